This is an optimization exercise on Yosys and OpenROAD, whose aim is small area, a short achievable clock period and few clock cycles per item, not a production implementation.
RTL that was checked went through simulation tests only; none was proved equivalent to the original.
Order is by start time. A run may have started before the one above it ended, and the first run may already hold edits.
Some runs may be left out. An edit can pass the tests and still lose a function that they never use.
No functional check of the RTL was part of run 2.
Power is estimated from default activity; no workload was simulated.

**design/flow/design.v**
```verilog
package cache_pkg;
  typedef enum logic [1:0] {
    IDLE      = 2'd0,
    REFILL    = 2'd1,
    FILL_DONE = 2'd2
  } cache_state_e;
  localparam int unsigned BYTE_SEL_BITS = 2;
  function automatic integer tag_size(input integer line_size,
                                      input integer index_depth,
                                      input integer offset_size);
    tag_size = line_size - index_depth - offset_size - BYTE_SEL_BITS;
  endfunction
  function automatic integer index_lsb(input integer offset_size);
    index_lsb = offset_size + BYTE_SEL_BITS;
  endfunction
  function automatic integer tag_lsb(input integer index_depth,
                                     input integer offset_size);
    tag_lsb = index_depth + offset_size + BYTE_SEL_BITS;
  endfunction
endpackage
module way_compare
#(
  parameter int unsigned WAYS_LOG2 = 1,
  parameter int unsigned TAG_SIZE  = 24
) (
  input  logic [(1<<WAYS_LOG2)-1:0][TAG_SIZE-1:0] set_tags,
  input  logic [(1<<WAYS_LOG2)-1:0]               set_valid,
  input  logic [TAG_SIZE-1:0]                     req_tag,
  output logic                                    hit,
  output logic [WAYS_LOG2-1:0]                    hit_way
);
  localparam int unsigned WAYS = 1 << WAYS_LOG2;
  always_comb begin
    hit     = 1'b0;
    hit_way = '0;
    for (int unsigned w = WAYS; w > 0; w--) begin
      if (set_valid[w-1] && (set_tags[w-1] == req_tag)) begin
        hit     = 1'b1;
        hit_way = WAYS_LOG2'(w - 1);
      end
    end
  end
endmodule
module assoc_read_cache
#(
  parameter int unsigned LINE_SIZE   = 32,
  parameter int unsigned WAYS_LOG2   = 1,
  parameter int unsigned INDEX_DEPTH = 4,
  parameter int unsigned OFFSET_SIZE = 2
) (
  input  logic                 clk,
  input  logic                 reset,
  input  logic                 req_valid,
  input  logic [LINE_SIZE-1:0] address,
  input  logic                 flush,
  output logic [LINE_SIZE-1:0] data,
  output logic                 busywait,
  output logic                 mem_read,
  output logic [LINE_SIZE-1:0] mem_address,
  input  logic [LINE_SIZE-1:0] mem_readdata,
  input  logic                 mem_busywait
);
  localparam int unsigned TAG_SIZE = cache_pkg::tag_size(LINE_SIZE, INDEX_DEPTH, OFFSET_SIZE);
  localparam int unsigned WAYS     = 1 << WAYS_LOG2;
  localparam int unsigned SETS     = 1 << INDEX_DEPTH;
  localparam int unsigned WORDS    = 1 << OFFSET_SIZE;
  localparam int unsigned IDX_LSB  = cache_pkg::index_lsb(OFFSET_SIZE);
  localparam int unsigned TAG_LSB  = cache_pkg::tag_lsb(INDEX_DEPTH, OFFSET_SIZE);
  cache_pkg::cache_state_e  state;
  logic [OFFSET_SIZE-1:0]   word_cnt;
  logic [WAYS-1:0]          valid  [0:SETS-1];
  logic [WAYS_LOG2-1:0]     rr_ptr [0:SETS-1];
  logic                     flush_pending;
  logic [WAYS_LOG2-1:0]     victim;
  logic [WAYS_LOG2-1:0]     victim_sel;
  logic [TAG_SIZE-1:0]      miss_tag;
  logic [INDEX_DEPTH-1:0]   miss_index;
  logic [WAYS-1:0][TAG_SIZE-1:0]    tag_mem  [0:SETS-1];
  logic [WORDS-1:0][LINE_SIZE-1:0]  data_mem [0:SETS-1][0:WAYS-1];
  logic [TAG_SIZE-1:0]    req_tag;
  logic [INDEX_DEPTH-1:0] req_index;
  logic [OFFSET_SIZE-1:0] req_off;
  logic                   byte_sel_unused;
  logic                   hit;
  logic [WAYS_LOG2-1:0]   hit_way;
  assign req_tag         = address[TAG_LSB +: TAG_SIZE];
  assign req_index       = address[IDX_LSB +: INDEX_DEPTH];
  assign req_off         = address[cache_pkg::BYTE_SEL_BITS +: OFFSET_SIZE];
  assign byte_sel_unused = ^address[cache_pkg::BYTE_SEL_BITS-1:0];
  way_compare #(
    .WAYS_LOG2 (WAYS_LOG2),
    .TAG_SIZE  (TAG_SIZE)
  ) u_way_compare (
    .set_tags  (tag_mem[req_index]),
    .set_valid (valid[req_index]),
    .req_tag   (req_tag),
    .hit       (hit),
    .hit_way   (hit_way)
  );
  always_comb begin
    victim_sel = rr_ptr[req_index];
    for (int unsigned w = WAYS; w > 0; w--) begin
      if (!valid[req_index][w-1]) victim_sel = WAYS_LOG2'(w - 1);
    end
  end
  always_comb begin
    data        = (req_valid && hit) ? data_mem[req_index][hit_way][req_off] : '0;
    busywait    = (state != cache_pkg::IDLE) || (req_valid && !hit);
    mem_read    = (state == cache_pkg::REFILL);
    mem_address = (state == cache_pkg::REFILL) ?
                  {miss_tag, miss_index, word_cnt, {cache_pkg::BYTE_SEL_BITS{1'b0}}} : '0;
  end
  always_ff @(posedge clk or negedge reset) begin
    if (!reset) begin
      state         <= cache_pkg::IDLE;
      word_cnt      <= '0;
      flush_pending <= 1'b0;
      victim        <= '0;
      miss_tag      <= '0;
      miss_index    <= '0;
      for (int unsigned s = 0; s < SETS; s++) begin
        valid[s]  <= '0;
        rr_ptr[s] <= '0;
      end
    end else begin
      case (state)
        cache_pkg::IDLE: begin
          if (flush || flush_pending) begin
            flush_pending <= 1'b0;
            for (int unsigned s = 0; s < SETS; s++) valid[s] <= '0;
          end
          if (req_valid && !hit) begin
            state      <= cache_pkg::REFILL;
            victim     <= victim_sel;
            miss_tag   <= req_tag;
            miss_index <= req_index;
            word_cnt   <= '0;
          end
        end
        cache_pkg::REFILL: begin
          if (flush) flush_pending <= 1'b1;
          if (!mem_busywait) begin
            word_cnt <= word_cnt + 1'b1;
            if (word_cnt == '1) begin
              valid[miss_index][victim] <= 1'b1;
              rr_ptr[miss_index]        <= rr_ptr[miss_index] + 1'b1;
              state                     <= cache_pkg::FILL_DONE;
            end
          end
        end
        cache_pkg::FILL_DONE: begin
          if (flush) flush_pending <= 1'b1;
          state <= cache_pkg::IDLE;
        end
        default: state <= cache_pkg::IDLE;
      endcase
    end
  end
  always_ff @(posedge clk) begin
    if (state == cache_pkg::REFILL && !mem_busywait) begin
      data_mem[miss_index][victim][word_cnt] <= mem_readdata;
      if (word_cnt == '1) tag_mem[miss_index][victim] <= miss_tag;
    end
  end
endmodule
```
**design/flow/run.sh**
```bash
#!/bin/bash
# synth_recipe.tcl (not shown) runs the flow's synth.tcl, then flattens the netlist and writes it again
# the make line also repeats each setting of config.mk as NAME=value (left out here)
make -C /OpenROAD-flow-scripts/flow DESIGN_CONFIG=/design/flow/config.mk WORK_HOME=/design/flow/orfs CLKGATE_MAP_FILE= SYNTH_SCRIPT=/design/flow/synth_recipe.tcl finish
```
**design/flow/config.mk**
```make
export PLATFORM = sky130hd
export DESIGN_NAME = assoc_read_cache
export DESIGN_NICKNAME = assoc_read_cache
export VERILOG_FILES = /design/flow/design.v
export SDC_FILE = /design/flow/constraint.sdc
export NUM_CORES = 4
export LEC_CHECK = 0
export CAP_MARGIN = 20
export CORE_MARGIN = 2
export CORE_UTILIZATION = 30
export SLEW_MARGIN = 20
```
**design/flow/constraint.sdc**
```tcl
create_clock -name core_clock -period 13.0 [get_ports {clk}]
set_input_delay 2.6000 -clock core_clock [delete_from_list [all_inputs] [get_ports {clk}]]
set_output_delay 2.6000 -clock core_clock [all_outputs]
set_load 0.01 [all_outputs]
```
==> results.yml, run 1 <==
timing:
  hold_viol: 0
  setup_viol: 0
  max_clock_freq_mhz: 79.1
  max_slew_margin_pct: 19.6
  min_period_ps: 12640
  fin_skew_ps: 92.3
  hold-worst-slack_ps: 498
  final_max_slew_viol_count: 0
  finalCritPeriodShare_pct: 97.3
  rsz0062_at_grt: "false"
  tightest_slew_ps: 1200
  tns_ps: 0
finish:
  drive_above_1_share_pct: 19.5
  multiInputGateArea_sq_um: 45200
  area_growth_pct: 15.1
  final_cell_mix: "4864 x edfxtp_1, 710 x mux4_2, 663 x nand2_1"
  layout_commonest_cell: "edfxtp_1"
  nets: 11200
  final_util_pct: 34.7
  final-seq-area_sq_um: 148000
  fillCellCount: 60700
cts:
  clk_pin_slew_worst_paths_ps: 60
  cts_setup_buffers: 0
  cts_root_buf: "clkbuf_16"
  insertion_delay_ps: 1100
  clkSinkCount: 4946
  cts_max_path_buffers: 4
  holdBufCountCts: 0
  cts_tree: "built"
  cts_resized: 0
  numCtsBuffers: 448
  htree_num_levels: 5
grt:
  grt_pass1_vias: 107000
  antenna_found_initial: 86
  grt_remaining_overflow: 0
  grt_first_pass_wirelength_microns: 902000
  grt_use_total_pct: 19.5
  grt_max_degree: 113
logic_synthesis:
  synth.distinct_cells: 93
  ys.flop_type: "edfxtp_1"
  ys_seq_area_share_pct: 75.6
  syn-instance-count: 10900
  synth.avg_cell_area_sq_um: 18.0
  yosysTopAreaCell: "edfxtp_1"
  syn-cell-area_sq_um: 196000
  yosysWarnings: 6
  yosys_register_bits: 4946
  synth_edf_count: 4864
  async_flop_share_pct: 1.66
  synthTopCellsByArea: "edfxtp_1 75%, mux4_2 8.2%, mux2i_1 2.3%"
  yosysTopAreaCellShare_pct: 74.6
floorplanning:
  rows: 296
  die_h_microns: 812
  io_pins: 135
  die_x_microns: 812
  start_util_pct: 30.1
  dieArea_sq_um: 659000
  core_sq_um: 650000
job:
  maxCapViolations: 0
pwr:
  power.density_nw_per_um2: 157
  ir_worst_vdd_v: 0.000139
  cellLeakagePower_uw: 0.0717
critical_path:
  cp-start-kind: "input pin"
  cp.arrival_ps: 10040
  crit_path_end_kind: "primary output"
  cp.required_ps: 10400
  critPathMaxFanout: 72
  worstSetupPathType: "input pin to primary output"
hold_path:
  hold_path_class: "flop to flop"
drt:
  wl_met3_microns: 76600
  post-route-drc-count: 0
  ant_nets: 0
  drt-initial-drc-count: 18100
  wl_met2_microns: 308000
  vias: 114000
  first_pass_iters: 7
  post_drt_wl_per_cell_microns: 32.8
  drt-vias-per-instance: 5.62
  drt_wl_total_microns: 667000
  wl_met1_microns: 241000
  highest_layer: "met5"
status:
  status: "no timing/DRC/antenna violations"
placed_design:
  port_buffers: 130
  place_congestion: 0.850
  dp_hpwl_microns: 357000
==> per-stage QoR <==
step | instance area (sq um) | worst slack, ps | cells | power, uW
2_1_floorplan | 196000 | 3510 | 10900 | 20600
3_3_place_gp | 210000 | 344 | 19300 | 22100
3_5_place_dp | 210000 | 337 | 19400 | 22200
4_1_cts | 225000 | 313 | 20200 | 35500
5_1_grt | 225000 | 194 | 20200 | 36300
6_report | 225000 | 356 | 20300 | 35500
==> worst paths after layout <==
kind | slack (ps) | end | startpoint | depth (start not counted)
worst min register to register | 500 | valid[11][1] | valid[11][1] | 2
worst max-delay path | 360 | data[16] | address[6] | 18
worst max register to register | 8390 | miss_tag[4] | tag_mem[6][27] | 12
min in group asynchronous | 1490 | miss_tag[19] | reset | 1
max in group asynchronous | 10220 | victim | reset | 2
worst min-delay path | 500 | valid[11][1] | valid[11][1] | 2
==> metal layers <==
metal | up-vias | GRT usage, %
li1 | 44700 | -
met1 | 60100 | 25.1
met2 | 7855 | 30.5
met3 | 1555 | 4.09
met4 | 40 | 11.3
met5 | - | 0
==> sequential cells by signal, indices dropped and copies added, names as in the netlist <==
name	cells
data_mem	4096
tag_mem	768
valid	32
miss_tag	24
rr_ptr	16
miss_index	4
state	2
word_cnt	2
flush_pending	1
victim	1
==> critical path, cell delays in order <==
cell	delay, ps
buf_8	500
buf_4	350
mux2_2	370
o22ai_1	140
or3b_2	180
nand4_1	130
o31ai_1	530
o2111ai_2	410
or3_4	550
nor2_8	450
buf_12	450
buf_4	370
mux4_2	540
a22oi_1	230
nand2_1	100
a32oi_1	670
nand3_1	520
clkdlybuf4s50_1	620
==> cell usage after synthesis (all sizes together) (113+ instances only) <==
library cell	number
nor2	501
edfxtp	4864
buf	319
a21oi	342
a22oi	154
o21ai	405
mux2i	455
and2	113
and3	151
mux4	710
mux2	114
nor3	155
nand3	206
nand2	675
clkbuf	447
a31oi	114
==> report_power, final <==
| group | switching (uW) | leakage, uW | total, uW | internal [uW] |
|---|---|---|---|---|
| clock | 6100 | 0.00722 | 13500 | 7430 |
| combinational | 2380 | 0.0175 | 3040 | 655 |
| sequential | 263 | 0.0470 | 18900 | 18600 |
==> cells by family after synthesis <==
logic type	count (synthesis)	share of synthesized area, %
flip-flops	4946	75.6
AND/OR/NAND/NOR	2031	4.83
AO/OA/AOI/OAI	1736	5.98
multiplexers	1279	11.2
buffers and inverters	800	2.09
XOR/XNOR	60	0.268
adder cells (fa/ha/maj)	6	0.0383
other	1	0.00191
==> cell type report <==
class | count | area share [%]
sequential | 4946 | 65.7
multi-input combinational | 5114 | 20.1
clock buffer | 534 | 5.15
tap | 8642 | 4.80
timing repair buffer | 620 | 2.59
clock inverter | 306 | 1.46
antenna | 115 | 0.128
inverter | 34 | 0.0661
Testbench counts, summed over its fixed seeds: cycles 64,990, items 24,000.
==> run 2, diff against run 1 <==
==> design/flow/design.v (replaced) <==
package cache_pkg;
  typedef enum logic [1:0] {
    IDLE      = 2'd0,
    REFILL    = 2'd1,
    FILL_DONE = 2'd2
  } cache_state_e;
  localparam int unsigned BYTE_SEL_BITS = 2;
  function automatic integer tag_size(input integer line_size,
                                      input integer index_depth,
                                      input integer offset_size);
    tag_size = line_size - index_depth - offset_size - BYTE_SEL_BITS;
  endfunction
  function automatic integer index_lsb(input integer offset_size);
    index_lsb = offset_size + BYTE_SEL_BITS;
  endfunction
  function automatic integer tag_lsb(input integer index_depth,
                                     input integer offset_size);
    tag_lsb = index_depth + offset_size + BYTE_SEL_BITS;
  endfunction
endpackage
module way_compare
#(
  parameter int unsigned WAYS_LOG2 = 1,
  parameter int unsigned TAG_SIZE  = 24
) (
  input  logic [(1<<WAYS_LOG2)-1:0][TAG_SIZE-1:0] set_tags,
  input  logic [(1<<WAYS_LOG2)-1:0]               set_valid,
  input  logic [TAG_SIZE-1:0]                     req_tag,
  output logic                                    hit,
  output logic [WAYS_LOG2-1:0]                    hit_way
);
  localparam int unsigned WAYS = 1 << WAYS_LOG2;
  always_comb begin
    hit     = 1'b0;
    hit_way = '0;
    for (int unsigned w = WAYS; w > 0; w--) begin
      if (set_valid[w-1] && (set_tags[w-1] == req_tag)) begin
        hit     = 1'b1;
        hit_way = WAYS_LOG2'(w - 1);
      end
    end
  end
endmodule
module assoc_read_cache
#(
  parameter int unsigned LINE_SIZE   = 32,
  parameter int unsigned WAYS_LOG2   = 1,
  parameter int unsigned INDEX_DEPTH = 4,
  parameter int unsigned OFFSET_SIZE = 2
) (
  input  logic                 clk,
  input  logic                 reset,
  input  logic                 req_valid,
  input  logic [LINE_SIZE-1:0] address,
  input  logic                 flush,
  output logic [LINE_SIZE-1:0] data,
  output logic                 busywait,
  output logic                 mem_read,
  output logic [LINE_SIZE-1:0] mem_address,
  input  logic [LINE_SIZE-1:0] mem_readdata,
  input  logic                 mem_busywait
);
  localparam int unsigned TAG_SIZE = cache_pkg::tag_size(LINE_SIZE, INDEX_DEPTH, OFFSET_SIZE);
  localparam int unsigned SETS     = 1 << INDEX_DEPTH;
  localparam int unsigned WORDS    = 1 << OFFSET_SIZE;
  localparam int unsigned LA       = TAG_SIZE + INDEX_DEPTH;           
  localparam int unsigned ENTRIES  = SETS * 2;                         
  logic [TAG_SIZE-1:0]          tag_mem [0:SETS-1][0:1];
  logic [1:0]                   valid   [0:SETS-1];
  logic                         rr_ptr  [0:SETS-1];
  logic [WORDS*LINE_SIZE-1:0]   dline   [0:ENTRIES-1];
  logic [LA-1:0]          a_line;
  logic [INDEX_DEPTH-1:0] a_set;
  logic [OFFSET_SIZE-1:0] a_w;
  logic [SETS-1:0]        a_set_oh;
  assign a_line = address[LINE_SIZE-1 -: LA];
  assign a_set  = address[cache_pkg::index_lsb(OFFSET_SIZE) +: INDEX_DEPTH];
  assign a_w    = address[cache_pkg::BYTE_SEL_BITS +: OFFSET_SIZE];
  always_comb for (int s = 0; s < SETS; s++) a_set_oh[s] = (a_set == s);
  logic [LA-1:0]          cand_line;
  logic                   cand_v, cand_hit, cand_way;
  logic [ENTRIES-1:0]     p1_oh;           
  logic [LA-1:0]          nxt_line;
  logic [SETS-1:0]        nxt_set_oh;
  logic                   nxt_v, nxt_miss;
  logic [LA-1:0]          fill_line;
  logic                   fill_way;
  logic [WORDS-1:0]       fetched;         
  logic [OFFSET_SIZE-1:0] crit;
  logic [1:0][TAG_SIZE-1:0] a_tags;
  logic [1:0]               a_valid;
  logic                     a_rr;
  always_comb begin
    a_tags  = '0;
    a_valid = '0;
    a_rr    = 1'b0;
    for (int s = 0; s < SETS; s++) begin
      a_tags[0] |= {TAG_SIZE{a_set_oh[s]}} & tag_mem[s][0];
      a_tags[1] |= {TAG_SIZE{a_set_oh[s]}} & tag_mem[s][1];
      a_valid   |= {2{a_set_oh[s]}} & valid[s];
      a_rr      |= a_set_oh[s] & rr_ptr[s];
    end
  end
  logic lkA_hit, lkA_way;
  way_compare #(.WAYS_LOG2(1), .TAG_SIZE(TAG_SIZE)) u_cmp_a (
    .set_tags (a_tags),
    .set_valid(a_valid),
    .req_tag  (address[LINE_SIZE-1 -: TAG_SIZE]),
    .hit      (lkA_hit),
    .hit_way  (lkA_way)
  );
  logic victim;
  assign victim = !a_valid[0] ? 1'b0 : (!a_valid[1] ? 1'b1 : a_rr);
  localparam int unsigned PTAG = 8;
  logic [1:0][PTAG-1:0] b_tags;
  logic [1:0]           b_valid;
  logic                 lkB_miss;
  always_comb begin
    b_tags  = '0;
    b_valid = '0;
    for (int s = 0; s < SETS; s++) begin
      b_tags[0] |= {PTAG{nxt_set_oh[s]}} & tag_mem[s][0][PTAG-1:0];
      b_tags[1] |= {PTAG{nxt_set_oh[s]}} & tag_mem[s][1][PTAG-1:0];
      b_valid   |= {2{nxt_set_oh[s]}} & valid[s];
    end
    lkB_miss = (!b_valid[0] || (b_tags[0] != nxt_line[INDEX_DEPTH +: PTAG])) &&
               (!b_valid[1] || (b_tags[1] != nxt_line[INDEX_DEPTH +: PTAG]));
  end
  logic [WORDS*LINE_SIZE-1:0] p1_line;
  always_comb begin
    p1_line = '0;
    for (int e = 0; e < ENTRIES; e++) p1_line |= {WORDS*LINE_SIZE{p1_oh[e]}} & dline[e];
  end
  logic active, m_c, m_n, fw, cand_is_fill, rd_fill, rd_miss, can_alloc, alloc;
  logic use_mem, hit_arr, sel_p1, xfer;
  logic [OFFSET_SIZE-1:0] bg_w, mw;
  assign active       = (fetched != '1);
  assign m_c          = cand_v && (a_line == cand_line);
  assign m_n          = nxt_v && nxt_miss && (a_line == nxt_line);
  assign fw           = fetched[a_w];
  assign cand_is_fill = active && cand_hit && (cand_line[INDEX_DEPTH-1:0] == fill_line[INDEX_DEPTH-1:0])
                        && (cand_way == fill_way);
  assign rd_fill      = m_c && cand_hit && cand_is_fill;
  assign rd_miss      = (m_c && !cand_hit) || m_n;
  assign can_alloc    = rd_miss && !active;
  assign alloc        = req_valid && can_alloc;
  assign use_mem      = can_alloc || (rd_fill && !fw);
  assign sel_p1       = cand_hit && (!cand_is_fill || fw);
  assign hit_arr      = m_c && sel_p1;
  always_comb begin
    bg_w = crit;
    for (int i = WORDS - 1; i >= 1; i--)
      if (!fetched[OFFSET_SIZE'(crit + i)]) bg_w = OFFSET_SIZE'(crit + i);
  end
  assign mw = fw ? bg_w : a_w;
  logic [LINE_SIZE-1:0] word_out [0:WORDS-1];
  always_comb
    for (int k = 0; k < WORDS; k++)
      word_out[k] = (cand_hit && (!cand_is_fill || fetched[k])) ? p1_line[k*LINE_SIZE +: LINE_SIZE]
                                                               : mem_readdata;
  always_comb begin
    data        = (a_line[0] == cand_line[0]) ? word_out[a_w] : mem_readdata;
    busywait    = !(hit_arr || (use_mem && !mem_busywait));
    mem_read    = active || alloc;
    mem_address = active ? {fill_line, mw, {cache_pkg::BYTE_SEL_BITS{1'b0}}}
                         : {a_line, a_w, {cache_pkg::BYTE_SEL_BITS{1'b0}}};
  end
  assign xfer = mem_read && !mem_busywait;
  logic [INDEX_DEPTH-1:0] w_set;
  logic                   w_way;
  logic [OFFSET_SIZE-1:0] w_word;
  assign w_set  = active ? fill_line[INDEX_DEPTH-1:0] : a_set;
  assign w_way  = active ? fill_way : victim;
  assign w_word = active ? mw : a_w;
  always_ff @(posedge clk) begin
    for (int e = 0; e < ENTRIES; e++)
      for (int k = 0; k < WORDS; k++)
        if (xfer && (e == {w_set, w_way}) && (k == w_word))
          dline[e][k*LINE_SIZE +: LINE_SIZE] <= mem_readdata;
  end
  always_ff @(posedge clk) begin
    if (alloc) tag_mem[a_set][victim] <= address[LINE_SIZE-1 -: TAG_SIZE];
  end
  logic [LA-1:0] a_line_inc, nxt_line_inc;
  assign a_line_inc   = a_line + 1'b1;
  assign nxt_line_inc = nxt_line + 1'b1;
  always_ff @(posedge clk or negedge reset) begin
    if (!reset) begin
      for (int s = 0; s < SETS; s++) begin
        valid[s]  <= '0;
        rr_ptr[s] <= 1'b0;
      end
      cand_line  <= '0;
      cand_v     <= 1'b0;
      cand_hit   <= 1'b0;
      cand_way   <= 1'b0;
      p1_oh      <= '0;
      nxt_line   <= '0;
      nxt_set_oh <= SETS'(1);
      nxt_v      <= 1'b0;
      nxt_miss   <= 1'b0;
      fill_line  <= '0;
      fill_way   <= 1'b0;
      fetched    <= '1;
      crit       <= '0;
    end else begin
      if (flush)
        for (int s = 0; s < SETS; s++) valid[s] <= '0;
      if (alloc) begin
        valid[a_set][victim] <= 1'b1;
        rr_ptr[a_set]        <= !rr_ptr[a_set];
      end
      if (alloc) begin
        fill_line <= a_line;
        fill_way  <= victim;
        crit      <= a_w;
        fetched   <= mem_busywait ? '0 : WORDS'(1) << a_w;
      end else if (active && !mem_busywait) begin
        fetched[mw] <= 1'b1;
      end
      nxt_v   <= cand_v;
      nxt_miss <= lkB_miss || flush;
      if (req_valid && !m_c) begin
        nxt_v <= 1'b0;
        if (m_n) begin
          cand_line  <= nxt_line;
          cand_hit   <= alloc;
          cand_way   <= victim;
          p1_oh      <= ENTRIES'(1) << {a_set, victim};
          nxt_line   <= nxt_line_inc;
          nxt_set_oh <= {nxt_set_oh[SETS-2:0], nxt_set_oh[SETS-1]};
        end else begin
          cand_line  <= a_line;
          cand_hit   <= lkA_hit;
          cand_way   <= lkA_way;
          p1_oh      <= ENTRIES'(1) << {a_set, lkA_way};
          nxt_line   <= a_line_inc;
          nxt_set_oh <= {a_set_oh[SETS-2:0], a_set_oh[SETS-1]};
        end
        cand_v <= 1'b1;
      end else begin
        if (alloc) begin
          cand_hit <= 1'b1;
          cand_way <= victim;
          p1_oh    <= ENTRIES'(1) << {a_set, victim};
        end else if (flush && !req_valid) begin
          cand_hit <= 1'b0;
        end
      end
    end
  end
endmodule
==> design/flow/flow/run.sh (new file) <==
#!/bin/bash
set -euo pipefail
bash standard.sh SETUP_SLACK_MARGIN=7 TNS_END_PERCENT=100 finish > orfs_make.log 2>&1
==> design/flow/standard.sh (new file) <==
#!/bin/bash
# synth_recipe.tcl (not shown) runs the flow's synth.tcl, then flattens the netlist and writes it again
# the make line also repeats each setting of config.mk as NAME=value (left out here)
make -C /OpenROAD-flow-scripts/flow DESIGN_CONFIG=/design/flow/config.mk WORK_HOME=/design/flow/orfs CLKGATE_MAP_FILE= SYNTH_SCRIPT=/design/flow/synth_recipe.tcl "${@:-finish}"
--- a/design/flow/config.mk
+++ b/design/flow/config.mk
@@ -7,5 +7,7 @@
 export LEC_CHECK = 0
 export CAP_MARGIN = 20
 export CORE_MARGIN = 2
-export CORE_UTILIZATION = 30
+export CORE_UTILIZATION = 40
+export CTS_BUF_LIST = sky130_fd_sc_hd__clkbuf_8
+export CTS_CLUSTER_SIZE = 30
 export SLEW_MARGIN = 20
removed: design/flow/run.sh
==> results.yml, run 2 <==
cts:
  cts_tree: "built"
  cts_max_path_buffers: 4
  numCtsBuffers: 751
  holdBufCountCts: 0
  insertion_delay_ps: 1330
  htree_num_levels: 6
  cts_root_buf: "clkbuf_8"
  clk_pin_slew_worst_paths_ps: 60
  clkSinkCount: 5056
grt:
  grt_use_total_pct: 34.0
  grt_first_pass_wirelength_microns: 1100000
  antenna_found_initial: 84
  grt_pass1_vias: 122000
  grt_remaining_overflow: 0
  grt_max_degree: 97
floorplanning:
  rows: 252
  io_pins: 135
  dieArea_sq_um: 477000
  die_h_microns: 691
  start_util_pct: 40.1
  die_x_microns: 691
  core_sq_um: 470000
finish:
  design_area_sq_um: 228000
  final_cell_mix: "4864 x edfxtp_1, 1156 x a22oi_1, 781 x clkbuf_8"
  final_util_pct: 48.5
  layout_commonest_cell: "edfxtp_1"
  largest_reg_flops: 4096
  nets: 12000
  largest-register: "dline"
  instances_no_fill: 18800
  area_growth_pct: 21.0
  drive_above_1_share_pct: 23.1
  largestRegisters: "dline (4096), tag_mem (768)"
drt:
  vias: 132000
  post-route-drc-count: 0
  wl_met1_microns: 264000
  wl_met3_microns: 152000
  drt-vias-per-instance: 7.00
  drt-initial-drc-count: 26500
  highest_layer: "met5"
  post_drt_wl_per_cell_microns: 44.9
  drt_wl_total_microns: 844000
  wl_met2_microns: 349000
  ant_nets: 0
  first_pass_iters: 7
logic_synthesis:
  synthTopCellsByArea: "edfxtp_1 77%, a22oi_1 4.7%, a221oi_1 2.9%"
  syn-cell-area_sq_um: 189000
  synth.avg_cell_area_sq_um: 17.7
  ys_seq_area_share_pct: 79.9
  synth_edf_count: 4864
  yosysWarnings: 6
  synth.distinct_cells: 81
  syn-instance-count: 10700
  yosysMostFrequentCell: "edfxtp_1"
  ys.flop_type: "edfxtp_1"
  synth_common_cells: "4864 x edfxtp_1, 1170 x a22oi_1, 630 x a221oi_1, 610 x a22o_1, 462 x clkbuf_1"
  yosys_register_bits: 5056
  async_flop_share_pct: 3.80
  yosysTopAreaCellShare_pct: 77.4
  yosysTopAreaCell: "edfxtp_1"
critical_path:
  worstSetupPathType: "flop to primary output"
  cp.arrival_ps: 4740
  crit_path_end_kind: "primary output"
  cp-start-kind: "flop"
  critPathMaxFanout: 6
  cp.required_ps: 10400
timing:
  final_max_slew_viol_count: 0
  tns_ps: 0
  max_clock_freq_mhz: 136
  rsz0062_at_grt: "true"
  hold_viol: 0
  fin_skew_ps: 112
  finalCritPeriodShare_pct: 56.5
  max_slew_margin_pct: 14.7
  setup_viol: 0
  min_period_ps: 7340
  tightest_slew_ps: 1270
pwr:
  cellLeakagePower_uw: 0.0735
  ir_worst_vdd_v: 0.000125
  power.density_nw_per_um2: 145
job:
  maxCapViolations: 0
placed_design:
  port_buffers: 130
  place_congestion: 0.931
  dp_hpwl_microns: 397000
  dp.cells: 16800
  placed_area_sq_um: 201000
status:
  status: "no timing/DRC/antenna violations"
hold_path:
  hold_path_class: "flop to flop"
run 2: cell count changes after synthesis, sizes merged, moves of 128 or more:
cell    previous run  this run
mux2i            455        95
nor2             501       288
nand4             60       445
and3             151        23
a21oi            342       115
nand3            206        39
mux4             710        14
a221oi            41       633
a22o              19       610
nand2            675       329
a22oi            154      1170
o21ai            405       144
run 2: logic make-up after synthesis:
kind of cell / after synthesis / synth area share [%]
AO/OA/AOI/OAI: 2997 / 12.5
adder cells (fa/ha/maj): 1 / 0.00663
AND/OR/NAND/NOR: 1507 / 4.17
multiplexers: 176 / 1.08
other: 1 / 0.00199
flip-flops: 5056 / 79.9
XOR/XNOR: 128 / 0.594
buffers and inverters: 787 / 1.76
run 2: layout make-up:
class	instances	area (sq um)
inverter	48	244
clock inverter	583	2890
clock buffer	773	10600
sequential	5056	151000
antenna	67	168
tap	6223	7790
multi-input combinational	4815	39100
timing repair buffer	1242	16500
fill	38600	242000
run 2: worst paths after layout:
kind,startpoint,to,slack [ps],depth (start not counted)
worst max-delay path,p1_oh[7],data[8],5660,11
worst min-delay path,fill_line[12],fill_line[12],470,2
worst max register to register,fetched[0],dline[5][123],7970,15
worst min register to register,fill_line[12],fill_line[12],470,2
max in group asynchronous,reset,p1_oh[4],9500,3
min in group asynchronous,reset,crit[1],1250,1
run 2: per-layer routing:
| layer | GRT usage, % | vias up |
|---|---|---|
| met2 | 48.2 | 14400 |
| li1 | - | 47600 |
| met3 | 14.6 | 3475 |
| met1 | 41.3 | 66100 |
| met5 | 0.130 | - |
| met4 | 25.1 | 40 |
run 2: where the power goes:
part / leakage [uW] / internal (uW) / switching, uW
combinational: 0.0195 / 872 / 2190
clock: 0.00789 / 5750 / 6350
sequential: 0.0462 / 17900 / 50.2
run 2: what timing repair did:
item | 4_1_cts | 5_1_grt
pin swaps | 255 | 167
gates resized for setup | 1262 | 249
endpoints found under the setup margin | 4537 | 3909
setup buffers | 411 | 79
gates cloned | 103 | 8
run 2: metrics by stage:
| step | worst slack, ps | power (uW) | hold WS (ps) |
|---|---|---|---|
| finish | 5660 | 33200 | 471 |
| detailed placement | 3780 | 20700 | 458 |
| global placement | 3770 | 20600 | 463 |
| global route | 5690 | 33800 | 493 |
| floorplan | 6160 | 19400 | 439 |
| CTS | 5730 | 32900 | 473 |
run 2: worst max-delay path: stages, from the launching register on:
cell and delay, ps:
dfrtp_4 640, buf_12 240, buf_16 160, a22o_1 230
a221oi_2 190, nand4_1 200, nor3_4 590, o22ai_4 260
nor3_2 240, a22oi_1 90, o22a_2 380, buf_6 170
==> run 3, diff against run 2 <==
==> design/flow/design.v (replaced) <==
package cache_pkg;
  typedef enum logic [1:0] {
    IDLE      = 2'd0,
    REFILL    = 2'd1,
    FILL_DONE = 2'd2
  } cache_state_e;
  localparam int unsigned BYTE_SEL_BITS = 2;
  function automatic integer tag_size(input integer line_size,
                                      input integer index_depth,
                                      input integer offset_size);
    tag_size = line_size - index_depth - offset_size - BYTE_SEL_BITS;
  endfunction
  function automatic integer index_lsb(input integer offset_size);
    index_lsb = offset_size + BYTE_SEL_BITS;
  endfunction
  function automatic integer tag_lsb(input integer index_depth,
                                     input integer offset_size);
    tag_lsb = index_depth + offset_size + BYTE_SEL_BITS;
  endfunction
endpackage
module way_compare
#(
  parameter int unsigned WAYS_LOG2 = 1,
  parameter int unsigned TAG_SIZE  = 24
) (
  input  logic [(1<<WAYS_LOG2)-1:0][TAG_SIZE-1:0] set_tags,
  input  logic [(1<<WAYS_LOG2)-1:0]               set_valid,
  input  logic [TAG_SIZE-1:0]                     req_tag,
  output logic                                    hit,
  output logic [WAYS_LOG2-1:0]                    hit_way
);
  localparam int unsigned WAYS = 1 << WAYS_LOG2;
  always_comb begin
    hit     = 1'b0;
    hit_way = '0;
    for (int unsigned w = WAYS; w > 0; w--) begin
      if (set_valid[w-1] && (set_tags[w-1] == req_tag)) begin
        hit     = 1'b1;
        hit_way = WAYS_LOG2'(w - 1);
      end
    end
  end
endmodule
module assoc_read_cache
#(
  parameter int unsigned LINE_SIZE   = 32,
  parameter int unsigned WAYS_LOG2   = 1,
  parameter int unsigned INDEX_DEPTH = 4,
  parameter int unsigned OFFSET_SIZE = 2
) (
  input  logic                 clk,
  input  logic                 reset,
  input  logic                 req_valid,
  input  logic [LINE_SIZE-1:0] address,
  input  logic                 flush,
  output logic [LINE_SIZE-1:0] data,
  output logic                 busywait,
  output logic                 mem_read,
  output logic [LINE_SIZE-1:0] mem_address,
  input  logic [LINE_SIZE-1:0] mem_readdata,
  input  logic                 mem_busywait
);
  localparam int unsigned TAG_SIZE = cache_pkg::tag_size(LINE_SIZE, INDEX_DEPTH, OFFSET_SIZE);
  localparam int unsigned SETS     = 1 << INDEX_DEPTH;
  localparam int unsigned WORDS    = 1 << OFFSET_SIZE;
  localparam int unsigned LA       = TAG_SIZE + INDEX_DEPTH;           
  localparam int unsigned ENTRIES  = SETS * 2;                         
  localparam int unsigned PTAG     = 8;                                
  logic [TAG_SIZE-1:0]          tag_mem [0:SETS-1][0:1];
  logic [1:0]                   valid   [0:SETS-1];
  logic                         rr_ptr  [0:SETS-1];
  logic [WORDS*LINE_SIZE-1:0]   dline   [0:ENTRIES-1];
  logic [LA-1:0]          a_line;
  logic [INDEX_DEPTH-1:0] a_set;
  logic [OFFSET_SIZE-1:0] a_w;
  logic [SETS-1:0]        a_set_oh;
  assign a_line = address[LINE_SIZE-1 -: LA];
  assign a_set  = address[cache_pkg::index_lsb(OFFSET_SIZE) +: INDEX_DEPTH];
  assign a_w    = address[cache_pkg::BYTE_SEL_BITS +: OFFSET_SIZE];
  always_comb for (int s = 0; s < SETS; s++) a_set_oh[s] = (a_set == s);
  logic [LA-1:0]          cand_line;
  logic                   cand_v, cand_hit, cand_way;
  logic [SETS-1:0]        cand_set_oh;
  logic [ENTRIES-1:0]     p1_oh;
  logic [LA-1:0]          nxt_line;
  logic [SETS-1:0]        nxt_set_oh;
  logic                   nxt_v, nxt_miss;
  logic [LA-1:0]          fill_line;
  logic [SETS-1:0]        fill_set_oh;
  logic                   fill_way;
  logic [WORDS-1:0]       fetched;
  logic [OFFSET_SIZE-1:0] crit;
  logic [1:0][TAG_SIZE-1:0] a_tags;
  logic [1:0]               a_valid;
  always_comb begin
    a_tags  = '0;
    a_valid = '0;
    for (int s = 0; s < SETS; s++) begin
      a_tags[0] |= {TAG_SIZE{a_set_oh[s]}} & tag_mem[s][0];
      a_tags[1] |= {TAG_SIZE{a_set_oh[s]}} & tag_mem[s][1];
      a_valid   |= {2{a_set_oh[s]}} & valid[s];
    end
  end
  logic lkA_hit, lkA_way;
  way_compare #(.WAYS_LOG2(1), .TAG_SIZE(TAG_SIZE)) u_cmp_a (
    .set_tags (a_tags),
    .set_valid(a_valid),
    .req_tag  (address[LINE_SIZE-1 -: TAG_SIZE]),
    .hit      (lkA_hit),
    .hit_way  (lkA_way)
  );
  logic [1:0][PTAG-1:0] b_tags;
  logic [1:0]           b_valid;
  logic                 b_rr, lkB_miss;
  always_comb begin
    b_tags  = '0;
    b_valid = '0;
    b_rr    = 1'b0;
    for (int s = 0; s < SETS; s++) begin
      b_tags[0] |= {PTAG{nxt_set_oh[s]}} & tag_mem[s][0][PTAG-1:0];
      b_tags[1] |= {PTAG{nxt_set_oh[s]}} & tag_mem[s][1][PTAG-1:0];
      b_valid   |= {2{nxt_set_oh[s]}} & valid[s];
      b_rr      |= nxt_set_oh[s] & rr_ptr[s];
    end
    lkB_miss = (!b_valid[0] || (b_tags[0] != nxt_line[INDEX_DEPTH +: PTAG])) &&
               (!b_valid[1] || (b_tags[1] != nxt_line[INDEX_DEPTH +: PTAG]));
  end
  logic [1:0] c_valid;
  logic       c_rr;
  always_comb begin
    c_valid = '0;
    c_rr    = 1'b0;
    for (int s = 0; s < SETS; s++) begin
      c_valid |= {2{cand_set_oh[s]}} & valid[s];
      c_rr    |= cand_set_oh[s] & rr_ptr[s];
    end
  end
  logic [WORDS*LINE_SIZE-1:0] p1_line;
  always_comb begin
    p1_line = '0;
    for (int e = 0; e < ENTRIES; e++) p1_line |= {WORDS*LINE_SIZE{p1_oh[e]}} & dline[e];
  end
  logic                   on_c, active, m_c, m_n, fw, cand_is_fill, rd_fill, rd_miss;
  logic                   can_alloc, alloc, use_mem, hit_arr, xfer;
  logic [WORDS-1:0]       ok_w;
  logic [LA-1:0]          al_line;
  logic [SETS-1:0]        al_set_oh;
  logic                   victim;
  logic [OFFSET_SIZE-1:0] bg_w, mw;
  assign on_c         = (a_line[0] == cand_line[0]);
  assign active       = (fetched != '1);
  assign m_c          = cand_v && (a_line == cand_line);
  assign m_n          = nxt_v && nxt_miss && (a_line == nxt_line);
  assign fw           = fetched[a_w];
  assign cand_is_fill = active && ((cand_set_oh & fill_set_oh) != '0) && (cand_way == fill_way);
  assign ok_w         = {WORDS{cand_hit}} & ({WORDS{!cand_is_fill}} | fetched);
  assign rd_fill      = m_c && cand_hit && cand_is_fill;
  assign rd_miss      = (m_c && !cand_hit) || m_n;
  assign can_alloc    = rd_miss && !active;
  assign alloc        = req_valid && can_alloc;
  assign use_mem      = can_alloc || (rd_fill && !fw);
  assign hit_arr      = m_c && ok_w[a_w];
  assign al_line   = on_c ? cand_line : nxt_line;
  assign al_set_oh = on_c ? cand_set_oh : nxt_set_oh;
  assign victim    = on_c ? (!c_valid[0] ? 1'b0 : (!c_valid[1] ? 1'b1 : c_rr))
                          : (!b_valid[0] ? 1'b0 : (!b_valid[1] ? 1'b1 : b_rr));
  always_comb begin
    bg_w = crit;
    for (int i = WORDS - 1; i >= 1; i--)
      if (!fetched[OFFSET_SIZE'(crit + i)]) bg_w = OFFSET_SIZE'(crit + i);
  end
  assign mw = fw ? bg_w : a_w;
  always_comb begin
    data = {LINE_SIZE{!(on_c && ok_w[a_w])}} & mem_readdata;
    for (int k = 0; k < WORDS; k++)
      data |= {LINE_SIZE{on_c && (a_w == k) && ok_w[k]}} & p1_line[k*LINE_SIZE +: LINE_SIZE];
    busywait    = !(hit_arr || (use_mem && !mem_busywait));
    mem_read    = active || alloc;
    mem_address = active ? {fill_line, mw, {cache_pkg::BYTE_SEL_BITS{1'b0}}}
                         : {a_line, a_w, {cache_pkg::BYTE_SEL_BITS{1'b0}}};
  end
  assign xfer = mem_read && !mem_busywait;
  logic [SETS-1:0]        w_set_oh;
  logic                   w_way;
  logic [OFFSET_SIZE-1:0] w_word;
  assign w_set_oh = active ? fill_set_oh : al_set_oh;
  assign w_way    = active ? fill_way : victim;
  assign w_word   = active ? mw : a_w;
  always_ff @(posedge clk) begin
    for (int s = 0; s < SETS; s++)
      for (int v = 0; v < 2; v++)
        for (int k = 0; k < WORDS; k++)
          if (xfer && w_set_oh[s] && (w_way == v) && (w_word == k))
            dline[s*2+v][k*LINE_SIZE +: LINE_SIZE] <= mem_readdata;
  end
  always_ff @(posedge clk) begin
    for (int s = 0; s < SETS; s++)
      for (int v = 0; v < 2; v++)
        if (alloc && al_set_oh[s] && (victim == v)) tag_mem[s][v] <= al_line[LA-1 -: TAG_SIZE];
  end
  logic [LA-1:0] a_line_inc, nxt_line_inc;
  assign a_line_inc   = a_line + 1'b1;
  assign nxt_line_inc = nxt_line + 1'b1;
  always_ff @(posedge clk or negedge reset) begin
    if (!reset) begin
      for (int s = 0; s < SETS; s++) begin
        valid[s]  <= '0;
        rr_ptr[s] <= 1'b0;
      end
      cand_line   <= '0;
      cand_v      <= 1'b0;
      cand_hit    <= 1'b0;
      cand_way    <= 1'b0;
      cand_set_oh <= SETS'(1);
      p1_oh       <= '0;
      nxt_line    <= '0;
      nxt_set_oh  <= SETS'(1);
      nxt_v       <= 1'b0;
      nxt_miss    <= 1'b0;
      fill_line   <= '0;
      fill_set_oh <= SETS'(1);
      fill_way    <= 1'b0;
      fetched     <= '1;
      crit        <= '0;
    end else begin
      for (int s = 0; s < SETS; s++) begin
        if (flush) valid[s] <= '0;
        if (alloc && al_set_oh[s]) begin
          valid[s][victim] <= 1'b1;
          rr_ptr[s]        <= !rr_ptr[s];
        end
      end
      if (alloc) begin
        fill_line   <= al_line;
        fill_set_oh <= al_set_oh;
        fill_way    <= victim;
        crit        <= a_w;
        fetched     <= mem_busywait ? '0 : WORDS'(1) << a_w;
      end else if (active && !mem_busywait) begin
        fetched[mw] <= 1'b1;
      end
      nxt_v    <= cand_v;
      nxt_miss <= lkB_miss || flush;
      if (req_valid && !m_c) begin
        nxt_v  <= 1'b0;
        cand_v <= 1'b1;
        if (m_n) begin
          cand_line   <= nxt_line;
          cand_set_oh <= nxt_set_oh;
          cand_hit    <= alloc;
          cand_way    <= victim;
          nxt_line    <= nxt_line_inc;
          nxt_set_oh  <= {nxt_set_oh[SETS-2:0], nxt_set_oh[SETS-1]};
        end else begin
          cand_line   <= a_line;
          cand_set_oh <= a_set_oh;
          cand_hit    <= lkA_hit;
          cand_way    <= lkA_way;
          nxt_line    <= a_line_inc;
          nxt_set_oh  <= {a_set_oh[SETS-2:0], a_set_oh[SETS-1]};
        end
      end else if (alloc) begin
        cand_hit <= 1'b1;
        cand_way <= victim;
      end else if (flush && !req_valid) begin
        cand_hit <= 1'b0;
      end
      if (req_valid && !m_c && !m_n) begin
        for (int s = 0; s < SETS; s++)
          for (int v = 0; v < 2; v++) p1_oh[s*2+v] <= a_set_oh[s] && (lkA_way == v);
      end else if (alloc) begin
        for (int s = 0; s < SETS; s++)
          for (int v = 0; v < 2; v++) p1_oh[s*2+v] <= al_set_oh[s] && (victim == v);
      end
    end
  end
endmodule
==> design/flow/flow/run.sh (replaced) <==
#!/bin/bash
# Standard ORFS layout (standard.sh, standard synthesis unchanged), with:
#  - a clock tree of clkbuf_16 sink clusters without dummy loads (far fewer clock buffers).
set -euo pipefail
bash standard.sh \
  SETUP_SLACK_MARGIN=7 \
  TNS_END_PERCENT=100 \
  "CTS_ARGS=-sink_clustering_enable -repair_clock_nets -dont_use_dummy_load -sink_clustering_size 24 -sink_clustering_max_diameter 80 -buf_list sky130_fd_sc_hd__clkbuf_16" \
  finish > orfs_make.log 2>&1
--- a/design/flow/config.mk
+++ b/design/flow/config.mk
@@ -8,6 +8,4 @@
 export CAP_MARGIN = 20
 export CORE_MARGIN = 2
 export CORE_UTILIZATION = 40
-export CTS_BUF_LIST = sky130_fd_sc_hd__clkbuf_8
-export CTS_CLUSTER_SIZE = 30
 export SLEW_MARGIN = 20
==> results.yml, run 3 <==
placed_design:
  port_buffers: 130
  place_congestion: 0.929
  dp_hpwl_microns: 387000
critical_path:
  critPathMaxFanout: 62
  worst_path_max_delay_cell: "o41ai_2"
  cp-startpoint: "p1_oh[3]"
  critPathTopFamily: "compound AO/OA/AOI/OAI gates"
  cp-start-kind: "flop"
  cp.arrival_ps: 5200
  worstSetupPathType: "flop to primary output"
  crit_path_end_kind: "primary output"
  cp_cell_sequence: "buf_12 -> buf_4 -> a22oi_1 -> nand4_1 -> o41ai_2 -> nand4_1 -> buf_2"
  r2r-start: "fetched[2]"
  slowest_delay_ps: 1020
  cp.required_ps: 10400
  cpMostUsedCell: "nand4_1"
  path_buf_inv: 3
timing:
  tns_ps: 0
  setup_viol: 0
  tightest_slew_ps: 1260
  finalCritPeriodShare_pct: 60.0
  max_clock_freq_mhz: 128
  hold-worst-slack_ps: 509
  fin_skew_ps: 162
  hold_viol: 0
  final_max_slew_viol_count: 0
  max_slew_margin_pct: 15.5
  rsz0062_at_grt: "true"
  min_period_ps: 7800
logic_synthesis:
  synth.distinct_cells: 95
  yosys_register_bits: 5074
  synth_edf_count: 4864
  yosysTopAreaCell: "edfxtp_1"
  yosys.area_share.simple_pct: 4.05
  synth_xor_area_share_pct: 0.637
  synth_common_cells: "4864 x edfxtp_1, 1642 x a22oi_1, 431 x clkbuf_1, 387 x a22o_1, 379 x a221oi_1"
  yosysTopAreaCellShare_pct: 77.0
  yosys-mux-area-fraction_pct: 1.50
  synthAdderAreaFrac_pct: 0.00660
  yosysWarnings: 6
  synthTopCellsByArea: "edfxtp_1 77%, a22oi_1 6.5%, dfrtp_1 2.7%"
  yosysMostFrequentCell: "edfxtp_1"
  synth_comb_area_leader: "compound AO/OA/AOI/OAI gates"
  synth_compound_area_share_pct: 12.3
  synth.avg_cell_area_sq_um: 17.7
  syn-instance-count: 10700
  async_flop_share_pct: 4.14
  ys_seq_area_share_pct: 79.8
  syn-cell-area_sq_um: 190000
  ys.flop_type: "edfxtp_1"
floorplanning:
  io_pins: 135
  die_x_microns: 693
  rows: 252
  start_util_pct: 40.2
  die_h_microns: 693
  dieArea_sq_um: 480000
  core_sq_um: 472000
grt:
  grt_remaining_overflow: 0
  antenna_found_initial: 53
  grt_max_degree: 116
  grt_use_total_pct: 30.4
  grt_first_pass_wirelength_microns: 1000000
  grt_pass1_vias: 114000
drt:
  post_drt_wl_per_cell_microns: 43.6
  post-route-drc-count: 0
  first_pass_iters: 8
  ant_nets: 0
  drt-vias-per-instance: 7.03
  vias: 122000
  drt-initial-drc-count: 23600
  drt_wl_total_microns: 756000
pwr:
  cellLeakagePower_uw: 0.0655
  ir_worst_vdd_v: 0.000148
  power.density_nw_per_um2: 136
cts:
  clkSinkCount: 5074
  cts_tree: "built"
  clk_pin_slew_worst_paths_ps: 90
  cts_root_buf: "clkbuf_16"
  numCtsBuffers: 240
  holdBufCountCts: 0
  insertion_delay_ps: 1100
  htree_num_levels: 4
  cts_max_path_buffers: 4
finish:
  final_cell_mix: "4864 x edfxtp_1, 1609 x a22oi_1, 476 x buf_4"
  final_util_pct: 45.1
  layout_commonest_cell: "edfxtp_1"
  largest-register: "dline"
  largest_reg_flops: 4096
  drive_above_1_share_pct: 15.3
  nets: 11100
  largestRegisters: "dline (4096), tag_mem (768)"
  area_growth_pct: 12.2
job:
  maxCapViolations: 0
hold_path:
  hp-start: "fill_line[0]"
  hold_path_class: "flop to flop"
status:
  status: "no timing/DRC/antenna violations"
run 3: worst paths after layout:
path	depth (start not counted)	endpoint	slack [ps]
max	7	data[1]	5200
min	2	fill_line[0]	510
max reg2reg	9	dline[8][1]	8160
min reg2reg	2	fill_line[0]	510
max in group asynchronous	3	fill_set_oh[1]	9270
min in group asynchronous	1	fill_line[27]	1620
run 3: power by group:
| group | internal, uW | leakage (uW) | switching, uW |
|---|---|---|---|
| Clock | 3280 | 0.00296 | 4940 |
| Sequential | 18100 | 0.0464 | 120 |
| Combinational | 637 | 0.0161 | 1880 |
run 3: logic make-up (layout without fill, tap and decap cells):
family,after synthesis,after routing
other cells,1,26
simple gates,1440,1440
compound gates,3031,3031
fa+ha+maj,1,1
buf+inv,785,1137
mux,250,250
flops,5074,5074
xor+xnor,138,138
run 3: worst reg2reg max path, cell delays in order, from the launching register on:
cell	delay [ps]
dfstp_2	450
nand4_1	170
buf_4	480
buf_6	400
mux2_4	400
buf_4	190
nor2_1	950
nand2_4	560
nor2_4	260
buf_6	520
run 3: metal layers:
metal,share of wire (%),global-route usage (%),wire [microns]
met4,7.1,17.3,53800
met3,15,8.65,111000
met5,0.035,0,262
met2,45,47.1,338000
met1,33,38.5,253000
run 3: what timing repair did:
item                                    4_1_cts  5_1_grt
cloned                                       21        7
setup buffers                               132       66
endpoints found under the setup margin     4671     3566
gates resized for setup                     770      167
pin swaps                                    86       62
run 3: final cells by class:
type	count	area (sq um)
Fill cell	39900	259000
Antenna cell	24	60.1
Sequential cell	5074	151000
Multi-Input combinational cell	4862	38100
Inverter	45	189
Clock buffer	240	6010
Tap cell	6223	7790
Timing Repair Buffer	852	9330
run 3: through the flow:
stage / cell area (sq um) / std cells / setup slack (ps) / total power, uW
final: 213000 / 17300 / 5200 / 28900
after global routing: 213000 / 17300 / 5330 / 29400
after CTS: 211000 / 17200 / 5300 / 28800
after detailed placement: 202000 / 16800 / 3700 / 20800
after global placement: 202000 / 16800 / 3750 / 20800
after floorplan: 191000 / 10700 / 6130 / 19500
Testbench counts for the RTL of run 3, summed over its fixed seeds: cycles 43,603, items 24,000.
==> run 4, diff against run 3 <==
--- a/design/flow/design.v
+++ b/design/flow/design.v
@@ -64,12 +64,21 @@
   localparam int unsigned SETS     = 1 << INDEX_DEPTH;
   localparam int unsigned WORDS    = 1 << OFFSET_SIZE;
   localparam int unsigned LA       = TAG_SIZE + INDEX_DEPTH;           
-  localparam int unsigned ENTRIES  = SETS * 2;                         
+  localparam int unsigned EB       = INDEX_DEPTH + 1;                  
+  localparam int unsigned ENTRIES  = 1 << EB;                          
+  localparam int unsigned LW       = WORDS * LINE_SIZE;                
+  localparam int unsigned PORT_LOG = 3;                                
   localparam int unsigned PTAG     = 8;                                
-  logic [TAG_SIZE-1:0]          tag_mem [0:SETS-1][0:1];
-  logic [1:0]                   valid   [0:SETS-1];
-  logic                         rr_ptr  [0:SETS-1];
-  logic [WORDS*LINE_SIZE-1:0]   dline   [0:ENTRIES-1];
+  logic [TAG_SIZE-1:0] tag_mem [0:SETS-1][0:1];
+  logic [1:0]          valid   [0:SETS-1];
+  logic                rr_ptr  [0:SETS-1];
+  logic [LW-1:0]       ring    [0:ENTRIES-1];
+  logic [EB-1:0]       rot;
+  logic [LW-1:0]       fb_data [0:1];
+  logic [EB-1:0]       fb_entry[0:1];
+  logic [1:0]          fb_busy;         
+  logic [1:0]          fb_pend;         
+  logic                fb_cur;          
   logic [LA-1:0]          a_line;
   logic [INDEX_DEPTH-1:0] a_set;
   logic [OFFSET_SIZE-1:0] a_w;
@@ -82,14 +91,22 @@
   logic                   cand_v, cand_hit, cand_way;
   logic [SETS-1:0]        cand_set_oh;
   logic [ENTRIES-1:0]     p1_oh;
+  logic [1:0]             c_fb;
   logic [LA-1:0]          nxt_line;
   logic [SETS-1:0]        nxt_set_oh;
   logic                   nxt_v, nxt_miss;
   logic [LA-1:0]          fill_line;
-  logic [SETS-1:0]        fill_set_oh;
-  logic                   fill_way;
   logic [WORDS-1:0]       fetched;
   logic [OFFSET_SIZE-1:0] crit;
+  logic [INDEX_DEPTH-1:0] cand_set, nxt_set;
+  always_comb begin
+    cand_set = '0;
+    nxt_set  = '0;
+    for (int s = 0; s < SETS; s++) begin
+      if (cand_set_oh[s]) cand_set = INDEX_DEPTH'(s);
+      if (nxt_set_oh[s])  nxt_set  = INDEX_DEPTH'(s);
+    end
+  end
   logic [1:0][TAG_SIZE-1:0] a_tags;
   logic [1:0]               a_valid;
   always_comb begin
@@ -135,63 +152,80 @@
       c_rr    |= cand_set_oh[s] & rr_ptr[s];
     end
   end
-  logic [WORDS*LINE_SIZE-1:0] p1_line;
+  logic [LW-1:0] p1_line;
   always_comb begin
     p1_line = '0;
-    for (int e = 0; e < ENTRIES; e++) p1_line |= {WORDS*LINE_SIZE{p1_oh[e]}} & dline[e];
+    for (int p = 0; p < ENTRIES; p++) p1_line |= {LW{p1_oh[p]}} & ring[p];
+    p1_line |= ({LW{c_fb[0]}} & fb_data[0]) | ({LW{c_fb[1]}} & fb_data[1]);
   end
   logic                   on_c, active, m_c, m_n, fw, cand_is_fill, rd_fill, rd_miss;
   logic                   can_alloc, alloc, use_mem, hit_arr, xfer;
   logic [WORDS-1:0]       ok_w;
   logic [LA-1:0]          al_line;
   logic [SETS-1:0]        al_set_oh;
-  logic                   victim;
+  logic [INDEX_DEPTH-1:0] al_set;
+  logic                   victim, al_fb;
+  logic [EB-1:0]          al_entry;
   logic [OFFSET_SIZE-1:0] bg_w, mw;
   assign on_c         = (a_line[0] == cand_line[0]);
   assign active       = (fetched != '1);
   assign m_c          = cand_v && (a_line == cand_line);
   assign m_n          = nxt_v && nxt_miss && (a_line == nxt_line);
   assign fw           = fetched[a_w];
-  assign cand_is_fill = active && ((cand_set_oh & fill_set_oh) != '0) && (cand_way == fill_way);
+  assign cand_is_fill = active && c_fb[fb_cur];
   assign ok_w         = {WORDS{cand_hit}} & ({WORDS{!cand_is_fill}} | fetched);
   assign rd_fill      = m_c && cand_hit && cand_is_fill;
   assign rd_miss      = (m_c && !cand_hit) || m_n;
-  assign can_alloc    = rd_miss && !active;
+  assign can_alloc    = rd_miss && !active && (fb_busy != 2'b11);
   assign alloc        = req_valid && can_alloc;
   assign use_mem      = can_alloc || (rd_fill && !fw);
   assign hit_arr      = m_c && ok_w[a_w];
   assign al_line   = on_c ? cand_line : nxt_line;
   assign al_set_oh = on_c ? cand_set_oh : nxt_set_oh;
+  assign al_set    = on_c ? cand_set : nxt_set;
   assign victim    = on_c ? (!c_valid[0] ? 1'b0 : (!c_valid[1] ? 1'b1 : c_rr))
                           : (!b_valid[0] ? 1'b0 : (!b_valid[1] ? 1'b1 : b_rr));
+  assign al_entry  = {al_set, victim};
+  assign al_fb     = fb_busy[0];
   always_comb begin
     bg_w = crit;
     for (int i = WORDS - 1; i >= 1; i--)
       if (!fetched[OFFSET_SIZE'(crit + i)]) bg_w = OFFSET_SIZE'(crit + i);
   end
-  assign mw = fw ? bg_w : a_w;
+  logic [OFFSET_SIZE-1:0] wsel [0:WORDS-1];
+  always_comb
+    for (int k = 0; k < WORDS; k++) wsel[k] = (active && fetched[k]) ? bg_w : OFFSET_SIZE'(k);
+  assign mw = wsel[a_w];
   always_comb begin
     data = {LINE_SIZE{!(on_c && ok_w[a_w])}} & mem_readdata;
     for (int k = 0; k < WORDS; k++)
       data |= {LINE_SIZE{on_c && (a_w == k) && ok_w[k]}} & p1_line[k*LINE_SIZE +: LINE_SIZE];
     busywait    = !(hit_arr || (use_mem && !mem_busywait));
     mem_read    = active || alloc;
-    mem_address = active ? {fill_line, mw, {cache_pkg::BYTE_SEL_BITS{1'b0}}}
-                         : {a_line, a_w, {cache_pkg::BYTE_SEL_BITS{1'b0}}};
+    mem_address = {(active ? fill_line : a_line), mw, {cache_pkg::BYTE_SEL_BITS{1'b0}}};
   end
   assign xfer = mem_read && !mem_busywait;
-  logic [SETS-1:0]        w_set_oh;
-  logic                   w_way;
-  logic [OFFSET_SIZE-1:0] w_word;
-  assign w_set_oh = active ? fill_set_oh : al_set_oh;
-  assign w_way    = active ? fill_way : victim;
-  assign w_word   = active ? mw : a_w;
+  logic          w_fb;
+  logic [1:0]    wb;
+  logic [EB-1:0] wb_pos [0:1];
+  assign w_fb = active ? fb_cur : al_fb;
+  always_comb
+    for (int x = 0; x < 2; x++) begin
+      wb_pos[x] = fb_entry[x] + rot + 1'b1;
+      wb[x]     = fb_pend[x] && (wb_pos[x][PORT_LOG-1:0] == '0);
+    end
   always_ff @(posedge clk) begin
-    for (int s = 0; s < SETS; s++)
-      for (int v = 0; v < 2; v++)
-        for (int k = 0; k < WORDS; k++)
-          if (xfer && w_set_oh[s] && (w_way == v) && (w_word == k))
-            dline[s*2+v][k*LINE_SIZE +: LINE_SIZE] <= mem_readdata;
+    for (int x = 0; x < 2; x++)
+      for (int k = 0; k < WORDS; k++)
+        if (xfer && (w_fb == x) && (mw == k))
+          fb_data[x][k*LINE_SIZE +: LINE_SIZE] <= mem_readdata;
+    for (int p = 0; p < ENTRIES; p++) begin
+      ring[p] <= ring[(p + ENTRIES - 1) % ENTRIES];
+      if (p % (1 << PORT_LOG) == 0) begin
+        if (wb[0] && (wb_pos[0] == p))      ring[p] <= fb_data[0];
+        else if (wb[1] && (wb_pos[1] == p)) ring[p] <= fb_data[1];
+      end
+    end
   end
   always_ff @(posedge clk) begin
     for (int s = 0; s < SETS; s++)
@@ -201,28 +235,41 @@
   logic [LA-1:0] a_line_inc, nxt_line_inc;
   assign a_line_inc   = a_line + 1'b1;
   assign nxt_line_inc = nxt_line + 1'b1;
+  logic [EB-1:0]      lk_entry;
+  logic [1:0]         lk_fb;
+  logic [EB-1:0]      lk_pos;
+  assign lk_entry = {a_set, lkA_way};
+  always_comb
+    for (int x = 0; x < 2; x++) lk_fb[x] = fb_busy[x] && !wb[x] && (fb_entry[x] == lk_entry);
+  assign lk_pos = lk_entry + rot + 1'b1;
   always_ff @(posedge clk or negedge reset) begin
     if (!reset) begin
       for (int s = 0; s < SETS; s++) begin
         valid[s]  <= '0;
         rr_ptr[s] <= 1'b0;
       end
+      rot         <= '0;
+      fb_busy     <= '0;
+      fb_pend     <= '0;
+      fb_cur      <= 1'b0;
+      fb_entry[0] <= '0;
+      fb_entry[1] <= '0;
       cand_line   <= '0;
       cand_v      <= 1'b0;
       cand_hit    <= 1'b0;
       cand_way    <= 1'b0;
       cand_set_oh <= SETS'(1);
       p1_oh       <= '0;
+      c_fb        <= '0;
       nxt_line    <= '0;
       nxt_set_oh  <= SETS'(1);
       nxt_v       <= 1'b0;
       nxt_miss    <= 1'b0;
       fill_line   <= '0;
-      fill_set_oh <= SETS'(1);
-      fill_way    <= 1'b0;
       fetched     <= '1;
       crit        <= '0;
     end else begin
+      rot <= rot + 1'b1;
       for (int s = 0; s < SETS; s++) begin
         if (flush) valid[s] <= '0;
         if (alloc && al_set_oh[s]) begin
@@ -230,14 +277,28 @@
           rr_ptr[s]        <= !rr_ptr[s];
         end
       end
+      for (int x = 0; x < 2; x++)
+        if (wb[x]) begin
+          fb_busy[x] <= 1'b0;
+          fb_pend[x] <= 1'b0;
+        end
       if (alloc) begin
-        fill_line   <= al_line;
-        fill_set_oh <= al_set_oh;
-        fill_way    <= victim;
-        crit        <= a_w;
-        fetched     <= mem_busywait ? '0 : WORDS'(1) << a_w;
+        fb_cur             <= al_fb;
+        fb_busy[al_fb]     <= 1'b1;
+        fb_pend[al_fb]     <= 1'b0;
+        fb_entry[al_fb]    <= al_entry;
+        if (fb_entry[!al_fb] == al_entry) begin
+          fb_busy[!al_fb] <= 1'b0;
+          fb_pend[!al_fb] <= 1'b0;
+        end
+      end
+      if (alloc) begin
+        fill_line <= al_line;
+        crit      <= a_w;
+        fetched   <= mem_busywait ? '0 : WORDS'(1) << a_w;
       end else if (active && !mem_busywait) begin
         fetched[mw] <= 1'b1;
+        if ((fetched | (WORDS'(1) << mw)) == '1) fb_pend[fb_cur] <= 1'b1;
       end
       nxt_v    <= cand_v;
       nxt_miss <= lkB_miss || flush;
@@ -265,12 +326,20 @@
       end else if (flush && !req_valid) begin
         cand_hit <= 1'b0;
       end
-      if (req_valid && !m_c && !m_n) begin
-        for (int s = 0; s < SETS; s++)
-          for (int v = 0; v < 2; v++) p1_oh[s*2+v] <= a_set_oh[s] && (lkA_way == v);
-      end else if (alloc) begin
-        for (int s = 0; s < SETS; s++)
-          for (int v = 0; v < 2; v++) p1_oh[s*2+v] <= al_set_oh[s] && (victim == v);
+      if (alloc) begin
+        p1_oh <= '0;
+        c_fb  <= 2'b01 << al_fb;
+      end else if (req_valid && !m_c && !m_n) begin
+        c_fb <= lk_fb;
+        for (int p = 0; p < ENTRIES; p++) p1_oh[p] <= (lk_fb == '0) && (lk_pos == p);
+      end else if (c_fb[0] && wb[0]) begin
+        c_fb <= '0;
+        for (int p = 0; p < ENTRIES; p++) p1_oh[p] <= (wb_pos[0] == p);
+      end else if (c_fb[1] && wb[1]) begin
+        c_fb <= '0;
+        for (int p = 0; p < ENTRIES; p++) p1_oh[p] <= (wb_pos[1] == p);
+      end else begin
+        p1_oh <= {p1_oh[ENTRIES-2:0], p1_oh[ENTRIES-1]};
       end
     end
   end
==> results.yml, run 4 <==
grt:
  antenna_found_initial: 33
  grt_remaining_overflow: 0
  grt_pass1_vias: 113000
  grt_max_degree: 149
  grt_first_pass_wirelength_microns: 877000
  grt_use_total_pct: 28.6
critical_path:
  critPathMaxFanout: 2
  cp_cell_sequence: "buf_6 -> buf_8 -> xnor2_2 -> nand2_2 -> or4b_4 -> or4b_4 -> nor4_4 -> o21ai_2 -> nor2_4 -> a21oi_4 -> buf_6"
  slowest_delay_ps: 540
  critPathCapture: "busywait"
  reg2reg_slack_ps: 7200
  cp-start-kind: "input pin"
  cp-startpoint: "address[19]"
  path_buf_inv: 3
  cp.depth: 11
  worst_path_max_delay_cell: "or4b_4"
  r2r-start: "nxt_line[7]"
  reg2reg_depth: 38
  cp.required_ps: 10400
  cp.arrival_ps: 4980
  timing.rr.end: "fetched[1]"
  critPathTopFamily: "simple AND/OR/NAND/NOR gates"
  worstSetupPathType: "input pin to primary output"
  crit_path_end_kind: "primary output"
placed_design:
  placed_area_sq_um: 176000
  dp_hpwl_microns: 333000
  port_buffers: 130
  place_congestion: 0.896
  dp.cells: 17900
logic_synthesis:
  ys.flop_type: "dfxtp_1"
  yosysMostFrequentCell: "dfxtp_1"
  async_flop_share_pct: 4.01
  yosysWarnings: 10
  ys_seq_area_share_pct: 70.2
  syn-cell-area_sq_um: 168000
  synthTopCellsByArea: "dfxtp_1 49%, edfxtp_1 18%, a22oi_1 5.4%"
  synth_common_cells: "4096 x dfxtp_1, 1204 x a22oi_1, 1024 x edfxtp_1, 944 x nand2_1, 706 x a221oi_1"
  yosysTopAreaCell: "dfxtp_1"
  syn-instance-count: 12900
  synth.avg_cell_area_sq_um: 13.0
  yosys_register_bits: 5334
  yosysTopAreaCellShare_pct: 48.7
  synth_edf_count: 1024
  synth.distinct_cells: 92
finish:
  layout_commonest_cell: "dfxtp_1"
  multiInputGateArea_sq_um: 48800
  drive_above_1_share_pct: 11.1
  design_area_sq_um: 189000
  largest_reg_flops: 4096
  nets: 13000
  largestRegisters: "ring (4096), tag_mem (768), fb_data (256)"
  instances_no_fill: 18500
  largest-register: "ring"
  final_cell_mix: "4096 x dfxtp_1, 1203 x a22oi_1, 1024 x edfxtp_1"
  final_util_pct: 45.0
  area_growth_pct: 12.3
  fillCellCount: 37400
  final-seq-area_sq_um: 118000
cts:
  htree_num_levels: 5
  cts_root_buf: "clkbuf_16"
  insertion_delay_ps: 1010
  cts_max_path_buffers: 4
  clk_pin_slew_worst_paths_ps: 90
  holdBufCountCts: 0
  cts_tree: "built"
  numCtsBuffers: 268
  clkSinkCount: 5334
pwr:
  ir_worst_vdd_v: 0.000112
  power.density_nw_per_um2: 148
  cellLeakagePower_uw: 0.0654
timing:
  final_max_slew_viol_count: 0
  hold-worst-slack_ps: 282
  min_period_ps: 7580
  finalCritPeriodShare_pct: 58.3
  setup_viol: 0
  max_slew_margin_pct: 20.6
  hold_viol: 0
  rsz0062_at_grt: "true"
  tightest_slew_ps: 1190
  max_clock_freq_mhz: 132
  fin_skew_ps: 143
  tns_ps: 0
drt:
  vias: 118000
  drt_wl_total_microns: 640000
  first_pass_iters: 9
  post-route-drc-count: 0
  drt-initial-drc-count: 18900
  drt-vias-per-instance: 6.40
  ant_nets: 0
  post_drt_wl_per_cell_microns: 34.6
floorplanning:
  rows: 238
  die_x_microns: 653
  start_util_pct: 40.1
  die_h_microns: 653
  core_sq_um: 420000
  io_pins: 135
  dieArea_sq_um: 426000
hold_path:
  hold_path_class: "flop to flop"
job:
  maxCapViolations: 0
status:
  status: "no timing/DRC/antenna violations"
==> run 4: logic make-up (layout without fill, tap and decap cells) <==
logic type | count (synthesis) | in the layout | share of synthesized area (%)
multiplexers | 722 | 723 | 4.45
adder cells (fa/ha/maj) | 17 | 17 | 0.140
other | 1 | 25 | 0.00223
flip-flops | 5334 | 5334 | 70.2
AND/OR/NAND/NOR | 1945 | 1949 | 5.43
buffers and inverters | 1007 | 1023 | 2.41
AO/OA/AOI/OAI | 3715 | 3715 | 16.4
XOR/XNOR | 190 | 190 | 0.989
==> run 4: timing repair <==
item	in CTS	in global routing
setup buffers	157	67
resized for setup	808	262
pin swaps	64	81
gates cloned	16	17
setup endpoints to repair	1112	257
==> run 4: layer usage <==
layer | vias up | global-route usage [%] | share of wire, %
met3 | 1691 | 6.61 | 12
met1 | 59600 | 39.7 | 40
met4 | 20 | 12.2 | 5.0
li1 | 48700 | - | -
met2 | 8291 | 43.0 | 43
met5 | - | 0 | 0.020
==> run 4: worst register-to-register path: cells and delay by family, from the launching register on <==
| kind | cells | cell delay [ps] |
|---|---|---|
| buf+inv | 29 | 2770 |
| simple gates | 6 | 1760 |
| xor+xnor | 1 | 280 |
| flops | 1 | 570 |
| compound gates | 2 | 310 |
==> run 4: area by class of cell <==
type	instances	area share (%)
Antenna cell	23	0.0305
Clock buffer	268	3.55
Inverter	59	0.127
Multi-Input combinational cell	6596	25.8
Sequential cell	5334	62.6
Tap cell	5520	3.66
Timing Repair Buffer	696	4.25
==> run 4: how the worst min path moves through the flow <==
stage / slack, ps / from / depth (start not counted) / endpoint
global route: 280 / ring[5][71] / 0 / ring[6][71]
global placement: 330 / ring[28][31] / 0 / ring[29][31]
finish: 280 / ring[5][71] / 0 / ring[6][71]
detailed placement: 340 / ring[9][9] / 0 / ring[10][9]
floorplan: 330 / ring[9][30] / 0 / ring[10][30]
CTS: 290 / ring[14][9] / 0 / ring[15][9]
==> run 4: metrics by stage <==
| stage | setup slack (ps) | total power, uW |
|---|---|---|
| 6_report | 5420 | 28000 |
| 5_1_grt | 5360 | 28700 |
| 4_1_cts | 5380 | 27900 |
| 3_5_place_dp | 3340 | 19300 |
| 3_3_place_gp | 3290 | 19300 |
| 2_1_floorplan | 5710 | 18400 |
==> run 4: power by group <==
part	switching, uW	internal (uW)
combinational	1180	489
clock	5180	3700
sequential	254	17200
total	6610	21400
Testbench counts for the RTL of run 4, summed over its fixed seeds: cycles 44,565, items 24,000.
==> run 5, diff against run 4 <==
--- a/design/flow/design.v
+++ b/design/flow/design.v
@@ -158,8 +158,8 @@
     for (int p = 0; p < ENTRIES; p++) p1_line |= {LW{p1_oh[p]}} & ring[p];
     p1_line |= ({LW{c_fb[0]}} & fb_data[0]) | ({LW{c_fb[1]}} & fb_data[1]);
   end
-  logic                   on_c, active, m_c, m_n, fw, cand_is_fill, rd_fill, rd_miss;
-  logic                   can_alloc, alloc, use_mem, hit_arr, xfer;
+  logic                   on_c, active, m_c, m_n, fw, cand_is_fill;
+  logic                   alloc, xfer;
   logic [WORDS-1:0]       ok_w;
   logic [LA-1:0]          al_line;
   logic [SETS-1:0]        al_set_oh;
@@ -167,19 +167,31 @@
   logic                   victim, al_fb;
   logic [EB-1:0]          al_entry;
   logic [OFFSET_SIZE-1:0] bg_w, mw;
-  assign on_c         = (a_line[0] == cand_line[0]);
   assign active       = (fetched != '1);
-  assign m_c          = cand_v && (a_line == cand_line);
-  assign m_n          = nxt_v && nxt_miss && (a_line == nxt_line);
   assign fw           = fetched[a_w];
   assign cand_is_fill = active && c_fb[fb_cur];
   assign ok_w         = {WORDS{cand_hit}} & ({WORDS{!cand_is_fill}} | fetched);
-  assign rd_fill      = m_c && cand_hit && cand_is_fill;
-  assign rd_miss      = (m_c && !cand_hit) || m_n;
-  assign can_alloc    = rd_miss && !active && (fb_busy != 2'b11);
-  assign alloc        = req_valid && can_alloc;
-  assign use_mem      = can_alloc || (rd_fill && !fw);
-  assign hit_arr      = m_c && ok_w[a_w];
+  req_decode #(.LA(LA), .WORDS(WORDS), .WB(OFFSET_SIZE)) u_req (
+    .a_line      (a_line),
+    .a_w         (a_w),
+    .req_valid   (req_valid),
+    .mem_busywait(mem_busywait),
+    .cand_line   (cand_line),
+    .nxt_line    (nxt_line),
+    .cand_v      (cand_v),
+    .nxt_ok      (nxt_v && nxt_miss),
+    .ok_w        (ok_w),
+    .kd_w        ({WORDS{cand_hit && cand_is_fill}} & ~fetched),
+    .c_alloc_ok  (!cand_hit && !active && (fb_busy != 2'b11)),
+    .n_alloc_ok  (!active && (fb_busy != 2'b11)),
+    .active      (active),
+    .m_c         (m_c),
+    .m_n         (m_n),
+    .on_c        (on_c),
+    .alloc       (alloc),
+    .busywait    (busywait),
+    .mem_read    (mem_read)
+  );
   assign al_line   = on_c ? cand_line : nxt_line;
   assign al_set_oh = on_c ? cand_set_oh : nxt_set_oh;
   assign al_set    = on_c ? cand_set : nxt_set;
@@ -196,14 +208,15 @@
   always_comb
     for (int k = 0; k < WORDS; k++) wsel[k] = (active && fetched[k]) ? bg_w : OFFSET_SIZE'(k);
   assign mw = wsel[a_w];
-  always_comb begin
-    data = {LINE_SIZE{!(on_c && ok_w[a_w])}} & mem_readdata;
-    for (int k = 0; k < WORDS; k++)
-      data |= {LINE_SIZE{on_c && (a_w == k) && ok_w[k]}} & p1_line[k*LINE_SIZE +: LINE_SIZE];
-    busywait    = !(hit_arr || (use_mem && !mem_busywait));
-    mem_read    = active || alloc;
-    mem_address = {(active ? fill_line : a_line), mw, {cache_pkg::BYTE_SEL_BITS{1'b0}}};
-  end
+  data_select #(.LINE_SIZE(LINE_SIZE), .WORDS(WORDS), .WB(OFFSET_SIZE)) u_data (
+    .line    (p1_line),
+    .memword (mem_readdata),
+    .on_c    (on_c),
+    .a_w     (a_w),
+    .ok_w    (ok_w),
+    .data    (data)
+  );
+  assign mem_address = {(active ? fill_line : a_line), mw, {cache_pkg::BYTE_SEL_BITS{1'b0}}};
   assign xfer = mem_read && !mem_busywait;
   logic          w_fb;
   logic [1:0]    wb;
@@ -344,3 +357,58 @@
     end
   end
 endmodule
+module req_decode
+#(
+  parameter int unsigned LA    = 28,
+  parameter int unsigned WORDS = 4,
+  parameter int unsigned WB    = 2
+) (
+  input  logic [LA-1:0]            a_line,
+  input  logic [WB-1:0]   a_w,
+  input  logic                     req_valid,
+  input  logic                     mem_busywait,
+  input  logic [LA-1:0]            cand_line,
+  input  logic [LA-1:0]            nxt_line,
+  input  logic                     cand_v,
+  input  logic                     nxt_ok,       
+  input  logic [WORDS-1:0]         ok_w,         
+  input  logic [WORDS-1:0]         kd_w,         
+  input  logic                     c_alloc_ok,   
+  input  logic                     n_alloc_ok,   
+  input  logic                     active,
+  output logic                     m_c,
+  output logic                     m_n,
+  output logic                     on_c,
+  output logic                     alloc,
+  output logic                     busywait,
+  output logic                     mem_read
+);
+  logic use_mem, can_alloc;
+  assign on_c      = (a_line[0] == cand_line[0]);
+  assign m_c       = cand_v && (a_line == cand_line);
+  assign m_n       = nxt_ok && (a_line == nxt_line);
+  assign can_alloc = (m_c && c_alloc_ok) || (m_n && n_alloc_ok);
+  assign use_mem   = can_alloc || (m_c && kd_w[a_w]);
+  assign alloc     = req_valid && can_alloc;
+  assign busywait  = !((m_c && ok_w[a_w]) || (use_mem && !mem_busywait));
+  assign mem_read  = active || alloc;
+endmodule
+module data_select
+#(
+  parameter int unsigned LINE_SIZE = 32,
+  parameter int unsigned WORDS     = 4,
+  parameter int unsigned WB        = 2
+) (
+  input  logic [WORDS*LINE_SIZE-1:0] line,
+  input  logic [LINE_SIZE-1:0]       memword,
+  input  logic                       on_c,
+  input  logic [WB-1:0]     a_w,
+  input  logic [WORDS-1:0]           ok_w,
+  output logic [LINE_SIZE-1:0]       data
+);
+  always_comb begin
+    data = {LINE_SIZE{!(on_c && ok_w[a_w])}} & memword;
+    for (int k = 0; k < WORDS; k++)
+      data |= {LINE_SIZE{on_c && (a_w == k) && ok_w[k]}} & line[k*LINE_SIZE +: LINE_SIZE];
+  end
+endmodule
--- a/design/flow/config.mk
+++ b/design/flow/config.mk
@@ -9,3 +9,5 @@
 export CORE_MARGIN = 2
 export CORE_UTILIZATION = 40
 export SLEW_MARGIN = 20
+export SYNTH_HIERARCHICAL = 1
+export SYNTH_MINIMUM_KEEP_SIZE = 0
==> results.yml, run 5 <==
status:
  status: "no timing/DRC/antenna violations"
floorplanning:
  io_pins: 135
  rows: 237
  start_util_pct: 40.1
  die_h_microns: 650
  dieArea_sq_um: 423000
  core_sq_um: 416000
  die_x_microns: 650
grt:
  antenna_found_initial: 30
  grt_pass1_vias: 111000
  grt_use_total_pct: 27.9
  grt_remaining_overflow: 0
  grt_max_degree: 142
  grt_first_pass_wirelength_microns: 853000
cts:
  cts_tree: "built"
  cts_max_path_buffers: 4
  clkSinkCount: 5334
  holdBufCountCts: 0
  insertion_delay_ps: 990
  clk_pin_slew_worst_paths_ps: 90
  htree_num_levels: 5
  numCtsBuffers: 269
  cts_root_buf: "clkbuf_16"
critical_path:
  timing.rr.end: "ring[0][75]"
  r2r-start: "rot[1]"
  crit_path_end_kind: "primary output"
  critPathMaxFanout: 10
  reg2reg_depth: 11
  worstSetupPathType: "input pin to primary output"
  cp-start-kind: "input pin"
  cp.arrival_ps: 4980
  cp.required_ps: 10400
  reg2reg_slack_ps: 7740
timing:
  rsz0062_at_grt: "true"
  fin_skew_ps: 103
  finalCritPeriodShare_pct: 58.3
  tns_ps: 0
  min_period_ps: 7580
  setup_viol: 0
  max_clock_freq_mhz: 132
  tightest_slew_ps: 1170
  hold_viol: 0
  max_slew_margin_pct: 22.1
  final_max_slew_viol_count: 0
  postLayoutSetupSlackWorst_ps: 5420
finish:
  drive_above_1_share_pct: 9.39
  largestRegisters: "ring (4096), tag_mem (768), fb_data (256)"
  layout_commonest_cell: "dfxtp_1"
  area_growth_pct: 11.2
  nets: 12800
  final_cell_mix: "4096 x dfxtp_1, 1474 x a22oi_1, 1024 x edfxtp_1"
  largest-register: "ring"
  largest_reg_flops: 4096
logic_synthesis:
  yosysTopAreaCellShare_pct: 49.1
  ys_seq_area_share_pct: 70.7
  ys.flop_type: "dfxtp_1"
  synth_xor_area_share_pct: 0.986
  yosys-mux-area-fraction_pct: 3.66
  synth_common_cells: "4096 x dfxtp_1, 1474 x a22oi_1, 1024 x edfxtp_1, 735 x nand2_1, 675 x a221oi_1"
  syn-instance-count: 12700
  synth.avg_cell_area_sq_um: 13.2
  yosysTopAreaCell: "dfxtp_1"
  synth_edf_count: 1024
  synth_comb_area_leader: "compound AO/OA/AOI/OAI gates"
  synth_compound_area_share_pct: 16.6
  yosysMostFrequentCell: "dfxtp_1"
  yosysWarnings: 17
  syn-cell-area_sq_um: 167000
  async_flop_share_pct: 4.01
  yosys.area_share.simple_pct: 5.46
  synthAdderAreaFrac_pct: 0.141
  yosys_register_bits: 5334
  synthTopCellsByArea: "dfxtp_1 49%, edfxtp_1 18%, a22oi_1 6.6%"
  synth.distinct_cells: 96
hold_path:
  hp-start: "ring[6][32]"
  holdPathEnd: "ring[7][32]"
  hold_path_class: "flop to flop"
  hold_path_depth: 0
drt:
  wl_met3_microns: 63400
  post-route-drc-count: 0
  post_drt_wl_per_cell_microns: 33.9
  drt-initial-drc-count: 16600
  drt-vias-per-instance: 6.31
  ant_nets: 0
  wl_met1_microns: 250000
  highest_layer: "met5"
  vias: 115000
  drt_wl_total_microns: 616000
  wl_met2_microns: 274000
  first_pass_iters: 6
job:
  maxCapViolations: 0
pwr:
  power.density_nw_per_um2: 154
  p_total_uw: 28600
  ir_worst_vdd_v: 0.000144
  cellLeakagePower_uw: 0.0637
placed_design:
  port_buffers: 130
  dp_hpwl_microns: 319000
  place_congestion: 0.864
  pre_cts_slack_ps: 3520
==> run 5: cell types whose count changed in the layout (fill, tap and decap cells not counted), sizes merged, moves of 33 or more <==
cell   change
nand2    -210
a22o      +40
a22oi    +270
mux2      -80
o21ai    -108
a21oi     -56
nand4    +166
inv       +38
nor2      +40
a32oi     -33
buf       -98
==> run 5: how the worst max path moves through the flow <==
stage / cells after the start / startpoint / endpoint / slack (ps)
floorplan: 7 / address[4] / data[0] / 6380
global placement: 22 / address[6] / p1_oh[15] / 3470
detailed placement: 22 / address[6] / p1_oh[15] / 3520
CTS: 8 / address[4] / data[28] / 5360
global route: 8 / address[4] / data[28] / 5490
finish: 8 / address[4] / data[12] / 5420
==> run 5: critical path, cell delays in order <==
cell and delay, ps:
buf_6 100, buf_12 130, xnor2_4 160, and4b_4 220
or4_4 660, buf_12 250, o211ai_4 510, clkdlybuf4s15_2 310
==> run 5: repair_timing <==
action	4_1_cts	5_1_grt
setup endpoints to repair	1143	140
pin swaps	118	105
resized for setup	727	115
gates cloned	10	8
setup buffers	131	56
==> run 5: layout make-up <==
class	instances	area [sq um]
fill	37500	231000
sequential	5334	118000
multi-input combinational	6375	46800
tap	5497	6880
clock buffer	269	6730
timing repair buffer	588	6620
inverter	97	383
antenna	15	37.5
==> run 5: stage by stage <==
step | hold slack, ps | std cells | instance area [sq um] | util, %
floorplan | 331 | 12700 | 168000 | -
finish | 265 | 18200 | 186000 | 44.6
global placement | 332 | 17700 | 175000 | 42.0
global route | 263 | 18200 | 186000 | 44.6
CTS | 261 | 18100 | 185000 | 44.3
detailed placement | 335 | 17700 | 175000 | 42.0
==> run 5: report_power, final <==
part / total, uW / internal, uW / switching (uW) / leakage, uW
Combinational: 2190 / 608 / 1580 / 0.0154
Sequential: 17600 / 17200 / 344 / 0.0450
Clock: 8860 / 3710 / 5140 / 0.00331
Total: 28600 / 21500 / 7070 / 0.0637
==> run 5: cell families after synthesis <==
family | count (synthesis)
flops | 5334
compound gates | 3691
simple gates | 1869
buf+inv | 992
mux | 604
xor+xnor | 188
fa+ha+maj | 17
other cells | 1
==> run 5: per-layer routing <==
layer | vias to the layer above | GRT usage, %
met3 | 1466 | 5.06
met4 | 24 | 11.5
met2 | 7178 | 43.8
li1 | 47900 | -
met1 | 58100 | 37.9
met5 | - | 0.0113
Testbench counts for the RTL of run 5, summed over its fixed seeds: cycles 44,565, items 24,000.
==> run 6, diff against run 5 <==
--- a/design/flow/design.v
+++ b/design/flow/design.v
@@ -68,13 +68,15 @@
   localparam int unsigned ENTRIES  = 1 << EB;                          
   localparam int unsigned LW       = WORDS * LINE_SIZE;                
   localparam int unsigned PORT_LOG = 3;                                
+  localparam int unsigned IB       = INDEX_DEPTH;
   localparam int unsigned PTAG     = 8;                                
-  logic [TAG_SIZE-1:0] tag_mem [0:SETS-1][0:1];
   logic [1:0]          valid   [0:SETS-1];
   logic                rr_ptr  [0:SETS-1];
-  logic [LW-1:0]       ring    [0:ENTRIES-1];
-  logic [EB-1:0]       rot;
+  logic [LW-1:0]       ring    [0:1][0:SETS-1];
+  logic [TAG_SIZE-1:0] tring   [0:1][0:SETS-1];
+  logic [IB-1:0]       rot;
   logic [LW-1:0]       fb_data [0:1];
+  logic [TAG_SIZE-1:0] fb_tag  [0:1];
   logic [EB-1:0]       fb_entry[0:1];
   logic [1:0]          fb_busy;         
   logic [1:0]          fb_pend;         
@@ -109,14 +111,19 @@
   end
   logic [1:0][TAG_SIZE-1:0] a_tags;
   logic [1:0]               a_valid;
+  logic [IB-1:0]            a_place;
+  assign a_place = a_set + rot;
   always_comb begin
     a_tags  = '0;
     a_valid = '0;
     for (int s = 0; s < SETS; s++) begin
-      a_tags[0] |= {TAG_SIZE{a_set_oh[s]}} & tag_mem[s][0];
-      a_tags[1] |= {TAG_SIZE{a_set_oh[s]}} & tag_mem[s][1];
+      a_tags[0] |= {TAG_SIZE{a_place == s}} & tring[0][s];
+      a_tags[1] |= {TAG_SIZE{a_place == s}} & tring[1][s];
       a_valid   |= {2{a_set_oh[s]}} & valid[s];
     end
+    for (int w = 0; w < 2; w++)
+      for (int x = 0; x < 2; x++)
+        if (fb_busy[x] && (fb_entry[x] == {a_set, w[0]})) a_tags[w] = fb_tag[x];
   end
   logic lkA_hit, lkA_way;
   way_compare #(.WAYS_LOG2(1), .TAG_SIZE(TAG_SIZE)) u_cmp_a (
@@ -129,16 +136,21 @@
   logic [1:0][PTAG-1:0] b_tags;
   logic [1:0]           b_valid;
   logic                 b_rr, lkB_miss;
+  logic [IB-1:0]        b_place;
+  assign b_place = nxt_set + rot;
   always_comb begin
     b_tags  = '0;
     b_valid = '0;
     b_rr    = 1'b0;
     for (int s = 0; s < SETS; s++) begin
-      b_tags[0] |= {PTAG{nxt_set_oh[s]}} & tag_mem[s][0][PTAG-1:0];
-      b_tags[1] |= {PTAG{nxt_set_oh[s]}} & tag_mem[s][1][PTAG-1:0];
+      b_tags[0] |= {PTAG{b_place == s}} & tring[0][s][PTAG-1:0];
+      b_tags[1] |= {PTAG{b_place == s}} & tring[1][s][PTAG-1:0];
       b_valid   |= {2{nxt_set_oh[s]}} & valid[s];
       b_rr      |= nxt_set_oh[s] & rr_ptr[s];
     end
+    for (int w = 0; w < 2; w++)
+      for (int x = 0; x < 2; x++)
+        if (fb_busy[x] && (fb_entry[x] == {nxt_set, w[0]})) b_tags[w] = fb_tag[x][PTAG-1:0];
     lkB_miss = (!b_valid[0] || (b_tags[0] != nxt_line[INDEX_DEPTH +: PTAG])) &&
                (!b_valid[1] || (b_tags[1] != nxt_line[INDEX_DEPTH +: PTAG]));
   end
@@ -155,7 +167,8 @@
   logic [LW-1:0] p1_line;
   always_comb begin
     p1_line = '0;
-    for (int p = 0; p < ENTRIES; p++) p1_line |= {LW{p1_oh[p]}} & ring[p];
+    for (int w = 0; w < 2; w++)
+      for (int q = 0; q < SETS; q++) p1_line |= {LW{p1_oh[w*SETS+q]}} & ring[w][q];
     p1_line |= ({LW{c_fb[0]}} & fb_data[0]) | ({LW{c_fb[1]}} & fb_data[1]);
   end
   logic                   on_c, active, m_c, m_n, fw, cand_is_fill;
@@ -220,11 +233,11 @@
   assign xfer = mem_read && !mem_busywait;
   logic          w_fb;
   logic [1:0]    wb;
-  logic [EB-1:0] wb_pos [0:1];
+  logic [IB-1:0] wb_pos [0:1];
   assign w_fb = active ? fb_cur : al_fb;
   always_comb
     for (int x = 0; x < 2; x++) begin
-      wb_pos[x] = fb_entry[x] + rot + 1'b1;
+      wb_pos[x] = fb_entry[x][EB-1:1] + rot + 1'b1;
       wb[x]     = fb_pend[x] && (wb_pos[x][PORT_LOG-1:0] == '0);
     end
   always_ff @(posedge clk) begin
@@ -232,29 +245,32 @@
       for (int k = 0; k < WORDS; k++)
         if (xfer && (w_fb == x) && (mw == k))
           fb_data[x][k*LINE_SIZE +: LINE_SIZE] <= mem_readdata;
-    for (int p = 0; p < ENTRIES; p++) begin
-      ring[p] <= ring[(p + ENTRIES - 1) % ENTRIES];
-      if (p % (1 << PORT_LOG) == 0) begin
-        if (wb[0] && (wb_pos[0] == p))      ring[p] <= fb_data[0];
-        else if (wb[1] && (wb_pos[1] == p)) ring[p] <= fb_data[1];
+    for (int w = 0; w < 2; w++)
+      for (int q = 0; q < SETS; q++) begin
+        ring[w][q]  <= ring[w][(q + SETS - 1) % SETS];
+        tring[w][q] <= tring[w][(q + SETS - 1) % SETS];
+        if (q % (1 << PORT_LOG) == 0) begin
+          if (wb[0] && (fb_entry[0][0] == w) && (wb_pos[0] == q)) begin
+            ring[w][q]  <= fb_data[0];
+            tring[w][q] <= fb_tag[0];
+          end else if (wb[1] && (fb_entry[1][0] == w) && (wb_pos[1] == q)) begin
+            ring[w][q]  <= fb_data[1];
+            tring[w][q] <= fb_tag[1];
+          end
+        end
       end
-    end
-  end
-  always_ff @(posedge clk) begin
-    for (int s = 0; s < SETS; s++)
-      for (int v = 0; v < 2; v++)
-        if (alloc && al_set_oh[s] && (victim == v)) tag_mem[s][v] <= al_line[LA-1 -: TAG_SIZE];
+    if (alloc) fb_tag[al_fb] <= al_line[LA-1 -: TAG_SIZE];
   end
   logic [LA-1:0] a_line_inc, nxt_line_inc;
   assign a_line_inc   = a_line + 1'b1;
   assign nxt_line_inc = nxt_line + 1'b1;
   logic [EB-1:0]      lk_entry;
   logic [1:0]         lk_fb;
-  logic [EB-1:0]      lk_pos;
+  logic [IB-1:0]      lk_pos;
   assign lk_entry = {a_set, lkA_way};
   always_comb
     for (int x = 0; x < 2; x++) lk_fb[x] = fb_busy[x] && !wb[x] && (fb_entry[x] == lk_entry);
-  assign lk_pos = lk_entry + rot + 1'b1;
+  assign lk_pos = a_set + rot + 1'b1;
   always_ff @(posedge clk or negedge reset) begin
     if (!reset) begin
       for (int s = 0; s < SETS; s++) begin
@@ -344,15 +360,19 @@
         c_fb  <= 2'b01 << al_fb;
       end else if (req_valid && !m_c && !m_n) begin
         c_fb <= lk_fb;
-        for (int p = 0; p < ENTRIES; p++) p1_oh[p] <= (lk_fb == '0) && (lk_pos == p);
+        for (int w = 0; w < 2; w++)
+          for (int q = 0; q < SETS; q++)
+            p1_oh[w*SETS+q] <= (lk_fb == '0) && (lkA_way == w) && (lk_pos == q);
       end else if (c_fb[0] && wb[0]) begin
         c_fb <= '0;
-        for (int p = 0; p < ENTRIES; p++) p1_oh[p] <= (wb_pos[0] == p);
+        for (int w = 0; w < 2; w++)
+          for (int q = 0; q < SETS; q++) p1_oh[w*SETS+q] <= (fb_entry[0][0] == w) && (wb_pos[0] == q);
       end else if (c_fb[1] && wb[1]) begin
         c_fb <= '0;
-        for (int p = 0; p < ENTRIES; p++) p1_oh[p] <= (wb_pos[1] == p);
+        for (int w = 0; w < 2; w++)
+          for (int q = 0; q < SETS; q++) p1_oh[w*SETS+q] <= (fb_entry[1][0] == w) && (wb_pos[1] == q);
       end else begin
-        p1_oh <= {p1_oh[ENTRIES-2:0], p1_oh[ENTRIES-1]};
+        p1_oh <= {p1_oh[2*SETS-2:SETS], p1_oh[2*SETS-1], p1_oh[SETS-2:0], p1_oh[SETS-1]};
       end
     end
   end
@@ -406,9 +426,9 @@
   input  logic [WORDS-1:0]           ok_w,
   output logic [LINE_SIZE-1:0]       data
 );
-  always_comb begin
-    data = {LINE_SIZE{!(on_c && ok_w[a_w])}} & memword;
+  logic [LINE_SIZE-1:0] w_out [0:WORDS-1];
+  always_comb
     for (int k = 0; k < WORDS; k++)
-      data |= {LINE_SIZE{on_c && (a_w == k) && ok_w[k]}} & line[k*LINE_SIZE +: LINE_SIZE];
-  end
+      w_out[k] = ok_w[k] ? line[k*LINE_SIZE +: LINE_SIZE] : memword;
+  assign data = on_c ? w_out[a_w] : memword;
 endmodule
--- a/design/flow/flow/run.sh
+++ b/design/flow/flow/run.sh
@@ -5,5 +5,6 @@
 bash standard.sh \
   SETUP_SLACK_MARGIN=7 \
   TNS_END_PERCENT=100 \
+  MATCH_CELL_FOOTPRINT=0 \
   "CTS_ARGS=-sink_clustering_enable -repair_clock_nets -dont_use_dummy_load -sink_clustering_size 24 -sink_clustering_max_diameter 80 -buf_list sky130_fd_sc_hd__clkbuf_16" \
   finish > orfs_make.log 2>&1
--- a/design/flow/config.mk
+++ b/design/flow/config.mk
@@ -7,7 +7,7 @@
 export LEC_CHECK = 0
 export CAP_MARGIN = 20
 export CORE_MARGIN = 2
-export CORE_UTILIZATION = 40
+export CORE_UTILIZATION = 45
 export SLEW_MARGIN = 20
 export SYNTH_HIERARCHICAL = 1
 export SYNTH_MINIMUM_KEEP_SIZE = 0
==> results.yml, run 6 <==
drt:
  post-route-drc-count: 0
  vias: 123000
  drt_wl_total_microns: 651000
  drt-initial-drc-count: 18000
  drt-vias-per-instance: 6.62
  post_drt_wl_per_cell_microns: 35.2
  first_pass_iters: 8
  ant_nets: 0
grt:
  grt_max_degree: 170
  grt_use_total_pct: 33.5
  grt_remaining_overflow: 0
  grt_pass1_vias: 120000
  antenna_found_initial: 39
  grt_first_pass_wirelength_microns: 907000
logic_synthesis:
  synth_edf_count: 304
  ys_seq_area_share_pct: 67.3
  async_flop_share_pct: 3.96
  yosys.area_share.simple_pct: 6.23
  syn-instance-count: 13700
  yosys_register_bits: 5381
  yosysMostFrequentCell: "dfxtp_1"
  synthAdderAreaFrac_pct: 0.160
  yosysTopAreaCellShare_pct: 58.6
  synth_xor_area_share_pct: 1.02
  synthTopCellsByArea: "dfxtp_1 59%, a22oi_1 7.4%, edfxtp_1 5.5%"
  synth_common_cells: "4864 x dfxtp_1, 1643 x a22oi_1, 823 x mux2i_1, 740 x clkbuf_1, 659 x nand2_1"
  yosys-mux-area-fraction_pct: 5.87
  yosysWarnings: 18
  synth.distinct_cells: 92
  ys.flop_type: "dfxtp_1"
  syn-cell-area_sq_um: 166000
  synth_compound_area_share_pct: 16.9
  synth.avg_cell_area_sq_um: 12.2
  synth_comb_area_leader: "compound AO/OA/AOI/OAI gates"
  yosysTopAreaCell: "dfxtp_1"
finish:
  layout_commonest_cell: "dfxtp_1"
  drive_above_1_share_pct: 10.0
  area_growth_pct: 12.2
  nets: 13700
  largestRegisters: "ring (4096), tring (768), fb_data (256)"
  final_cell_mix: "4864 x dfxtp_1, 1632 x a22oi_1, 819 x mux2i_1"
  fillCellCount: 31600
  largest_reg_flops: 4096
  largest-register: "ring"
  instances_no_fill: 18500
  final_util_pct: 50.6
cts:
  cts_tree: "built"
  cts_root_buf: "clkbuf_16"
  holdBufCountCts: 0
  insertion_delay_ps: 960
  numCtsBuffers: 268
  clk_pin_slew_worst_paths_ps: 90
  clkSinkCount: 5381
  cts_max_path_buffers: 4
  htree_num_levels: 5
placed_design:
  port_buffers: 130
  dp.cells: 17900
  place_congestion: 0.888
  dp_hpwl_microns: 331000
floorplanning:
  die_x_microns: 612
  start_util_pct: 45.1
  rows: 223
  io_pins: 135
  die_h_microns: 612
  core_sq_um: 368000
  dieArea_sq_um: 374000
timing:
  fin_skew_ps: 113
  finalCritPeriodShare_pct: 54.0
  tightest_slew_ps: 1210
  hold_viol: 0
  rsz0062_at_grt: "true"
  tns_ps: 0
  setup_viol: 0
  final_max_slew_viol_count: 0
  max_slew_margin_pct: 19.3
  max_clock_freq_mhz: 142
  min_period_ps: 7030
hold_path:
  hold_path_class: "flop to flop"
  hp-start: "ring[20][125]"
  holdPathEnd: "ring[21][125]"
  hold_path_depth: 0
critical_path:
  reg2reg_slack_ps: 7180
  cp.required_ps: 10400
  r2r-start: "cand_set_oh[6]"
  crit_path_end_kind: "primary output"
  timing.rr.end: "nxt_miss"
  worstSetupPathType: "input pin to primary output"
  cp.arrival_ps: 4430
  critPathMaxFanout: 7
  reg2reg_depth: 13
  cp-start-kind: "input pin"
pwr:
  power.density_nw_per_um2: 156
  ir_worst_vdd_v: 0.000116
  p_total_uw: 29000
  cellLeakagePower_uw: 0.0702
status:
  status: "no timing/DRC/antenna violations"
job:
  maxCapViolations: 0
-- run 6: how the worst max path moves through the flow --
stage / startpoint / endpoint / slack, ps / depth (start not counted)
2_1_floorplan: address[4] / p1_oh[26] / 6400 / 21
3_3_place_gp: address[5] / p1_oh[24] / 3120 / 23
3_5_place_dp: address[5] / p1_oh[18] / 3060 / 23
4_1_cts: address[3] / data[9] / 6050 / 6
5_1_grt: address[4] / p1_oh[28] / 5940 / 31
6_report: address[4] / data[13] / 5970 / 8
-- run 6: timing repair --
action / CTS / global route
cloned: 33 / 0
pin swaps: 161 / 58
setup buffers: 241 / 36
endpoints found under the hold margin: 0 / 0
gates resized for setup: 932 / 106
setup endpoints to repair: 353 / 81
-- run 6: where the power goes --
part	switching, uW	internal (uW)	total, uW
registers	316	17000	17300
logic	2000	805	2800
clock network	5200	3700	8910
total	7510	21500	29000
-- run 6: cell type report --
cell class                 count  area [sq um]  share of cell area (%)
antenna                       26          65.1                  0.0349
tap                         4837          6050                    3.25
multi-input combinational   7232         52600                    28.2
clock buffer                 268          6710                    3.60
timing repair buffer         685          8760                    4.70
sequential                  5381        112000                    60.1
inverter                      71           270                   0.145
-- run 6: metal layers --
metal | vias to the layer above | GRT usage (%) | part of all wire, %
met2 | 8533 | 52.0 | 44
met3 | 2045 | 6.53 | 10
met4 | 20 | 19.7 | 6.8
met1 | 61400 | 43.4 | 39
met5 | - | 0 | 0.029
li1 | 50600 | - | -
-- run 6: per-stage QoR --
step	setup slack [ps]	area, sq um	hold WS (ps)
detailed placement	3060	173000	335
floorplan	6400	167000	331
global route	5940	186000	288
CTS	6050	186000	291
global placement	3120	173000	332
finish	5970	186000	289
-- run 6: cells by family after synthesis --
family | count (synthesis)
buffers and inverters | 1047
adder cells (fa/ha/maj) | 19
AND/OR/NAND/NOR | 2198
other | 1
AO/OA/AOI/OAI | 3885
flip-flops | 5381
XOR/XNOR | 194
multiplexers | 933
-- run 6: critical path: stages --
cell,delay [ps]
buf_12,100
buf_12,130
xnor2_4,260
buf_12,230
clkbuf_16,240
nor2_4,50
a31oi_4,550
buf_6,200
Testbench counts for the RTL of run 6, summed over its fixed seeds: cycles 44,362, items 24,000.
==> run 7, diff against run 6 <==
--- a/design/flow/design.v
+++ b/design/flow/design.v
@@ -90,7 +90,7 @@
   assign a_w    = address[cache_pkg::BYTE_SEL_BITS +: OFFSET_SIZE];
   always_comb for (int s = 0; s < SETS; s++) a_set_oh[s] = (a_set == s);
   logic [LA-1:0]          cand_line;
-  logic                   cand_v, cand_hit, cand_way;
+  logic                   cand_v, cand_hit;
   logic [SETS-1:0]        cand_set_oh;
   logic [ENTRIES-1:0]     p1_oh;
   logic [1:0]             c_fb;
@@ -281,22 +281,12 @@
       fb_busy     <= '0;
       fb_pend     <= '0;
       fb_cur      <= 1'b0;
-      fb_entry[0] <= '0;
-      fb_entry[1] <= '0;
-      cand_line   <= '0;
       cand_v      <= 1'b0;
       cand_hit    <= 1'b0;
-      cand_way    <= 1'b0;
-      cand_set_oh <= SETS'(1);
-      p1_oh       <= '0;
       c_fb        <= '0;
-      nxt_line    <= '0;
-      nxt_set_oh  <= SETS'(1);
       nxt_v       <= 1'b0;
       nxt_miss    <= 1'b0;
-      fill_line   <= '0;
       fetched     <= '1;
-      crit        <= '0;
     end else begin
       rot <= rot + 1'b1;
       for (int s = 0; s < SETS; s++) begin
@@ -315,15 +305,12 @@
         fb_cur             <= al_fb;
         fb_busy[al_fb]     <= 1'b1;
         fb_pend[al_fb]     <= 1'b0;
-        fb_entry[al_fb]    <= al_entry;
         if (fb_entry[!al_fb] == al_entry) begin
           fb_busy[!al_fb] <= 1'b0;
           fb_pend[!al_fb] <= 1'b0;
         end
       end
       if (alloc) begin
-        fill_line <= al_line;
-        crit      <= a_w;
         fetched   <= mem_busywait ? '0 : WORDS'(1) << a_w;
       end else if (active && !mem_busywait) begin
         fetched[mw] <= 1'b1;
@@ -334,47 +321,51 @@
       if (req_valid && !m_c) begin
         nxt_v  <= 1'b0;
         cand_v <= 1'b1;
-        if (m_n) begin
-          cand_line   <= nxt_line;
-          cand_set_oh <= nxt_set_oh;
-          cand_hit    <= alloc;
-          cand_way    <= victim;
-          nxt_line    <= nxt_line_inc;
-          nxt_set_oh  <= {nxt_set_oh[SETS-2:0], nxt_set_oh[SETS-1]};
-        end else begin
-          cand_line   <= a_line;
-          cand_set_oh <= a_set_oh;
-          cand_hit    <= lkA_hit;
-          cand_way    <= lkA_way;
-          nxt_line    <= a_line_inc;
-          nxt_set_oh  <= {a_set_oh[SETS-2:0], a_set_oh[SETS-1]};
-        end
+        cand_hit <= m_n ? alloc : lkA_hit;
       end else if (alloc) begin
         cand_hit <= 1'b1;
-        cand_way <= victim;
       end else if (flush && !req_valid) begin
         cand_hit <= 1'b0;
       end
-      if (alloc) begin
-        p1_oh <= '0;
-        c_fb  <= 2'b01 << al_fb;
-      end else if (req_valid && !m_c && !m_n) begin
-        c_fb <= lk_fb;
-        for (int w = 0; w < 2; w++)
-          for (int q = 0; q < SETS; q++)
-            p1_oh[w*SETS+q] <= (lk_fb == '0) && (lkA_way == w) && (lk_pos == q);
-      end else if (c_fb[0] && wb[0]) begin
-        c_fb <= '0;
-        for (int w = 0; w < 2; w++)
-          for (int q = 0; q < SETS; q++) p1_oh[w*SETS+q] <= (fb_entry[0][0] == w) && (wb_pos[0] == q);
-      end else if (c_fb[1] && wb[1]) begin
-        c_fb <= '0;
-        for (int w = 0; w < 2; w++)
-          for (int q = 0; q < SETS; q++) p1_oh[w*SETS+q] <= (fb_entry[1][0] == w) && (wb_pos[1] == q);
+      if (alloc)                                  c_fb <= 2'b01 << al_fb;
+      else if (req_valid && !m_c && !m_n)         c_fb <= lk_fb;
+      else if ((c_fb[0] && wb[0]) || (c_fb[1] && wb[1])) c_fb <= '0;
+    end
+  end
+  always_ff @(posedge clk) begin
+    if (alloc) begin
+      fill_line       <= al_line;
+      crit            <= a_w;
+      fb_entry[al_fb] <= al_entry;
+    end
+    if (req_valid && !m_c) begin
+      if (m_n) begin
+        cand_line   <= nxt_line;
+        cand_set_oh <= nxt_set_oh;
+        nxt_line    <= nxt_line_inc;
+        nxt_set_oh  <= {nxt_set_oh[SETS-2:0], nxt_set_oh[SETS-1]};
       end else begin
-        p1_oh <= {p1_oh[2*SETS-2:SETS], p1_oh[2*SETS-1], p1_oh[SETS-2:0], p1_oh[SETS-1]};
+        cand_line   <= a_line;
+        cand_set_oh <= a_set_oh;
+        nxt_line    <= a_line_inc;
+        nxt_set_oh  <= {a_set_oh[SETS-2:0], a_set_oh[SETS-1]};
       end
     end
+    if (alloc) begin
+      p1_oh <= '0;
+    end else if (req_valid && !m_c && !m_n) begin
+      for (int w = 0; w < 2; w++)
+        for (int q = 0; q < SETS; q++)
+          p1_oh[w*SETS+q] <= (lk_fb == '0) && (lkA_way == w) && (lk_pos == q);
+    end else if (c_fb[0] && wb[0]) begin
+      for (int w = 0; w < 2; w++)
+        for (int q = 0; q < SETS; q++) p1_oh[w*SETS+q] <= (fb_entry[0][0] == w) && (wb_pos[0] == q);
+    end else if (c_fb[1] && wb[1]) begin
+      for (int w = 0; w < 2; w++)
+        for (int q = 0; q < SETS; q++) p1_oh[w*SETS+q] <= (fb_entry[1][0] == w) && (wb_pos[1] == q);
+    end else begin
+      p1_oh <= {p1_oh[2*SETS-2:SETS], p1_oh[2*SETS-1], p1_oh[SETS-2:0], p1_oh[SETS-1]};
+    end
   end
 endmodule
 module req_decode
--- a/design/flow/flow/run.sh
+++ b/design/flow/flow/run.sh
@@ -3,7 +3,7 @@
 #  - a clock tree of clkbuf_16 sink clusters without dummy loads (far fewer clock buffers).
 set -euo pipefail
 bash standard.sh \
-  SETUP_SLACK_MARGIN=7 \
+  SETUP_SLACK_MARGIN=6.3 \
   TNS_END_PERCENT=100 \
   MATCH_CELL_FOOTPRINT=0 \
   "CTS_ARGS=-sink_clustering_enable -repair_clock_nets -dont_use_dummy_load -sink_clustering_size 24 -sink_clustering_max_diameter 80 -buf_list sky130_fd_sc_hd__clkbuf_16" \
--- a/design/flow/config.mk
+++ b/design/flow/config.mk
@@ -7,7 +7,7 @@
 export LEC_CHECK = 0
 export CAP_MARGIN = 20
 export CORE_MARGIN = 2
-export CORE_UTILIZATION = 45
+export CORE_UTILIZATION = 50
 export SLEW_MARGIN = 20
 export SYNTH_HIERARCHICAL = 1
 export SYNTH_MINIMUM_KEEP_SIZE = 0
==> results.yml, run 7 <==
timing:
  min_period_ps: 7030
  finalCritPeriodShare_pct: 54.1
  hold_viol: 0
  final_max_slew_viol_count: 0
  max_clock_freq_mhz: 142
  setup_viol: 0
  tns_ps: 0
  rsz0062_at_grt: "true"
  fin_skew_ps: 80.0
  tightest_slew_ps: 1270
  max_slew_margin_pct: 15.6
placed_design:
  port_buffers: 130
  place_congestion: 0.907
  dp.cells: 17000
  placed_area_sq_um: 171000
  dp_hpwl_microns: 323000
logic_synthesis:
  async_flop_share_pct: 1.25
  synth.distinct_cells: 89
  syn-instance-count: 13200
  yosysMostFrequentCell: "dfxtp_1"
  yosysTopAreaCellShare_pct: 59.5
  synth_edf_count: 416
  yosysTopAreaCell: "dfxtp_1"
  synth_common_cells: "4896 x dfxtp_1, 1541 x a22oi_1, 812 x mux2i_1, 695 x clkbuf_1, 576 x nand2_1"
  syn-cell-area_sq_um: 165000
  synth.avg_cell_area_sq_um: 12.4
  yosys_register_bits: 5379
  ys_seq_area_share_pct: 68.1
  yosysWarnings: 17
  synthTopCellsByArea: "dfxtp_1 60%, edfxtp_1 7.6%, a22oi_1 7.0%"
  ys.flop_type: "dfxtp_1"
critical_path:
  critPathMaxFanout: 7
  worstSetupPathType: "input pin to flop"
  timing.rr.end: "nxt_miss"
  cp-start-kind: "input pin"
  crit_path_end_kind: "flop"
  reg2reg_depth: 18
  reg2reg_slack_ps: 6370
  cp.required_ps: 13830
  cp.arrival_ps: 7860
  r2r-start: "nxt_set_oh[7]"
finish:
  drive_above_1_share_pct: 8.60
  largestRegisters: "ring (4096), tring (768), fb_data (256)"
  nets: 13300
  layout_commonest_cell: "dfxtp_1"
  area_growth_pct: 10.8
  largest-register: "ring"
  final_cell_mix: "4864 x dfxtp_1, 1539 x a22oi_1, 811 x mux2i_1"
  largest_reg_flops: 4096
  design_area_sq_um: 182000
  instances_no_fill: 17600
  fillCellCount: 27100
floorplanning:
  die_x_microns: 578
  dieArea_sq_um: 334000
  start_util_pct: 50.3
  rows: 210
  io_pins: 135
  core_sq_um: 327000
  die_h_microns: 578
pwr:
  power.share.sequential_pct: 62.2
  power.density_nw_per_um2: 159
  p_switching_uw: 7110
  cellLeakagePower_uw: 0.0676
  pwr-share-clk_pct: 30.4
  ir_worst_vdd_v: 0.000108
  combPwrFrac_pct: 7.4
  p_int_uw: 21900
  p_total_uw: 29000
  netSwitchingFraction_pct: 24.5
drt:
  ant_nets: 0
  drt_wl_total_microns: 628000
  drt-vias-per-instance: 6.74
  vias: 118000
  post_drt_wl_per_cell_microns: 35.8
  post-route-drc-count: 0
  first_pass_iters: 9
  drt-initial-drc-count: 17400
cts:
  holdBufCountCts: 0
  htree_num_levels: 5
  clk_pin_slew_worst_paths_ps: 90
  cts_root_buf: "clkbuf_16"
  cts_max_path_buffers: 4
  cts_tree: "built"
  numCtsBuffers: 267
  clkSinkCount: 5379
  insertion_delay_ps: 960
grt:
  grt_use_total_pct: 36.2
  grt_remaining_overflow: 0
  grt_pass1_vias: 115000
  antenna_found_initial: 37
  grt_first_pass_wirelength_microns: 870000
  grt_max_degree: 162
hold_path:
  holdPathEnd: "ring[22][55]"
  hold_path_class: "flop to flop"
  hold_path_depth: 0
  hp-start: "ring[21][55]"
status:
  status: "no timing/DRC/antenna violations"
job:
  maxCapViolations: 0
## run 7: critical path: stages
cell	delay, ps
buf_8	100
buf_12	120
buf_12	140
ha_4	160
fa_2	410
buf_12	160
xor2_4	260
nor3_4	70
buf_6	160
buf_12	150
buf_4	150
a22o_1	230
a221oi_2	200
nand4_1	140
mux2i_1	190
a21oi_2	110
xnor2_2	260
nand4_1	170
nor4_1	280
nand4_1	200
nor2b_4	370
xnor2_2	150
nand3_1	120
and3_4	270
and2_4	160
nor2b_4	140
buf_12	150
a22o_1	180
## run 7: logic make-up (layout without fill, tap and decap cells)
logic type	after synthesis	after routing	synth area share, %
DFF	5379	5379	68.1
AOI/OAI and AO/OA	3725	3725	16.7
and+or+nand+nor	2010	2011	5.78
buffers and inverters	1016	947	2.42
muxes	906	906	5.76
xor gates and xnor gates	191	191	1.03
adders and majority gates	18	18	0.155
other	1	34	0.00228
## run 7: metal layers
| metal | track usage, % | vias to the layer above | wire [microns] |
|---|---|---|---|
| met5 | 0 | - | 126 |
| met4 | 19.2 | 20 | 39000 |
| met3 | 7.48 | 1682 | 69100 |
| met2 | 54.5 | 7964 | 271000 |
| met1 | 49.1 | 59600 | 249000 |
| li1 | - | 49100 | - |
## run 7: repair_timing
action | 4_1_cts | 5_1_grt
pin swaps | 84 | 62
setup buffers | 159 | 58
cloned | 29 | 5
setup endpoints to repair | 206 | 67
resized for setup | 629 | 95
## run 7: how the worst max path moves through the flow
stage                from   endpoint  depth (start not counted)
2_1_floorplan  address[5]  p1_oh[22]                         25
3_3_place_gp   address[5]  p1_oh[24]                         24
3_5_place_dp   address[5]  p1_oh[24]                         24
4_1_cts        address[3]    data[8]                          8
5_1_grt        address[4]  p1_oh[17]                         28
6_report       address[4]  p1_oh[22]                         28
## run 7: power groups by stage
stage | clock, uW | sequential (uW) | combinational, uW
2_1_floorplan | 0 | 18200 | 927
3_3_place_gp | 0 | 18400 | 1750
3_5_place_dp | 0 | 18400 | 1760
4_1_cts | 8850 | 18000 | 2020
5_1_grt | 9420 | 18100 | 2190
6_report | 8840 | 18100 | 2150
## run 7: through the flow
step	worst slack [ps]	util, %	hold WS [ps]
floorplan	6190	-	326
global placement	2980	52.1	332
detailed placement	3070	52.1	335
CTS	6050	55.4	296
global route	5860	55.7	313
finish	5970	55.7	302
## run 7: cell type report
class | instances | area [sq um] | area share (%)
Sequential cell | 5379 | 112000 | 61.6
Multi-Input combinational cell | 6853 | 50100 | 27.4
Timing Repair Buffer | 601 | 7560 | 4.14
Clock buffer | 267 | 6680 | 3.66
Tap cell | 4346 | 5440 | 2.98
Inverter | 79 | 297 | 0.163
Antenna cell | 32 | 80.1 | 0.0439
Testbench counts for the RTL of run 7, summed over its fixed seeds: cycles 44,362, items 24,000.
==> run 8, diff against run 7 <==
--- a/design/flow/design.v
+++ b/design/flow/design.v
@@ -264,13 +264,31 @@
   logic [LA-1:0] a_line_inc, nxt_line_inc;
   assign a_line_inc   = a_line + 1'b1;
   assign nxt_line_inc = nxt_line + 1'b1;
-  logic [EB-1:0]      lk_entry;
-  logic [1:0]         lk_fb;
-  logic [IB-1:0]      lk_pos;
-  assign lk_entry = {a_set, lkA_way};
-  always_comb
-    for (int x = 0; x < 2; x++) lk_fb[x] = fb_busy[x] && !wb[x] && (fb_entry[x] == lk_entry);
+  logic [1:0]            lk_fb0, lk_fb1, lk_fb;
+  logic [IB-1:0]         lk_pos;
+  logic [ENTRIES+1:0]    lk_next0, lk_next1, lk_next;
   assign lk_pos = a_set + rot + 1'b1;
+  always_comb begin
+    for (int x = 0; x < 2; x++) begin
+      lk_fb0[x] = fb_busy[x] && !wb[x] && (fb_entry[x] == {a_set, 1'b0});
+      lk_fb1[x] = fb_busy[x] && !wb[x] && (fb_entry[x] == {a_set, 1'b1});
+    end
+    lk_next0 = '0;
+    lk_next1 = '0;
+    for (int q = 0; q < SETS; q++) begin
+      lk_next0[q]      = (lk_fb0 == '0) && (lk_pos == q);
+      lk_next1[SETS+q] = (lk_fb1 == '0) && (lk_pos == q);
+    end
+    lk_next0[ENTRIES +: 2] = lk_fb0;
+    lk_next1[ENTRIES +: 2] = lk_fb1;
+  end
+  pick2 #(.W(ENTRIES + 2)) u_lk_pick (
+    .sel (lkA_way),
+    .a0  (lk_next0),
+    .a1  (lk_next1),
+    .y   (lk_next)
+  );
+  assign lk_fb = lk_next[ENTRIES +: 2];
   always_ff @(posedge clk or negedge reset) begin
     if (!reset) begin
       for (int s = 0; s < SETS; s++) begin
@@ -354,9 +372,7 @@
     if (alloc) begin
       p1_oh <= '0;
     end else if (req_valid && !m_c && !m_n) begin
-      for (int w = 0; w < 2; w++)
-        for (int q = 0; q < SETS; q++)
-          p1_oh[w*SETS+q] <= (lk_fb == '0) && (lkA_way == w) && (lk_pos == q);
+      p1_oh <= lk_next[ENTRIES-1:0];
     end else if (c_fb[0] && wb[0]) begin
       for (int w = 0; w < 2; w++)
         for (int q = 0; q < SETS; q++) p1_oh[w*SETS+q] <= (fb_entry[0][0] == w) && (wb_pos[0] == q);
@@ -423,3 +439,14 @@
       w_out[k] = ok_w[k] ? line[k*LINE_SIZE +: LINE_SIZE] : memword;
   assign data = on_c ? w_out[a_w] : memword;
 endmodule
+module pick2
+#(
+  parameter int unsigned W = 1
+) (
+  input  logic         sel,
+  input  logic [W-1:0] a0,
+  input  logic [W-1:0] a1,
+  output logic [W-1:0] y
+);
+  assign y = sel ? a1 : a0;
+endmodule
==> design/flow/flow/run.sh (replaced) <==
#!/bin/bash
# Standard ORFS layout (standard.sh, standard synthesis unchanged), with:
#  - a clock tree of clkbuf_16 sink clusters without dummy loads (far fewer clock buffers).
set -euo pipefail
bash standard.sh \
  SETUP_SLACK_MARGIN=6.3 \
  TNS_END_PERCENT=100 \
  MATCH_CELL_FOOTPRINT=0 \
  "CTS_ARGS=-sink_clustering_enable -repair_clock_nets -dont_use_dummy_load -sink_clustering_size 30 -sink_clustering_max_diameter 80 -buf_list sky130_fd_sc_hd__clkbuf_16" \
  finish > orfs_make.log 2>&1
==> results.yml, run 8 <==
floorplanning:
  dieArea_sq_um: 336000
  rows: 211
  core_sq_um: 330000
  start_util_pct: 50.2
  die_x_microns: 579
  die_h_microns: 579
  io_pins: 135
timing:
  finalCritPeriodShare_pct: 53.1
  max_clock_freq_mhz: 145
  rsz0062_at_grt: "true"
  max_slew_margin_pct: 16.6
  tightest_slew_ps: 1250
  tns_ps: 0
  setup_viol: 0
  fin_skew_ps: 104
  final_max_slew_viol_count: 0
  hold_viol: 0
  min_period_ps: 6910
grt:
  grt_use_total_pct: 35.7
  use_met2_pct: 54.9
  grt_remaining_overflow: 0
  use_met1_pct: 48.5
  met3_usage_pct: 6.82
  antenna_found_initial: 38
  grt_pass1_vias: 115000
  grt_first_pass_wirelength_microns: 865000
  grt_max_degree: 155
  grt_busiest_layer: "met2"
placed_design:
  dp.cells: 17200
  dp_hpwl_microns: 321000
  place_congestion: 0.886
  port_buffers: 130
drt:
  drt-vias-per-instance: 6.72
  first_pass_iters: 9
  post_drt_wl_per_cell_microns: 35.4
  vias: 119000
  post-route-drc-count: 0
  drt-initial-drc-count: 17700
  ant_nets: 0
  drt_wl_total_microns: 626000
logic_synthesis:
  yosysTopAreaCellShare_pct: 59.2
  yosys_register_bits: 5379
  yosysWarnings: 17
  syn-cell-area_sq_um: 165000
  synth_edf_count: 416
  ys.flop_type: "dfxtp_1"
  ys_seq_area_share_pct: 67.8
  yosysMostFrequentCell: "dfxtp_1"
  synthTopCellsByArea: "dfxtp_1 59%, edfxtp_1 7.6%, a22oi_1 6.8%"
  synth.distinct_cells: 95
  synth_common_cells: "4896 x dfxtp_1, 1491 x a22oi_1, 810 x mux2i_1, 709 x clkbuf_1, 627 x nand2_1"
  yosysTopAreaCell: "dfxtp_1"
  async_flop_share_pct: 1.25
  synth.avg_cell_area_sq_um: 12.4
  syn-instance-count: 13400
finish:
  final_util_pct: 54.9
  nets: 13300
  instances_no_fill: 17700
  final_cell_mix: "4864 x dfxtp_1, 1490 x a22oi_1, 806 x mux2i_1"
  fillCellCount: 27200
  largest-register: "ring"
  layout_commonest_cell: "dfxtp_1"
  largest_reg_flops: 4096
  drive_above_1_share_pct: 8.10
  largestRegisters: "ring (4096), tring (768), fb_data (256)"
  area_growth_pct: 9.49
cts:
  cts_root_buf: "clkbuf_16"
  insertion_delay_ps: 950
  cts_tree: "built"
  htree_num_levels: 4
  clk_pin_slew_worst_paths_ps: 100
  holdBufCountCts: 0
  numCtsBuffers: 216
  cts_max_path_buffers: 4
  clkSinkCount: 5379
pwr:
  cellLeakagePower_uw: 0.0671
  ir_worst_vdd_v: 0.000160
  power.density_nw_per_um2: 160
critical_path:
  cp-start-kind: "input pin"
  cp.arrival_ps: 4310
  crit_path_end_kind: "primary output"
  critPathMaxFanout: 6
  worstSetupPathType: "input pin to primary output"
  cp.required_ps: 10400
status:
  status: "no timing/DRC/antenna violations"
hold_path:
  hold_path_class: "flop to flop"
job:
  maxCapViolations: 0
## run 8: timing repair
item	CTS	global route
gates cloned	23	8
setup endpoints to repair	174	69
setup buffers	134	29
pin swaps	46	40
resized for setup	603	129
## run 8: final timing paths
path | startpoint | slack, ps | cells past startpoint | to
worst min register to register | ring[11][61] | 280 | 0 | ring[12][61]
worst max-delay path | address[4] | 6090 | 10 | data[15]
worst min-delay path | ring[11][61] | 280 | 0 | ring[12][61]
min in group asynchronous | reset | 1810 | 1 | rr_ptr[9]
max in group asynchronous | reset | 10490 | 1 | c_fb[0]
worst max register to register | nxt_set_oh[11] | 7020 | 18 | nxt_miss
## run 8: logic make-up after synthesis
| family | share of synthesized area (%) |
|---|---|
| flops | 67.8 |
| other cells | 0.00227 |
| buf+inv | 2.47 |
| xor+xnor | 1.07 |
| mux | 5.98 |
| fa+ha+maj | 0.154 |
| simple gates | 6.00 |
| compound gates | 16.5 |
## run 8: cell type report
type / instances / area, sq um / area share [%]
Sequential cell: 5379 / 112000 / 62.0
Multi-Input combinational cell: 7007 / 50800 / 28.0
Timing Repair Buffer: 547 / 6700 / 3.70
Inverter: 81 / 304 / 0.168
Clock buffer: 216 / 5410 / 2.98
Tap cell: 4366 / 5460 / 3.02
Antenna cell: 76 / 190 / 0.105
## run 8: report_power, final
part | internal, uW | switching, uW
registers | 17500 | 631
logic | 936 | 1990
clock network | 2990 | 4970
## run 8: per-stage QoR
| step | instance area [sq um] | total power [uW] | hold slack (ps) | setup WS (ps) |
|---|---|---|---|---|
| after floorplan | 166000 | 19500 | 327 | 6300 |
| after global placement | 171000 | 21000 | 332 | 3410 |
| after detailed placement | 171000 | 21000 | 335 | 3390 |
| after CTS | 180000 | 28900 | 280 | 6140 |
| after global routing | 181000 | 29700 | 279 | 6090 |
| final | 181000 | 29000 | 278 | 6090 |
## run 8: worst max-delay path: stages
cell and delay (ps):
buf_8 100, buf_12 130, xnor2_4 270, buf_6 160, buf_12 150, buf_16 190, buf_4 140, nor2_4 40
a31oi_4 280, buf_8 200
## run 8: routing by layer
layer / vias to the layer above / part of all wire [%] / wire, microns
met5: - / 0.0099 / 62
met4: 8 / 5.3 / 33300
met3: 1588 / 11 / 68700
met2: 8163 / 44 / 277000
met1: 59600 / 39 / 247000
li1: 49300 / - / -
Testbench counts for the RTL of run 8, summed over its fixed seeds: cycles 44,362, items 24,000.
==> run 9, diff against run 8 <==
==> design/flow/flow/run.sh (replaced) <==
#!/bin/bash
# Standard ORFS layout (standard.sh, standard synthesis unchanged), with:
#  - a clock tree of clkbuf_16 sink clusters without dummy loads (far fewer clock buffers).
set -euo pipefail
bash standard.sh \
  SETUP_SLACK_MARGIN=6.3 \
  TNS_END_PERCENT=100 \
  MATCH_CELL_FOOTPRINT=0 \
  "CTS_ARGS=-sink_clustering_enable -repair_clock_nets -dont_use_dummy_load -sink_clustering_size 26 -sink_clustering_max_diameter 80 -buf_list sky130_fd_sc_hd__clkbuf_16" \
  finish > orfs_make.log 2>&1
--- a/design/flow/config.mk
+++ b/design/flow/config.mk
@@ -7,7 +7,7 @@
 export LEC_CHECK = 0
 export CAP_MARGIN = 20
 export CORE_MARGIN = 2
-export CORE_UTILIZATION = 50
+export CORE_UTILIZATION = 62
 export SLEW_MARGIN = 20
 export SYNTH_HIERARCHICAL = 1
 export SYNTH_MINIMUM_KEEP_SIZE = 0
==> results.yml, run 9 <==
critical_path:
  cp_cell_sequence: "buf_12 -> buf_12 -> xnor2_4 -> buf_6 -> buf_12 -> buf_16 -> buf_12 -> buf_6 -> nor2_4 -> a31oi_4 -> buf_6"
  cp.arrival_ps: 4340
  cpMostUsedCell: "buf_12"
  cp.required_ps: 10400
  worst_path_max_delay_cell: "a31oi_4"
  critPathMaxFanout: 5
  crit_path_end_kind: "primary output"
  worstSetupPathType: "input pin to primary output"
  path_buf_inv: 8
  critPathTopFamily: "buffers and inverters"
  slowest_delay_ps: 360
  cp-start-kind: "input pin"
timing:
  tightest_slew_ps: 1250
  min_period_ps: 6940
  max_clock_freq_mhz: 144
  postLayoutSetupSlackWorst_ps: 6060
  setup_viol: 0
  tns_ps: 0
  final_max_slew_viol_count: 0
  fin_skew_ps: 97.8
  hold_viol: 0
  max_slew_margin_pct: 16.3
  finalCritPeriodShare_pct: 53.4
  rsz0062_at_grt: "true"
finish:
  final_util_pct: 67.9
  area_growth_pct: 8.97
  fillCellCount: 19400
  nets: 13300
  largest-register: "ring"
  multiInputGateArea_sq_um: 50700
  instances_no_fill: 16800
  layout_commonest_cell: "dfxtp_1"
  largest_reg_flops: 4096
  final-seq-area_sq_um: 112000
  design_area_sq_um: 180000
  drive_above_1_share_pct: 8.18
  largestRegisters: "ring (4096), tring (768), fb_data (256)"
  final_cell_mix: "4864 x dfxtp_1, 1490 x a22oi_1, 808 x mux2i_1"
grt:
  grt_max_degree: 131
  grt_use_total_pct: 42.7
  grt_remaining_overflow: 0
  grt_pass1_vias: 116000
  antenna_found_initial: 33
  grt_first_pass_wirelength_microns: 840000
placed_design:
  placed_area_sq_um: 170000
  place_congestion: 0.915
  port_buffers: 130
  dp.cells: 16400
  dp_hpwl_microns: 318000
  pre_cts_slack_ps: 3340
cts:
  clkSinkCount: 5379
  cts_root_buf: "clkbuf_16"
  numCtsBuffers: 233
  cts_tree: "built"
  cts_max_path_buffers: 4
  htree_num_levels: 4
  clk_pin_slew_worst_paths_ps: 110
  holdBufCountCts: 0
  insertion_delay_ps: 980
logic_synthesis:
  syn-cell-area_sq_um: 165000
  synth.avg_cell_area_sq_um: 12.4
  yosysTopAreaCellShare_pct: 59.2
  yosysMostFrequentCell: "dfxtp_1"
  synth_common_cells: "4896 x dfxtp_1, 1491 x a22oi_1, 810 x mux2i_1, 709 x clkbuf_1, 627 x nand2_1"
  synthTopCellsByArea: "dfxtp_1 59%, edfxtp_1 7.6%, a22oi_1 6.8%"
  yosysTopAreaCell: "dfxtp_1"
  ys_seq_area_share_pct: 67.8
  synth_edf_count: 416
  synth.distinct_cells: 95
  yosys_register_bits: 5379
  async_flop_share_pct: 1.25
  yosysWarnings: 17
  syn-instance-count: 13400
  ys.flop_type: "dfxtp_1"
pwr:
  ir_worst_vdd_v: 0.000151
  netSwitchingFraction_pct: 26.1
  p_switching_uw: 7630
  power.share.sequential_pct: 62.0
  cellLeakagePower_uw: 0.0673
  power.density_nw_per_um2: 162
  combPwrFrac_pct: 9.9
  p_int_uw: 21600
  pwr-share-clk_pct: 28.0
hold_path:
  hold_path_class: "flop to flop"
floorplanning:
  io_pins: 135
  die_h_microns: 521
  core_sq_um: 265000
  dieArea_sq_um: 271000
  start_util_pct: 62.4
  rows: 189
  die_x_microns: 521
drt:
  drt_wl_total_microns: 608000
  first_pass_iters: 7
  post_drt_wl_per_cell_microns: 36.1
  vias: 120000
  ant_nets: 0
  drt-vias-per-instance: 7.13
  post-route-drc-count: 0
  drt-initial-drc-count: 18300
status:
  status: "no timing/DRC/antenna violations"
job:
  maxCapViolations: 0
## run 9: cell counts after synthesis
Identical to the previous run, type by type.
## run 9: final timing paths
| check | start | endpoint | slack [ps] | cells after the start |
|---|---|---|---|---|
| max | address[4] | data[2] | 6060 | 11 |
| max reg2reg | nxt_set_oh[11] | nxt_miss | 6550 | 18 |
| min reg2reg | ring[16][27] | ring[17][27] | 310 | 0 |
| max in group asynchronous | reset | c_fb[0] | 10300 | 2 |
| min in group asynchronous | reset | valid[11][1] | 1560 | 1 |
| min | ring[16][27] | ring[17][27] | 310 | 0 |
## run 9: cell families after synthesis
group / share of synthesized area (%)
fa+ha+maj: 0.154
simple gates: 6.00
other cells: 0.00227
compound gates: 16.5
mux: 5.98
flops: 67.8
xor+xnor: 1.07
buf+inv: 2.47
## run 9: layer usage
| metal | GRT usage, % | share of wire [%] | vias to the layer above |
|---|---|---|---|
| li1 | - | - | 49300 |
| met1 | 57.8 | 38 | 59600 |
| met4 | 22.0 | 6.0 | 16 |
| met5 | 0 | 0.020 | - |
| met2 | 64.6 | 43 | 9099 |
| met3 | 9.54 | 12 | 1896 |
## run 9: timing repair
item                       in CTS  in global routing
pin swaps                      38                 46
setup endpoints to repair     319                 70
gates cloned                   24                 13
gates resized for setup       569                144
setup buffers                  96                 54
## run 9: power groups by stage
stage	clock network, uW	registers [uW]	logic (uW)
2_1_floorplan	0	18200	1300
3_3_place_gp	0	18500	2480
3_5_place_dp	0	18500	2490
4_1_cts	8160	18100	2720
5_1_grt	8720	18200	2930
6_report	8210	18200	2900
## run 9: worst register-to-register path: stages, from the launching register on
cell       delay (ps)
edfxtp_1          860
inv_1             230
a21oi_1           260
nand4_1           460
nand2_1           320
ha_4              160
inv_1              50
fa_2              450
xnor2_4           510
buf_6             530
nor2_1            390
nand2_1           160
o21ai_0           110
a2111oi_0         660
a211o_1           190
a31oi_1           180
xnor2_1           180
and4_1            220
a22oi_1           410
## run 9: cell type report
cell class / count / area share [%]
Antenna cell: 28 / 0.0389
Clock buffer: 233 / 3.23
Inverter: 81 / 0.170
Multi-Input combinational cell: 7009 / 28.1
Sequential cell: 5379 / 62.3
Tap cell: 3533 / 2.45
Timing Repair Buffer: 550 / 3.67
## run 9: metrics by stage
step,hold WS (ps),power [uW]
2_1_floorplan,327,19500
3_3_place_gp,332,21000
3_5_place_dp,335,21000
4_1_cts,311,29000
5_1_grt,312,29900
6_report,312,29300
==> run 10, diff against run 9 <==
--- a/design/flow/flow/run.sh
+++ b/design/flow/flow/run.sh
@@ -3,7 +3,7 @@
 #  - a clock tree of clkbuf_16 sink clusters without dummy loads (far fewer clock buffers).
 set -euo pipefail
 bash standard.sh \
-  SETUP_SLACK_MARGIN=6.3 \
+  SETUP_SLACK_MARGIN=6.6 \
   TNS_END_PERCENT=100 \
   MATCH_CELL_FOOTPRINT=0 \
   "CTS_ARGS=-sink_clustering_enable -repair_clock_nets -dont_use_dummy_load -sink_clustering_size 26 -sink_clustering_max_diameter 80 -buf_list sky130_fd_sc_hd__clkbuf_16" \
--- a/design/flow/config.mk
+++ b/design/flow/config.mk
@@ -7,7 +7,7 @@
 export LEC_CHECK = 0
 export CAP_MARGIN = 20
 export CORE_MARGIN = 2
-export CORE_UTILIZATION = 62
+export CORE_UTILIZATION = 50
 export SLEW_MARGIN = 20
 export SYNTH_HIERARCHICAL = 1
 export SYNTH_MINIMUM_KEEP_SIZE = 0
==> results.yml, run 10 <==
timing:
  max_slew_margin_pct: 21.7
  max_clock_freq_mhz: 145
  tightest_slew_ps: 1170
  rsz0062_at_grt: "true"
  setup_viol: 0
  finalCritPeriodShare_pct: 52.9
  tns_ps: 0
  hold_viol: 0
  min_period_ps: 6880
  fin_skew_ps: 107
  final_max_slew_viol_count: 0
pwr:
  ir_worst_vdd_v: 0.000142
  power.share.sequential_pct: 61.5
  p_switching_uw: 7780
  p_int_uw: 21700
  combPwrFrac_pct: 10.3
  pwr-share-clk_pct: 28.2
  power.density_nw_per_um2: 161
  p_total_uw: 29500
  cellLeakagePower_uw: 0.0686
  netSwitchingFraction_pct: 26.3
finish:
  multiInputGateArea_sq_um: 51200
  fillCellCount: 27200
  largest_reg_flops: 4096
  layout_commonest_cell: "dfxtp_1"
  area_growth_pct: 11.1
  final-seq-area_sq_um: 112000
  final_cell_mix: "4864 x dfxtp_1, 1489 x a22oi_1, 803 x mux2i_1"
  nets: 13500
  largestRegisters: "ring (4096), tring (768), fb_data (256)"
  drive_above_1_share_pct: 9.86
  largest-register: "ring"
logic_synthesis:
  syn-cell-area_sq_um: 165000
  yosysMostFrequentCell: "dfxtp_1"
  synth_edf_count: 416
  yosys_register_bits: 5379
  ys.flop_type: "dfxtp_1"
  synth.avg_cell_area_sq_um: 12.4
  yosysTopAreaCellShare_pct: 59.2
  synth.distinct_cells: 95
  ys_seq_area_share_pct: 67.8
  yosysWarnings: 17
  syn-instance-count: 13400
  async_flop_share_pct: 1.25
  synthTopCellsByArea: "dfxtp_1 59%, edfxtp_1 7.6%, a22oi_1 6.8%"
  yosysTopAreaCell: "dfxtp_1"
  synth_common_cells: "4896 x dfxtp_1, 1491 x a22oi_1, 810 x mux2i_1, 709 x clkbuf_1, 627 x nand2_1"
drt:
  first_pass_iters: 9
  vias: 120000
  ant_nets: 0
  drt-vias-per-instance: 6.77
  post-route-drc-count: 0
  drt-initial-drc-count: 17600
  drt_wl_total_microns: 641000
  post_drt_wl_per_cell_microns: 36.1
cts:
  cts_tree: "built"
  htree_num_levels: 4
  clk_pin_slew_worst_paths_ps: 100
  numCtsBuffers: 236
  insertion_delay_ps: 1050
  cts_max_path_buffers: 4
  cts_root_buf: "clkbuf_16"
  clkSinkCount: 5379
placed_design:
  dp_hpwl_microns: 329000
  port_buffers: 130
  place_congestion: 0.916
floorplanning:
  start_util_pct: 50.2
  dieArea_sq_um: 336000
  io_pins: 135
  rows: 211
  die_h_microns: 579
  die_x_microns: 579
  core_sq_um: 330000
grt:
  grt_max_degree: 155
  grt_first_pass_wirelength_microns: 884000
  antenna_found_initial: 43
  grt_pass1_vias: 116000
  grt_use_total_pct: 36.7
  grt_remaining_overflow: 0
critical_path:
  cp_cell_sequence: "buf_12 -> buf_12 -> xnor2_4 -> buf_6 -> buf_16 -> buf_6 -> buf_16 -> nor2_2 -> a31oi_4 -> buf_6"
  cp.arrival_ps: 4280
  slowest_delay_ps: 340
  cpMostUsedCell: "buf_6"
  cp-start-kind: "input pin"
  critPathMaxFanout: 6
  cp.required_ps: 10400
  worstSetupPathType: "input pin to primary output"
  reg2reg_depth: 18
  crit_path_end_kind: "primary output"
  worst_path_max_delay_cell: "a31oi_4"
hold_path:
  hold_path_class: "flop to flop"
  hold_path_depth: 0
job:
  maxCapViolations: 0
status:
  status: "no timing/DRC/antenna violations"
run 10: cell families (layout without fill, tap and decap cells):
logic type / count (synthesis) / after routing / synth area share [%]
xor gates and xnor gates: 198 / 198 / 1.07
buffers and inverters: 1031 / 996 / 2.47
AOI/OAI and AO/OA: 3707 / 3707 / 16.5
other: 1 / 53 / 0.00227
muxes: 937 / 937 / 5.98
and+or+nand+nor: 2111 / 2112 / 6.00
adders and majority gates: 18 / 18 / 0.154
DFF: 5379 / 5379 / 67.8
run 10: layout make-up:
cell class,count,area share [%]
Clock buffer,236,3.21
Timing Repair Buffer,679,4.63
Multi-Input combinational cell,7006,27.9
Antenna cell,19,0.0259
Sequential cell,5379,61.1
Inverter,81,0.165
Tap cell,4366,2.97
run 10: metal layers:
layer / up-vias / global-route usage, % / share of wire, %
met5: - / 0 / 0.034
met4: 30 / 19.8 / 6.4
met3: 1870 / 7.68 / 11
met2: 8480 / 55.2 / 43
met1: 60200 / 49.7 / 39
li1: 49600 / - / -
run 10: path summary, 6_finish.rpt:
check                                from  slack (ps)           end
setup / recovery               address[4]        6120       data[8]
min in group asynchronous           reset        1440   valid[7][1]
setup reg to reg           nxt_set_oh[11]        6960      nxt_miss
max in group asynchronous           reset       10420       c_fb[0]
hold / removal               tring[6][15]         280  tring[7][15]
hold reg to reg              tring[6][15]         280  tring[7][15]
run 10: worst max-delay path: cells and delay by family:
family          cells  cell delay (ps)
compound gates      1              340
xor+xnor            1              190
buf+inv             7             1030
simple gates        1               70
run 10: metrics by stage:
step / hold WS [ps] / setup slack [ps] / instances / cell area [sq um] / util (%)
after CTS: 267 / 6200 / 17700 / 182000 / 55.1
after global placement: 332 / 3180 / 17200 / 171000 / 52.0
after global routing: 272 / 6090 / 17800 / 184000 / 55.7
after floorplan: 327 / 6600 / 13400 / 166000 / -
after detailed placement: 335 / 3180 / 17200 / 171000 / 52.0
final: 278 / 6120 / 17800 / 184000 / 55.7
run 10: timing repair:
| action | in CTS | in global routing |
|---|---|---|
| gates cloned | 44 | 10 |
| setup buffers | 173 | 67 |
| hold buffers | 0 | 0 |
| pin swaps | 67 | 111 |
| resized for setup | 723 | 261 |
| setup endpoints to repair | 280 | 69 |
run 10: power by group through the flow:
stage	logic [uW]	registers (uW)	clock network, uW
final	3040	18100	8340
after global routing	3090	18200	8910
after CTS	2840	18100	8350
after detailed placement	2540	18500	0
after global placement	2520	18500	0
after floorplan	1300	18200	0

what the ideal ports hide:
In the flow no input, the clock included, has a driving cell. The finished layouts below were timed again as built, in two steps.
Step 1 (the two cells are an assumption about what drives the block):
set clk [get_ports {clk}]
set_driving_cell -lib_cell sky130_fd_sc_hd__clkbuf_16 $clk
set_driving_cell -lib_cell sky130_fd_sc_hd__buf_2 [delete_from_list [all_inputs] $clk]
Step 2 also shifts input and output timing later by t, the mid clock arrival at the registers, as if the neighbouring blocks saw the same clock.
a / b / c = no drivers / after step 1 / after step 2; a / b = the first two.
| run | t, ns | setup WS [ns] | cell pins on the clock port's net |
|---|---|---|---|
| run 1 | 1.143 | 0.356 / 0.310 / 0.310 | 1 |
| run 2 | 1.406 | 5.657 / 5.541 / 5.353 | 1 |
| run 3 | 1.121 | 5.198 / 5.070 / 5.099 | 1 |
| run 4 | 1.052 | 5.421 / 5.167 / 4.829 | 1 |
| run 5 | 1.049 | 5.422 / 5.391 / 5.156 | 1 |
| run 6 | 1.034 | 5.974 / 5.928 / 5.079 | 1 |
| run 7 | 1.035 | 5.967 / 5.895 / 5.006 | 1 |
| run 8 | 1.017 | 6.095 / 5.909 / 5.201 | 1 |
| run 9 | 1.048 | 6.061 / 5.950 / 5.268 | 1 |
| run 10 | 1.092 | 6.120 / 6.028 / 5.202 | 1 |
After both steps every run listed still meets setup and hold. For run 7, which loses most, drivers alone change the setup slack by -0.072 ns; drivers and shift together by -0.961 ns.
